From an optimization exercise on the open Yosys and OpenROAD flow, aimed at small area; shortcuts taken in it are not production practice.
Where RTL was checked, it was by simulation tests only, not by an equivalence proof against the original.
The runs stand in the order in which they began. Some may have run side by side, so a run need not build on the results above it, and the first need not be the original design.
Not every run is shown, and edits may drop behaviour that the tests do not exercise.
The RTL of run 1 was laid out without a check of its function.
Power and IR drop assume default switching activity. No driver is modelled on the clock port, so clocking that relies on it looks cheaper here than on a real chip.

<file path="flow/config.mk">
export PLATFORM = sky130hd
export DESIGN_NAME = csr_regfile_hs
export DESIGN_NICKNAME = csr_regfile_hs
export VERILOG_FILES = /design/flow/design.v
export SDC_FILE = /design/flow/constraint.sdc
export NUM_CORES = 4
export LEC_CHECK = 0
export CAP_MARGIN = 20
export CORE_MARGIN = 2
export CORE_UTILIZATION = 40
export SLEW_MARGIN = 20
</file>
<file path="flow/constraint.sdc">
create_clock -name core_clock -period 5.5 [get_ports {clk}]
set_input_delay 1.1000 -clock core_clock [delete_from_list [all_inputs] [get_ports {clk}]]
set_output_delay 1.1000 -clock core_clock [all_outputs]
set_load 0.01 [all_outputs]
</file>
<file path="flow/design.v">
module csr_regfile_hs #(
   parameter int unsigned              DATA_WIDTH  = 32,
   parameter int unsigned              ADDR_WIDTH  = 6,
   parameter int unsigned              DEPTH       = 48,
   parameter logic [DATA_WIDTH-1:0]    RESET_VALUE = 32'h5A5A_0F0F
) (
   input  logic                        clk,
   input  logic                        rst_n,
   input  logic [ADDR_WIDTH-1:0]       w_addr,
   input  logic [DATA_WIDTH-1:0]       wdata,
   input  logic [DATA_WIDTH/8-1:0]     wstrb,
   input  logic                        csr_write_enable,
   output logic                        w_err,
   input  logic [ADDR_WIDTH-1:0]       r_addr,
   input  logic                        csr_read_enable,
   output logic                        csr_read_ready,
   output logic [DATA_WIDTH-1:0]       rdata,
   output logic                        rvalid,
   input  logic                        rready,
   output logic                        r_err
);
   localparam int unsigned           NumBytes = DATA_WIDTH / 8;
   localparam logic [ADDR_WIDTH:0]   DepthW   = (ADDR_WIDTH + 1)'(DEPTH);
   typedef enum logic [0:0] {StIdle, StResp} state_e;
   state_e                  state_q;
   logic [DATA_WIDTH-1:0]   mem_q [DEPTH];
   logic [DATA_WIDTH-1:0]   mem_d [DEPTH];
   logic [DATA_WIDTH-1:0]   rd_word;
   logic                    w_in_range;
   logic                    r_in_range;
   logic                    accept;
   assign w_in_range     = ({1'b0, w_addr} < DepthW);
   assign r_in_range     = ({1'b0, r_addr} < DepthW);
   assign rvalid         = (state_q == StResp);
   assign csr_read_ready = (state_q == StIdle) | (rvalid & rready);
   assign accept         = csr_read_enable & csr_read_ready;
   always_comb begin
      for (int i = 0; i < DEPTH; i++) begin
         mem_d[i] = mem_q[i];
         if (csr_write_enable && (w_addr == i[ADDR_WIDTH-1:0])) begin
            for (int b = 0; b < NumBytes; b++) begin
               if (wstrb[b]) mem_d[i][8*b +: 8] = wdata[8*b +: 8];
            end
         end
      end
   end
   always_comb begin
      rd_word = '0;
      for (int i = 0; i < DEPTH; i++) begin
         if (r_addr == i[ADDR_WIDTH-1:0]) rd_word = mem_d[i];
      end
   end
   always_ff @(posedge clk) begin
      if (!rst_n) begin
         for (int i = 0; i < DEPTH; i++) mem_q[i] <= RESET_VALUE;
         state_q <= StIdle;
         rdata   <= '0;
         r_err   <= 1'b0;
         w_err   <= 1'b0;
      end else begin
         for (int i = 0; i < DEPTH; i++) mem_q[i] <= mem_d[i];
         w_err <= csr_write_enable & ~w_in_range;
         if (accept) begin
            state_q <= StResp;
            rdata   <= r_in_range ? rd_word : '0;
            r_err   <= ~r_in_range;
         end else if (state_q == StResp && rready) begin
            state_q <= StIdle;
         end
      end
   end
endmodule
</file>
<file path="flow/run.sh">
#!/bin/bash
# synth_recipe.tcl (not shown) runs the flow's synth.tcl, then flattens the netlist and writes it again
# the make line also repeats each setting of config.mk as NAME=value (left out here)
make -C /OpenROAD-flow-scripts/flow DESIGN_CONFIG=/design/flow/config.mk WORK_HOME=/design/flow/orfs CLKGATE_MAP_FILE= SYNTH_SCRIPT=/design/flow/synth_recipe.tcl finish
</file>
==> results of run 1 <==
-- synth_stat cells, types with 20 or more instances --
cell	count	area, um2
o21ai_0	259	1300
nor4_1	32	200
o221ai_1	78	683
a21oi_1	407	2040
clkbuf_1	507	1900
dfxtp_1	1571	31500
nor2_1	939	3520
nor3_1	57	285
or2_2	27	169
o211ai_1	53	398
a31oi_1	32	200
nand2_2	20	125
o22ai_1	336	2100
mux2i_1	1416	14200
nor2_2	48	300
nand2_1	967	3630
or3_1	35	219
nand3_1	125	626
buf_1	67	251
a211oi_1	39	293
buf_2	49	245
and2_1	30	188
a22oi_1	30	225
or4_1	27	203
a221oi_1	23	201
a2111oi_0	33	289
mux2_2	41	462
-- critical path, cell delays in order --
cell	delay (ps)
clkdlybuf4s50_1	750
buf_4	320
nor4bb_4	600
buf_4	260
nand2_2	60
mux2_2	280
a2111oi_0	550
or3b_1	410
o2bb2a_1	320
o21ai_0	170
buf_4	160
a41o_1	320
a31oi_1	140
-- worst max-delay path by stage --
| stage | end | cells after the start |
|---|---|---|
| 5_1_grt | rdata[14]$_SDFFE_PN0P_ | 13 |
| 4_1_cts | rdata[3]$_SDFFE_PN0P_ | 12 |
| 3_5_place_dp | rdata[14]$_SDFFE_PN0P_ | 13 |
| 2_1_floorplan | rdata[2]$_SDFFE_PN0P_ | 10 |
| 6_report | rdata[24]$_SDFFE_PN0P_ | 13 |
| 3_3_place_gp | rdata[3]$_SDFFE_PN0P_ | 14 |
-- cells by family after synthesis --
family	share of synthesized area
simple gates	0.156
flops	0.459
compound gates	0.135
mux	0.213
buf+inv	0.0368
-- layout by cell type, fill, tap and decap left out, types with 31 or more instances in the layout --
cell                n
nand3_1           125
clkbuf_16         168
o221ai_1           78
nor3_1             57
buf_4             447
a31oi_1            32
mux2i_1          1416
clkbuf_8           46
a2111oi_0          33
clkdlybuf4s50_1    56
or3_1              35
buf_2              31
nand2_1           967
o22ai_1           336
o211ai_1           53
nor2_2             71
nor2_1            912
o21ai_0           259
a21oi_1           406
a211oi_1           39
nor4_1             32
clkbuf_1           43
mux2_2             41
dfxtp_1          1571
-- power by group --
group / switching [mW] / total (mW) / internal (mW) / leakage, nW
combinational: 1.08 / 1.49 / 0.403 / 19.6
clock: 4.77 / 11.3 / 6.57 / 2.70
sequential: 0.0385 / 11.5 / 11.4 / 12.7
total: 5.89 / 24.3 / 18.4 / 35.0
-- area by class of cell --
type / instances / area (um2) / share of cell area
clock buffers: 257 / 5000 / 0.0631
diodes: 8 / 20.0 / 0.000253
clock inverters: 40 / 453 / 0.00572
multi-input cells: 5367 / 34800 / 0.439
flip-flops and latches: 1571 / 31500 / 0.397
well taps: 2218 / 2780 / 0.0350
repair buffers: 565 / 4690 / 0.0592
inverters: 4 / 22.5 / 0.000284
-- registers in the layout, summed over array words and instances (netlist names) --
name,count
mem_q,1536
rdata,32
r_err,1
state_q,1
w_err,1
-- through the flow --
stage                     hold slack [ps]  power [mW]  instance area [um2]   util  worst slack [ps]
after floorplan                       431        12.4                68600      -              1530
after global placement                444        13.2                73700  0.434              1.59
after detailed placement              450        13.2                73700  0.434              54.9
after CTS                             466        24.3                79200  0.466               879
after global routing                  479        24.9                79200  0.466               683
final                                 466        24.3                79200  0.466               718
-- layer usage --
metal	share of wire	up-vias	wire, um
met5	0.00014	-	37
met4	0.055	6	14700
met3	0.086	612	22800
met2	0.44	2883	117000
met1	0.42	29840	112000
li1	-	27141	-
==> results_dict.tcl, run 1 <==
set metrics [dict create \
    run_status "finished clean" \
    setup.reg_to_reg.worst_slack_ps 2620 \
    die_w_um 418 \
    die_h_um 418 \
    post_drt_wl_per_cell_um 26.5 \
    num_rows 151 \
    dr_total_vias 60482 \
    vdd_ir_max_mv 0.292 \
    yosys.cell_types.count 80 \
    clk-insertion-delay-late_ps 820 \
    hpwl_um 185000 \
    worstReg2RegStart "state_q$_SDFFE_PN0P_" \
    power.density_cell_area_nw_per_um2 307 \
    boundaryPins 89 \
    rsz0062_at_grt "no" \
    clkSlewWorstSetupHoldPaths_ps 60 \
    via_per_inst 6.03 \
    clk_path_buf_depth 3 \
    cts_inserted_buffers 164 \
    route.detailed.drc 0 \
    worst_clock_skew_ps 32.3 \
    ys_seq_elements 1571 \
    yosys_warnings 3 \
    grt_usage 0.294 \
    final_layout_size_suffix_gt1_frac 0.126 \
    globalRouteOverflowTotal 0 \
    ys_dominant_reg_cell "dfxtp_1" \
    synthesis.instances 7579 \
    worstPathArrival_ps 5460 \
    cts.hold.buffers_added 0 \
    grt.busiest_layer "met2" \
    tritoncts "built" \
    setup_total_negative_slack_ps 0 \
    slew_violations 0 \
    finalWeightedCongestion 0.937 \
    synth_async_sr_flop_share 0 \
    critPathKind "in -> reg" \
    floorplan.die_area_um2 175000 \
    maximum_achievable_frequency_mhz 209 \
    post-route-period-util 0.869 \
    met2_usage 0.450 \
    synth_fp_nets 7632 \
    antenna_found_initial 18 \
    hp-start "mem_q[30][11]$_SDFF_PN1_" \
    report.final.setup_viol 0 \
    totalWireLength_um 266000 \
    first_iter_violations 6873 \
    core_area_um2 170000 \
    startpoint "w_addr[5]" \
    drt_pass1_iterations 7 \
    clockRootBuffer "clkbuf_16" \
    timing.max_slew.rel_slack 0.104 \
    maximum_fanout_encountered_on_the_critical_timing_path 8 \
    grtUsageMet3 0.0453 \
    ant_nets 0 \
    filler_cell_count 16188 \
    placed_cells_incl_taps 9725 \
    power.static_leakage_nw 35.0 \
    setup_buffers_after_cts 0 \
    critPathLaunchType "input port" \
    cts_max_level 4 \
    grt_first_pass_wirelength_um 386000 \
    worst_hold_path_type "reg -> reg" \
    worst-slew-pin-transition_ps 1340 \
    synth_seq_area_share 0.459 \
    max_cap_viol_count 0 \
    holdPathStages 2 \
    first_global_vias 57228 \
    cts_resized 0 \
    clk_sinks 1571 \
    crit_path_end_kind "flip-flop" \
    io_buffer_count 88 \
    finalNetCount 7726 \
    cp_data_required_time_ps 6180 \
    syn-mean-instance-area_um2 9.05 \
    initial_utilization 0.404 \
    worst_hold_end "mem_q[30][11]$_SDFF_PN1_" \
    reg2regPathDepth 9 \
    finalCriticalPeriod_ps 4780 \
    synth_enable_flop_cells 0 \
    count_of_placed_standard_cells_in_the_final_layout_fillers_left_out 10030 \
    layout-area-overhead-vs-synth_pct 15.5 \
    post_synth_design_cell_area_um2 68600 \
    rr_endpoint "rdata[15]$_SDFFE_PN0P_" \
    maximum_number_of_pins_on_one_net_before_global_route_repair 208 \
    use_met1 0.400 \
    timing.final.hold_violations 0 \
]
==> inputs of run 2 (changes only) <==
==> flow/design.v (replaced) <==
module csr_regfile_hs #(
   parameter int unsigned              DATA_WIDTH  = 32,
   parameter int unsigned              ADDR_WIDTH  = 6,
   parameter int unsigned              DEPTH       = 48,
   parameter logic [DATA_WIDTH-1:0]    RESET_VALUE = 32'h5A5A_0F0F
) (
   input  logic                        clk,
   input  logic                        rst_n,
   input  logic [ADDR_WIDTH-1:0]       w_addr,
   input  logic [DATA_WIDTH-1:0]       wdata,
   input  logic [DATA_WIDTH/8-1:0]     wstrb,
   input  logic                        csr_write_enable,
   output logic                        w_err,
   input  logic [ADDR_WIDTH-1:0]       r_addr,
   input  logic                        csr_read_enable,
   output logic                        csr_read_ready,
   output logic [DATA_WIDTH-1:0]       rdata,
   output logic                        rvalid,
   input  logic                        rready,
   output logic                        r_err
);
   localparam int unsigned           NumBytes = DATA_WIDTH / 8;
   localparam logic [ADDR_WIDTH:0]   DepthW   = (ADDR_WIDTH + 1)'(DEPTH);
   logic                    state_q;
   logic [DEPTH-1:0]        valid_q;
   logic [DATA_WIDTH-1:0]   mem_q [DEPTH];
   logic [DEPTH-1:0]        wsel;
   logic [DEPTH-1:0]        rsel;
   logic [DATA_WIDTH-1:0]   wcol;
   logic [DATA_WIDTH-1:0]   rd_raw;
   logic                    rd_valid;
   logic [DATA_WIDTH-1:0]   rd_base;
   logic [DATA_WIDTH-1:0]   rd_word;
   logic                    w_in_range;
   logic                    r_in_range;
   logic                    hit;
   logic                    accept;
   assign w_in_range     = ({1'b0, w_addr} < DepthW);
   assign r_in_range     = ({1'b0, r_addr} < DepthW);
   assign rvalid         = state_q;
   assign csr_read_ready = ~state_q | rready;
   assign accept         = csr_read_enable & csr_read_ready;
   always_comb begin
      for (int i = 0; i < DEPTH; i++) begin
         wsel[i] = csr_write_enable & (w_addr == i[ADDR_WIDTH-1:0]);
         rsel[i] = (r_addr == i[ADDR_WIDTH-1:0]);
      end
   end
   always_comb begin
      for (int b = 0; b < NumBytes; b++)
         wcol[8*b +: 8] = wstrb[b] ? wdata[8*b +: 8] : RESET_VALUE[8*b +: 8];
   end
   always_ff @(posedge clk) begin
      for (int i = 0; i < DEPTH; i++) begin
         for (int b = 0; b < NumBytes; b++) begin
            if (wsel[i] && (wstrb[b] || !valid_q[i])) mem_q[i][8*b +: 8] <= wcol[8*b +: 8];
         end
      end
   end
   always_ff @(posedge clk) begin
      if (!rst_n) valid_q <= '0;
      else        valid_q <= valid_q | wsel;
   end
   always_comb begin
      rd_raw   = '0;
      rd_valid = 1'b0;
      for (int i = 0; i < DEPTH; i++) begin
         rd_raw   = rd_raw | (mem_q[i] & {DATA_WIDTH{rsel[i]}});
         rd_valid = rd_valid | (valid_q[i] & rsel[i]);
      end
      rd_base = rd_valid ? rd_raw : (r_in_range ? RESET_VALUE : '0);
      hit     = csr_write_enable & (w_addr == r_addr);
      for (int b = 0; b < NumBytes; b++)
         rd_word[8*b +: 8] = (hit && wstrb[b]) ? wdata[8*b +: 8] : rd_base[8*b +: 8];
      if (!r_in_range) rd_word = '0;
   end
   always_ff @(posedge clk) begin
      if (!rst_n) begin
         state_q <= 1'b0;
         w_err   <= 1'b0;
      end else begin
         w_err <= csr_write_enable & ~w_in_range;
         if (accept)             state_q <= 1'b1;
         else if (rready)        state_q <= 1'b0;
      end
   end
   always_ff @(posedge clk) begin
      if (accept) begin
         rdata <= rd_word;
         r_err <= ~r_in_range;
      end
   end
endmodule
==> run 2 against run 1 <==
Compared with the run above: still clean; die area fell by 12%; sequential cell count rose by 48; critical path type unchanged; register-to-register slack got worse by 370 ps.
==> results_dict.tcl, run 2 <==
set metrics [dict create \
    run_status "finished clean" \
    holdPathStages 2 \
    final_layout_size_suffix_gt1_frac 0.171 \
    finalWeightedCongestion 1.11 \
    critPathSlowestCell "nor4_1" \
    io_buffer_count 88 \
    setup_buffers_after_cts 0 \
    num_rows 142 \
    largestRegisters "mem_q x1536, valid_q x48, rdata x32" \
    yosysMostFrequentCell "edfxtp_1" \
    post_drt_wl_per_cell_um 40.5 \
    timing.final.hold_violations 0 \
    finalCriticalPeriod_ps 4500 \
    ant_nets 0 \
    worstPathArrival_ps 5070 \
    netlist_top_cells_count "1569 x edfxtp_1, 609 x a22oi_1, 265 x nand2_1" \
    route.detailed.drc 0 \
    worst_clock_skew_ps 45.6 \
    clkSlewWorstSetupHoldPaths_ps 60 \
    tritoncts "built" \
    yosys.cell_types.count 63 \
    clk-insertion-delay-late_ps 830 \
    slew_violations 0 \
    floorplan.die_area_um2 154000 \
    maximum_achievable_frequency_mhz 222 \
    layout-area-overhead-vs-synth_pct 18.1 \
    die_h_um 393 \
    finalNetCount 4061 \
    maximum_fanout_encountered_on_the_critical_timing_path 14 \
    synth_top_cells_by_area "edfxtp_1 78%, a22oi_1 7.6%, a21oi_1 1.9%" \
    cts_max_level 4 \
    timing.max_slew.rel_slack 0.163 \
    vdd_ir_max_mv 0.282 \
    antenna_found_initial 7 \
    synth_largest_area_cell "edfxtp_1" \
    synth_seq_area_share 0.796 \
    setup_total_negative_slack_ps 0 \
    report.final.setup_viol 0 \
    placement.cell_area_um2 66200 \
    grt_usage 0.320 \
    worst-path-buf-inv 3 \
    rsz0062_at_grt "no" \
    first_iter_violations 7767 \
    synth_fp_nets 3664 \
    cts_inserted_buffers 163 \
    final_hold_slack_ps 546 \
    post_synth_design_cell_area_um2 60500 \
    largest_register_ff_count 1536 \
    clk_sinks 1619 \
    maximum_number_of_pins_on_one_net_before_global_route_repair 49 \
    cts.hold.buffers_added 0 \
    hpwl_um 158000 \
    worst_hold_end "state_q$_SDFFE_PN0P_" \
    grt_first_pass_wirelength_um 329000 \
    cp_data_required_time_ps 6070 \
    setup.reg_to_reg.worst_slack_ps 2250 \
    via_per_inst 6.62 \
    slowest_delay_ps 980 \
    worst-slew-pin-transition_ps 1250 \
    power.static_leakage_nw 23.6 \
    clockRootBuffer "clkbuf_16" \
    core_area_um2 150000 \
    boundaryPins 89 \
    largest_register "mem_q" \
    globalRouteOverflowTotal 0 \
    max_cap_viol_count 0 \
    synthesis.instances 3611 \
    crit_path_cell_trace "clkdlybuf4s50_1, buf_4, nand4b_2, nor2_4, buf_4, a22oi_1, nand2_1, nor4_1, nand3_1, o221a_2" \
    hp-start "state_q$_SDFFE_PN0P_" \
    critPathKind "in -> reg" \
    drt_pass1_iterations 8 \
    post-route-period-util 0.819 \
    cts_resized 0 \
    syn-mean-instance-area_um2 16.7 \
    totalWireLength_um 249000 \
    initial_utilization 0.403 \
    critical_path.top_delay_family "simple AND/OR/NAND/NOR gates" \
    worst_hold_path_type "reg -> reg" \
    layout.cells.most_common_list "1569 x edfxtp_1, 609 x a22oi_1, 341 x buf_4" \
    ys_dominant_reg_cell "edfxtp_1" \
    rr_endpoint "rdata[8]$_SDFFCE_PP0P_" \
    synth_top_area_share 0.779 \
    dr_total_vias 40761 \
    layout_commonest_cell "edfxtp_1" \
    critPathLaunchType "input port" \
    die_w_um 393 \
    worstReg2RegStart "valid_q[23]$_SDFF_PN0_" \
    first_global_vias 37737 \
    design_area_um2 71400 \
    synth_async_sr_flop_share 0 \
    crit_path_end_kind "flip-flop" \
    clk_path_buf_depth 3 \
    reg2regPathDepth 8 \
    cp_common_cell "buf_4" \
    synth_enable_flop_cells 1569 \
    power.density_cell_area_nw_per_um2 357 \
    ys_seq_elements 1619 \
    yosys_warnings 2 \
]
-- run 2: cell types whose count changed after synthesis, moves of 579 or more --
| cell | change |
|---|---|
| dfxtp_1 | -1521 |
| mux2i_1 | -1404 |
| nand2_1 | -702 |
| a22oi_1 | +579 |
| nor2_1 | -875 |
| edfxtp_1 | +1569 |
-- run 2: worst reg2reg max path, delay by kind of cell, from the launching register on --
kind | cells | cell delay (ps)
flip-flops | 1 | 750
buffers and inverters | 1 | 250
AND/OR/NAND/NOR | 4 | 1320
multiplexers | 1 | 200
AO/OA/AOI/OAI | 2 | 480
-- run 2: layer usage --
layer  part of all wire  GRT usage
met4              0.066      0.174
met1               0.35      0.427
met5            0.00046          0
met2               0.43      0.474
met3               0.15     0.0880
-- run 2: report_power, final --
group          total [mW]  switching, mW  internal, mW  leakage, nW
sequential           13.6         0.0316          13.6         14.6
clock                11.0           4.82          6.15         2.52
combinational       0.865          0.653         0.212         6.40
-- run 2: per-stage QoR --
step                      power, mW  instances  utilization  worst slack [ps]
after detailed placement       14.7       5858        0.441               413
after global placement         14.7       5852        0.440               456
after floorplan                14.3       3611            -              2320
after CTS                      25.4       6152        0.476              1250
final                          25.5       6158        0.476               995
after global routing           25.9       6153        0.476              1120
-- run 2: worst max-delay path by stage --
stage	start	endpoint	slack (ps)	cells after the start
2_1_floorplan	r_addr[5]	rdata[23]$_SDFFCE_PP0P_	2320	10
3_3_place_gp	r_addr[4]	rdata[23]$_SDFFCE_PP0P_	460	10
3_5_place_dp	r_addr[3]	rdata[9]$_SDFFCE_PP0P_	410	10
4_1_cts	r_addr[3]	rdata[9]$_SDFFCE_PP0P_	1250	10
5_1_grt	r_addr[3]	rdata[23]$_SDFFCE_PP0P_	1120	11
6_report	r_addr[3]	rdata[9]$_SDFFCE_PP0P_	1000	10
-- run 2: cell families (layout without fill, tap and decap cells) --
kind of cell | after synthesis | count (layout) | share of synthesized area
AND/OR/NAND/NOR | 669 | 669 | 0.0560
flip-flops | 1619 | 1619 | 0.796
multiplexers | 19 | 19 | 0.00329
other | 0 | 5 | 0
buffers and inverters | 245 | 771 | 0.0188
AO/OA/AOI/OAI | 1053 | 1053 | 0.125
XOR/XNOR | 6 | 6 | 0.000869
-- run 2: final cells by class --
class                   instances  area (um2)
flip-flops and latches       1619       48100
repair buffers                448        3840
clock inverters                94         840
inverters                      29         109
well taps                    2016        2520
fillers                     12802       78600
clock buffers                 200        4310
diodes                          5        12.5
multi-input cells            1747       11600
==> inputs of run 3 (changes only) <==
--- a/flow/design.v
+++ b/flow/design.v
@@ -19,17 +19,16 @@
    input  logic                        rready,
    output logic                        r_err
 );
-   localparam int unsigned           NumBytes = DATA_WIDTH / 8;
-   localparam logic [ADDR_WIDTH:0]   DepthW   = (ADDR_WIDTH + 1)'(DEPTH);
+   localparam int unsigned           NumBytes  = DATA_WIDTH / 8;
+   localparam int unsigned           NumGroups = (DEPTH + 2) / 3;
+   localparam logic [ADDR_WIDTH:0]   DepthW    = (ADDR_WIDTH + 1)'(DEPTH);
    logic                    state_q;
-   logic [DEPTH-1:0]        valid_q;
    logic [DATA_WIDTH-1:0]   mem_q [DEPTH];
    logic [DEPTH-1:0]        wsel;
    logic [DEPTH-1:0]        rsel;
    logic [DATA_WIDTH-1:0]   wcol;
+   logic [NumGroups-1:0]    grp_n [DATA_WIDTH];
    logic [DATA_WIDTH-1:0]   rd_raw;
-   logic                    rd_valid;
-   logic [DATA_WIDTH-1:0]   rd_base;
    logic [DATA_WIDTH-1:0]   rd_word;
    logic                    w_in_range;
    logic                    r_in_range;
@@ -46,33 +45,41 @@
          rsel[i] = (r_addr == i[ADDR_WIDTH-1:0]);
       end
    end
-   always_comb begin
-      for (int b = 0; b < NumBytes; b++)
-         wcol[8*b +: 8] = wstrb[b] ? wdata[8*b +: 8] : RESET_VALUE[8*b +: 8];
-   end
+   csr_regfile_hs_wdata #(
+      .DATA_WIDTH  (DATA_WIDTH),
+      .RESET_VALUE (RESET_VALUE)
+   ) u_wdata (
+      .rst_n (rst_n),
+      .wdata (wdata),
+      .wcol  (wcol)
+   );
    always_ff @(posedge clk) begin
       for (int i = 0; i < DEPTH; i++) begin
          for (int b = 0; b < NumBytes; b++) begin
-            if (wsel[i] && (wstrb[b] || !valid_q[i])) mem_q[i][8*b +: 8] <= wcol[8*b +: 8];
+            if (!rst_n || (wsel[i] && wstrb[b])) mem_q[i][8*b +: 8] <= wcol[8*b +: 8];
          end
       end
    end
-   always_ff @(posedge clk) begin
-      if (!rst_n) valid_q <= '0;
-      else        valid_q <= valid_q | wsel;
+   for (genvar g = 0; g < NumGroups; g++) begin : g_grp
+      for (genvar k = 0; k < DATA_WIDTH; k++) begin : g_bit
+         logic [2:0] d, s;
+         for (genvar j = 0; j < 3; j++) begin : g_in
+            if (3*g + j < DEPTH) begin : g_used
+               assign d[j] = mem_q[3*g+j][k];
+               assign s[j] = rsel[3*g+j];
+            end else begin : g_unused
+               assign d[j] = 1'b0;
+               assign s[j] = 1'b0;
+            end
+         end
+         csr_regfile_hs_aoi222 u_aoi (.d(d), .s(s), .y_n(grp_n[k][g]));
+      end
    end
    always_comb begin
-      rd_raw   = '0;
-      rd_valid = 1'b0;
-      for (int i = 0; i < DEPTH; i++) begin
-         rd_raw   = rd_raw | (mem_q[i] & {DATA_WIDTH{rsel[i]}});
-         rd_valid = rd_valid | (valid_q[i] & rsel[i]);
-      end
-      rd_base = rd_valid ? rd_raw : (r_in_range ? RESET_VALUE : '0);
-      hit     = csr_write_enable & (w_addr == r_addr);
+      for (int k = 0; k < DATA_WIDTH; k++) rd_raw[k] = ~(&grp_n[k]);
+      hit = csr_write_enable & r_in_range & (w_addr == r_addr);
       for (int b = 0; b < NumBytes; b++)
-         rd_word[8*b +: 8] = (hit && wstrb[b]) ? wdata[8*b +: 8] : rd_base[8*b +: 8];
-      if (!r_in_range) rd_word = '0;
+         rd_word[8*b +: 8] = (hit && wstrb[b]) ? wdata[8*b +: 8] : rd_raw[8*b +: 8];
    end
    always_ff @(posedge clk) begin
       if (!rst_n) begin
@@ -80,8 +87,8 @@
          w_err   <= 1'b0;
       end else begin
          w_err <= csr_write_enable & ~w_in_range;
-         if (accept)             state_q <= 1'b1;
-         else if (rready)        state_q <= 1'b0;
+         if (accept)      state_q <= 1'b1;
+         else if (rready) state_q <= 1'b0;
       end
    end
    always_ff @(posedge clk) begin
@@ -91,3 +98,20 @@
       end
    end
 endmodule
+module csr_regfile_hs_wdata #(
+   parameter int unsigned              DATA_WIDTH  = 32,
+   parameter logic [DATA_WIDTH-1:0]    RESET_VALUE = '0
+) (
+   input  logic                        rst_n,
+   input  logic [DATA_WIDTH-1:0]       wdata,
+   output logic [DATA_WIDTH-1:0]       wcol
+);
+   assign wcol = rst_n ? wdata : RESET_VALUE;
+endmodule
+module csr_regfile_hs_aoi222 (
+   input  logic [2:0] d,
+   input  logic [2:0] s,
+   output logic       y_n
+);
+   assign y_n = ~|(d & s);
+endmodule
==> flow/config.mk (replaced) <==
export PLATFORM = sky130hd
export DESIGN_NAME = csr_regfile_hs
export DESIGN_NICKNAME = csr_regfile_hs
export VERILOG_FILES = /design/flow/design.v
export SDC_FILE = /design/flow/constraint.sdc
export NUM_CORES = 4
export LEC_CHECK = 0
export CAP_MARGIN = 10
export CORE_MARGIN = 2
export CORE_UTILIZATION = 60
export CTS_CLUSTER_DIAMETER = 100
export CTS_CLUSTER_SIZE = 30
export SETUP_SLACK_MARGIN = 0.2
export SLEW_MARGIN = 10
export SYNTH_HIERARCHICAL = 1
==> run 3 against run 2 <==
Compared with the run above: largest power group unchanged; register-to-register slack better by 560 ps; clock-buffer cell count is 115 lower; global-route usage is 3.3 points higher.
==> results_dict.tcl, run 3 <==
set metrics [dict create \
    setup_total_negative_slack_ps 0 \
    final_layout_size_suffix_gt1_frac 0.147 \
    reg2regPathDepth 4 \
    synth_largest_area_cell "edfxtp_1" \
    maximum_fanout_encountered_on_the_critical_timing_path 18 \
    synthXorXnorAreaFrac 0.00105 \
    post-route-period-util 0.785 \
    timing.final.hold_violations 0 \
    rr_endpoint "rdata[29]$_DFFE_PP_" \
    hp-start "state_q$_SDFFE_PN0P_" \
    totalWireLength_um 169000 \
    cts_resized 0 \
    max_cap_viol_count 0 \
    post_synth_design_cell_area_um2 56000 \
    power.density_cell_area_nw_per_um2 340 \
    synth_fa_ha_area_frac 0 \
    timing.max_slew.rel_slack 0.0863 \
    netlist_top_cells_count "1569 x edfxtp_1, 512 x a222oi_1, 192 x o21ai_0" \
    die_w_um 309 \
    synth_enable_flop_cells 1569 \
    clk_path_buf_depth 3 \
    yosysMostFrequentCell "edfxtp_1" \
    filler_cell_count 6111 \
    post_drt_wl_per_cell_um 38.4 \
    boundaryPins 89 \
    num_rows 112 \
    cp_data_required_time_ps 6000 \
    synth_top_cells_by_area "edfxtp_1 84%, a222oi_1 9.2%, o21ai_0 1.7%" \
    clk-insertion-delay-late_ps 740 \
    rsz0062_at_grt "no" \
    setup.reg_to_reg.worst_slack_ps 2810 \
    report.final.setup_viol 0 \
    clockRootBuffer "clkbuf_16" \
    layout_commonest_cell "edfxtp_1" \
    floorplan.die_area_um2 95700 \
    via_per_inst 7.45 \
    tritoncts "built" \
    slew_violations 0 \
    syn-mean-instance-area_um2 20.5 \
    drt_pass1_iterations 13 \
    count_of_placed_standard_cells_in_the_final_layout_fillers_left_out 4400 \
    placed_cells_incl_taps 4301 \
    synth_simple_gate_area_frac 0.0359 \
    cts_max_level 2 \
    synth_seq_area_share 0.843 \
    crit_path_end_kind "flip-flop" \
    synth_fp_nets 2785 \
    largest_register_ff_count 1536 \
    antenna_found_initial 23 \
    grt_first_pass_wirelength_um 233000 \
    share_of_cell_area_taken_by_muxes_after_synthesis 0.00644 \
    die_h_um 309 \
    critPathKind "in -> reg" \
    largestRegisters "mem_q x1536, rdata x32" \
    layout.cells.most_common_list "1569 x edfxtp_1, 512 x a222oi_1, 285 x buf_4" \
    setup_buffers_after_cts 0 \
    post-place-ws_ps 574 \
    dr_total_vias 32770 \
    io_buffer_count 88 \
    run_status "finished clean" \
    synthesis.instances 2732 \
    worst-slew-pin-transition_ps 1370 \
    maximum_number_of_pins_on_one_net_before_global_route_repair 77 \
    critPathLaunchType "input port" \
    globalRouteOverflowTotal 0 \
    final_core_utilization 0.670 \
    synth_async_sr_flop_share 0 \
    yosys_warnings 10 \
    worst_hold_path_type "reg -> reg" \
    vdd_ir_max_mv 0.262 \
    first_iter_violations 7035 \
    initial_utilization 0.602 \
    clk_sinks 1571 \
    finalWeightedCongestion 0.969 \
    worst_hold_end "state_q$_SDFFE_PN0P_" \
    maximum_achievable_frequency_mhz 232 \
    first_global_vias 30762 \
    route.detailed.drc 0 \
    post_synthesis_compound_gate_area_fraction 0.109 \
    worst_clock_skew_ps 27.0 \
    yosys.cell_types.count 32 \
    holdPathStages 2 \
    cts_inserted_buffers 58 \
    largest_register "mem_q" \
    finalNetCount 3160 \
    synth_top_area_share 0.842 \
    power.static_leakage_nw 20.3 \
    hpwl_um 112000 \
    cts.hold.buffers_added 0 \
    ys_dominant_reg_cell "edfxtp_1" \
    worstPathArrival_ps 4810 \
    ant_nets 0 \
    grt_usage 0.353 \
    ys_seq_elements 1571 \
    worstReg2RegStart "mem_q[27][29]$_DFFE_PP_" \
    layout-area-overhead-vs-synth_pct 11.2 \
    timing.final.ws_setup_ps 1180 \
    clkSlewWorstSetupHoldPaths_ps 110 \
    finalCriticalPeriod_ps 4320 \
    core_area_um2 92900 \
    largest_family_of_logic_cells_by_synthesized_area "compound AO/OA/AOI/OAI gates" \
]
[run 3: cell count changes in the layout (fill, tap and decap cells not counted), sizes merged, moves of 40 or more]
cell    before  now
a22oi      609    0
buf        363  289
clkinv      67    0
nor4        58   11
nand2      270   65
a221oi      64    0
a22o        65    0
nand4       67  129
dfxtp       50    2
a222oi       2  512
o21ai       10  192
nor3        46    6
a21oi      231    0
clkbuf     200   85
[run 3: Yosys stat by module, one instance, submodules excluded, a selection]
module	flops+latches	cells	area, um2
csr_regfile_hs	1571	2185	50600
csr_regfile_hs_aoi222	0	1	10.0
[run 3: routing by layer]
metal / share of wire / global-route usage / vias up
li1: - / - / 13196
met1: 0.36 / 0.485 / 16735
met2: 0.47 / 0.562 / 2471
met3: 0.13 / 0.0822 / 354
met4: 0.043 / 0.125 / 14
met5: 0.0010 / 0.00859 / -
[run 3: critical path: stages]
cell and delay (ps):
clkdlybuf4s50_1 650, nand2b_1 210, buf_4 330, nor2_2 310, buf_4 270, a222oi_1 680, nand4_1 360, or4_1 600
mux2_2 270
[run 3: cell families (layout without fill, tap and decap cells)]
kind of cell / Yosys count / after routing
flops: 1571 / 1571
simple gates: 352 / 352
compound gates: 706 / 706
buf+inv: 66 / 467
xor+xnor: 5 / 5
other cells: 0 / 13
mux: 32 / 32
[run 3: report_power, final]
| group | switching (mW) | internal, mW | total (mW) |
|---|---|---|---|
| Clock | 3.35 | 2.06 | 5.41 |
| Combinational | 0.868 | 0.346 | 1.21 |
| Sequential | 0.295 | 14.3 | 14.6 |
[run 3: metrics by stage]
step	hold slack [ps]	total power [mW]	cell area, um2
2_1_floorplan	610	15.2	56000
3_3_place_gp	529	15.9	60500
3_5_place_dp	536	16.0	60600
4_1_cts	551	21.2	62200
5_1_grt	582	21.7	62200
6_report	548	21.2	62200
[run 3: final cells by class]
cell class | count | area, um2 | share of cell area
tap | 1254 | 1570 | 0.0252
sequential | 1571 | 47200 | 0.758
antenna | 13 | 32.5 | 0.000523
timing repair buffer | 376 | 3080 | 0.0494
clock buffer | 85 | 1620 | 0.0260
multi-input combinational | 1095 | 8760 | 0.141
inverter | 5 | 18.8 | 0.000302
clock inverter | 1 | 20.0 | 0.000322
[run 3: how the worst max path moves through the flow]
stage / end / startpoint / slack, ps / cells past startpoint
2_1_floorplan: rdata[0]$_DFFE_PP_ / r_addr[5] / 910 / 7
3_3_place_gp: rdata[14]$_DFFE_PP_ / r_addr[5] / 570 / 9
3_5_place_dp: rdata[14]$_DFFE_PP_ / r_addr[5] / 570 / 9
4_1_cts: rdata[14]$_DFFE_PP_ / r_addr[5] / 1340 / 9
5_1_grt: rdata[3]$_DFFE_PP_ / r_addr[5] / 1200 / 8
6_report: rdata[10]$_DFFE_PP_ / r_addr[5] / 1180 / 9
==> inputs of run 4 (changes only) <==
==> flow/flow/run.sh (new file) <==
#!/bin/bash
# The standard layout (standard.sh) with three extra ORFS settings:
#  - port buffers use the smallest buffer cell,
#  - CTS inserts no dummy loads,
#  - after global routing, non-critical cells are downsized (RECOVER_POWER).
# make's full output goes to flow.log; each ORFS step logs under orfs/logs/.
set -euo pipefail
export BUFFER_PORTS_ARGS="-buffer_cell sky130_fd_sc_hd__buf_1"
export CTS_ARGS="-sink_clustering_enable -repair_clock_nets -sink_clustering_size 30 -sink_clustering_max_diameter 100 -dont_use_dummy_load"
export RECOVER_POWER=100
bash standard.sh > flow.log 2>&1
==> flow/standard.sh (new file) <==
#!/bin/bash
# synth_recipe.tcl (not shown) runs the flow's synth.tcl, then flattens the netlist and writes it again
# the make line also repeats each setting of config.mk as NAME=value (left out here)
make -C /OpenROAD-flow-scripts/flow DESIGN_CONFIG=/design/flow/config.mk WORK_HOME=/design/flow/orfs CLKGATE_MAP_FILE= SYNTH_SCRIPT=/design/flow/synth_recipe.tcl "${@:-finish}"
removed: flow/run.sh
==> run 4 against run 3 <==
Compared with the run above: clock power down 4.8%; largest power group unchanged; sequential power about the same; critical path depth down 1; non-clock buffer count down 21; combinational power down 13%; synthesized area unchanged; worst setup slack worse by 590 ps; now fails the layout checks on max-capacitance violations, max-slew violations; critical endpoint is now rdata[14]$_DFFE_PP_; core utilization down 1.7 points; power down 1.9%; sequential share of layout area up 2.0 points; highest routed layer unchanged.
==> results_dict.tcl, run 4 <==
set metrics [dict create \
    run_status "failed layout checks" \
    so.violations "max-capacitance violations, max-slew violations" \
    initial_utilization 0.602 \
    timing.final.hold_violations 0 \
    finalNetCount 3139 \
    maximum_number_of_pins_on_one_net_before_global_route_repair 65 \
    layout-area-overhead-vs-synth_pct 8.33 \
    first_iter_violations 6881 \
    syn-mean-instance-area_um2 20.5 \
    finalWeightedCongestion 0.927 \
    worst-slew-pin-transition_ps 3780 \
    vdd_ir_max_mv 0.363 \
    cp_common_cell "clkbuf_1" \
    clk_sinks 1571 \
    clk-insertion-delay-late_ps 680 \
    route.detailed.drc 0 \
    worst-path-buf-inv 2 \
    cts.hold.buffers_added 0 \
    io_buffer_count 88 \
    reg2regPathDepth 2 \
    ant_nets 0 \
    floorplan.die_area_um2 95700 \
    worst_hold_path_type "reg -> reg" \
    yosysMostFrequentCell "edfxtp_1" \
    largest_register "mem_q" \
    power.static_leakage_nw 19.1 \
    rr_endpoint "rdata[2]$_DFFE_PP_" \
    worst_hold_end "state_q$_SDFFE_PN0P_" \
    largestRegisters "mem_q x1536, rdata x32" \
    worstPathArrival_ps 5380 \
    rsz0062_at_grt "no" \
    grt_usage 0.351 \
    cp_data_required_time_ps 5970 \
    yosys.cell_types.count 32 \
    max_cap_viol_count 36 \
    timing.max_slew.rel_slack -1.52 \
    worst_clock_skew_ps 31.4 \
    largest_register_ff_count 1536 \
    hp-start "state_q$_SDFFE_PN0P_" \
    synthesis.instances 2732 \
    maximum_achievable_frequency_mhz 204 \
    synth_top_cells_by_area "edfxtp_1 84%, a222oi_1 9.2%, o21ai_0 1.7%" \
    critPathKind "in -> reg" \
    critPathLaunchType "input port" \
    critical_path.top_delay_family "simple AND/OR/NAND/NOR gates" \
    die_h_um 309 \
    globalRouteOverflowTotal 0 \
    antenna_found_initial 33 \
    yosys_warnings 10 \
    ys_seq_elements 1571 \
    finalCriticalPeriod_ps 4910 \
    boundaryPins 89 \
    holdPathStages 2 \
    clkSlewWorstSetupHoldPaths_ps 110 \
    core_area_um2 92900 \
    layout_commonest_cell "edfxtp_1" \
    report.final.setup_viol 0 \
    slowest_delay_ps 840 \
    via_per_inst 7.43 \
    worstReg2RegStart "state_q$_SDFFE_PN0P_" \
    synth_top_area_share 0.842 \
    clk_path_buf_depth 3 \
    crit_path_cell_trace "clkbuf_1, nand2b_1, nor2_1, clkbuf_1, a222oi_1, nand4_1, or4_1, mux2_2" \
    first_global_vias 30264 \
    setup_buffers_after_cts 0 \
    layout.cells.most_common_list "1569 x edfxtp_1, 512 x a222oi_1, 197 x clkbuf_1" \
    slew_violations 1632 \
    netlist_top_cells_count "1569 x edfxtp_1, 512 x a222oi_1, 192 x o21ai_0" \
    post_drt_wl_per_cell_um 38.3 \
    hpwl_um 110000 \
    final_hold_slack_ps 546 \
    synth_seq_area_share 0.843 \
    power.density_cell_area_nw_per_um2 343 \
    synth_enable_flop_cells 1569 \
    synth_async_sr_flop_share 0 \
    tritoncts "built" \
    dr_total_vias 32529 \
    clockRootBuffer "clkbuf_16" \
    drt_pass1_iterations 14 \
    post_synth_design_cell_area_um2 56000 \
    critPathSlowestCell "nand2b_1" \
    setup_total_negative_slack_ps 0 \
    synth_largest_area_cell "edfxtp_1" \
    cts_inserted_buffers 58 \
    num_rows 112 \
    maximum_fanout_encountered_on_the_critical_timing_path 17 \
    cts_max_level 2 \
    post-route-period-util 0.893 \
    filler_cell_count 6413 \
    die_w_um 309 \
    totalWireLength_um 168000 \
    synth_fp_nets 2785 \
    crit_path_end_kind "flip-flop" \
    grt_first_pass_wirelength_um 231000 \
    setup.reg_to_reg.worst_slack_ps 1820 \
    cts_resized 0 \
    final_layout_size_suffix_gt1_frac 0.0717 \
    ys_dominant_reg_cell "edfxtp_1" \
]
[run 4: cell types whose count changed in the layout (fill, tap and decap cells not counted), moves of 30 or more]
| cell | change |
|---|---|
| diode_2 | +30 |
| buf_1 | +84 |
| clkbuf_1 | +173 |
| clkdlybuf4s50_1 | -87 |
| buf_4 | -217 |
[run 4: metal layers]
layer	routed length [um]	GRT usage
met3	23000	0.0801
met1	63100	0.520
met2	76100	0.522
met5	102	0.00354
met4	5660	0.120
[run 4: how the worst max path moves through the flow]
stage	start	endpoint	slack, ps	cells past startpoint
floorplan	r_addr[5]	rdata[0]$_DFFE_PP_	910	7
global placement	r_addr[4]	rdata[1]$_DFFE_PP_	440	8
detailed placement	r_addr[4]	rdata[1]$_DFFE_PP_	440	8
CTS	r_addr[4]	rdata[1]$_DFFE_PP_	1180	8
global route	r_addr[4]	rdata[14]$_DFFE_PP_	490	8
finish	r_addr[4]	rdata[14]$_DFFE_PP_	590	8
[run 4: modules after synthesis (local to each module, per instance), a selection]
module / cell area, um2 / cells / copies in the design / flops+latches
csr_regfile_hs_aoi222: 10.0 / 1 / 512 / 0
csr_regfile_hs: 50600 / 2185 / 1 / 1571
[run 4: through the flow]
stage                     cells   util  setup slack, ps  cell area (um2)  power, mW
after floorplan            2732      -              906            56000       15.2
after global placement     4274  0.643              437            59800       15.8
after detailed placement   4276  0.644              440            59800       15.9
after CTS                  4334  0.659             1180            61300       20.8
after global routing       4342  0.651              494            60500       21.3
final                      4381  0.653              590            60600       20.8
[run 4: cells by family after synthesis]
family                    share of synthesized area
and+or+nand+nor                              0.0359
DFF                                           0.843
buffers and inverters                       0.00476
AOI/OAI and AO/OA                             0.109
xor gates and xnor gates                    0.00105
muxes                                       0.00644
[run 4: cell type report]
| class | count | area [um2] | share of cell area |
|---|---|---|---|
| antenna | 43 | 108 | 0.00177 |
| timing repair buffer | 355 | 1640 | 0.0270 |
| sequential | 1571 | 47200 | 0.778 |
| tap | 1254 | 1570 | 0.0259 |
| clock buffer | 58 | 1450 | 0.0239 |
| multi-input combinational | 1095 | 8680 | 0.143 |
| inverter | 5 | 18.8 | 0.000310 |
[run 4: where the power goes]
group	total, mW	switching [mW]	internal, mW
logic	1.05	0.840	0.211
clock network	5.15	3.26	1.90
registers	14.6	0.297	14.3
[run 4: tightest hold or removal path: cells and delay by family (launching register included)]
kind	cells	cell delay (ps)
AO/OA/AOI/OAI	1	80
AND/OR/NAND/NOR	1	100
flip-flops	1	320
==> inputs of run 5 (changes only) <==
==> flow/flow/run.sh (replaced) <==
#!/bin/bash
# The standard layout (standard.sh) with a few extra ORFS settings:
#  - port buffers use the smallest buffer cell,
#  - CTS inserts no dummy loads,
#  - before global placement, cells synthesized at size _0 get the same-area size _1
#    (more drive, so placement's repair needs fewer buffers).
# make's full output goes to flow.log; each ORFS step logs under orfs/logs/.
set -euo pipefail
export BUFFER_PORTS_ARGS="-buffer_cell sky130_fd_sc_hd__buf_1"
export CTS_ARGS="-sink_clustering_enable -repair_clock_nets -sink_clustering_size 30 -sink_clustering_max_diameter 100 -dont_use_dummy_load"
export PRE_GLOBAL_PLACE_TCL="$PWD/flow/swap0.tcl"
bash standard.sh > flow.log 2>&1
==> flow/flow/swap0.tcl (new file) <==
# Give every cell that has a "_0" size the "_1" size of the same area (and larger drive).
set n 0
foreach inst [[ord::get_db_block] getInsts] {
  set m [[$inst getMaster] getName]
  if {[regexp {^sky130_fd_sc_hd__(o21ai|a21boi|and2|or2|o311ai)_0$} $m -> base]} {
    set new [[ord::get_db] findMaster sky130_fd_sc_hd__${base}_1]
    if {$new ne "NULL" && $new ne ""} { $inst swapMaster $new; incr n }
  }
}
puts "swap0: resized $n cells from _0 to _1"
--- a/flow/config.mk
+++ b/flow/config.mk
@@ -5,11 +5,11 @@
 export SDC_FILE = /design/flow/constraint.sdc
 export NUM_CORES = 4
 export LEC_CHECK = 0
-export CAP_MARGIN = 10
+export CAP_MARGIN = 20
 export CORE_MARGIN = 2
 export CORE_UTILIZATION = 60
 export CTS_CLUSTER_DIAMETER = 100
 export CTS_CLUSTER_SIZE = 30
 export SETUP_SLACK_MARGIN = 0.2
-export SLEW_MARGIN = 10
+export SLEW_MARGIN = 20
 export SYNTH_HIERARCHICAL = 1
==> run 5 against run 4 <==
Compared with the run above: the run now finishes clean; clock skew grew 25 ps; via count decreased by 2.7%; sequential cell count is the same; die area is the same; worst setup slack improved by 740 ps; register-to-register slack better by 870 ps.
==> results_dict.tcl, run 5 <==
set metrics [dict create \
    dr_total_vias 31665 \
    post-route-period-util 0.758 \
    rr_endpoint "rdata[2]$_DFFE_PP_" \
    timing.max_slew.rel_slack 0.177 \
    largest_register "mem_q" \
    placement.cell_area_um2 58600 \
    cts_inserted_buffers 58 \
    die_h_um 309 \
    largest_register_ff_count 1536 \
    crit_path_end_kind "flip-flop" \
    post_drt_wl_per_cell_um 40.0 \
    first_global_vias 29651 \
    timing.final.hold_violations 0 \
    cts_resized 0 \
    run_status "finished clean" \
    int_pwr_mw 16.4 \
    largestRegisters "mem_q x1536, rdata x32" \
    initial_utilization 0.602 \
    ys_seq_elements 1571 \
    cts.hold.buffers_added 0 \
    netlist_top_cells_count "1569 x edfxtp_1, 512 x a222oi_1, 192 x o21ai_0" \
    setup.reg_to_reg.worst_slack_ps 2690 \
    layout_commonest_cell "edfxtp_1" \
    grt_usage 0.350 \
    maximum_number_of_pins_on_one_net_before_global_route_repair 61 \
    antenna_found_initial 20 \
    hp-start "state_q$_SDFFE_PN0P_" \
    finalWeightedCongestion 0.954 \
    synth_largest_area_cell "edfxtp_1" \
    clk_sinks 1571 \
    worstReg2RegStart "mem_q[36][2]$_DFFE_PP_" \
    synth_top_cells_by_area "edfxtp_1 84%, a222oi_1 9.2%, o21ai_0 1.7%" \
    cp_data_required_time_ps 5960 \
    worst-slew-pin-transition_ps 1230 \
    clk_path_buf_depth 3 \
    ys_dominant_reg_cell "edfxtp_1" \
    core_area_um2 92900 \
    finalNetCount 2970 \
    rsz0062_at_grt "no" \
    worst_clock_skew_ps 56.3 \
    report.final.setup_viol 0 \
    final_layout_size_suffix_gt1_frac 0.0923 \
    clk-insertion-delay-late_ps 710 \
    slew_violations 0 \
    post-place-ws_ps 758 \
    reg2regPathDepth 4 \
    max_cap_viol_count 0 \
    finalCriticalPeriod_ps 4170 \
    combPwrFrac 0.049 \
    tritoncts "built" \
    vdd_ir_max_mv 0.284 \
    timing.final.ws_setup_ps 1330 \
    yosys_warnings 10 \
    worst_hold_end "state_q$_SDFFE_PN0P_" \
    yosysMostFrequentCell "edfxtp_1" \
    first_iter_violations 6917 \
    synth_fp_nets 2785 \
    final_hold_slack_ps 548 \
    io_buffer_count 88 \
    synth_seq_area_share 0.843 \
    synth_async_sr_flop_share 0 \
    ant_nets 0 \
    globalRouteOverflowTotal 0 \
    worst_hold_path_type "reg -> reg" \
    boundaryPins 89 \
    totalWireLength_um 167000 \
    yosys.cell_types.count 32 \
    worstPathArrival_ps 4630 \
    maximum_achievable_frequency_mhz 240 \
    net-switching-power_mw 4.44 \
    via_per_inst 7.58 \
    cts_max_level 2 \
    drt_pass1_iterations 14 \
    power.density_cell_area_nw_per_um2 346 \
    filler_cell_count 6311 \
    holdPathStages 2 \
    critPathKind "in -> reg" \
    synth_top_area_share 0.842 \
    synthesis.instances 2732 \
    design_area_um2 60100 \
    total_power_mw 20.8 \
    floorplan.die_area_um2 95700 \
    grt_first_pass_wirelength_um 230000 \
    setup_buffers_after_cts 0 \
    hpwl_um 110000 \
    clockRootBuffer "clkbuf_16" \
    layout-area-overhead-vs-synth_pct 7.37 \
    num_rows 112 \
    power.share.switching 0.213 \
    maximum_fanout_encountered_on_the_critical_timing_path 17 \
    critPathLaunchType "input port" \
    setup_total_negative_slack_ps 0 \
    power.static_leakage_nw 19.0 \
    seq_power_share 0.700 \
    layout.cells.most_common_list "1569 x edfxtp_1, 512 x a222oi_1, 192 x o21ai_1" \
    post_synth_design_cell_area_um2 56000 \
    route.detailed.drc 0 \
    clkSlewWorstSetupHoldPaths_ps 110 \
    clkPwrFrac 0.250 \
    syn-mean-instance-area_um2 20.5 \
    die_w_um 309 \
    synth_enable_flop_cells 1569 \
]
[run 5: cell counts after synthesis]
No cell type changed its count.
[run 5: logic make-up (layout without fill, tap and decap cells)]
kind of cell           Yosys count  in the layout  share of synthesized area
AO/OA/AOI/OAI                  706            706                      0.109
XOR/XNOR                         5              5                    0.00105
buffers and inverters           66            249                    0.00476
flip-flops                    1571           1571                      0.843
multiplexers                    32             32                    0.00644
other                            0              8                          0
AND/OR/NAND/NOR                352            352                     0.0359
[run 5: Yosys stat by module (local to each module, per instance), excerpt]
module                 cells inside  copies in the design
csr_regfile_hs                 2185                     1
csr_regfile_hs_aoi222             1                   512
[run 5: power by group through the flow]
stage                     clock, mW  sequential (mW)  combinational (mW)
after floorplan                   0             14.7               0.516
after global routing           5.60             14.7                1.08
after CTS                      5.25             14.6                1.02
after global placement            0             14.8               0.985
after detailed placement          0             14.8                1.02
final                          5.21             14.6                1.02
[run 5: critical path: stages]
cell and delay (ps):
buf_1 200, nand2b_1 560, buf_4 330, nor2_2 210, a222oi_1 910, nand4_1 410
or4_1 610, mux2_2 280
[run 5: final cells by class]
type | count | area, um2 | share of cell area
Timing Repair Buffer | 186 | 1080 | 0.0180
Multi-Input combinational cell | 1095 | 8790 | 0.146
Inverter | 5 | 18.8 | 0.000312
Tap cell | 1254 | 1570 | 0.0261
Clock buffer | 58 | 1450 | 0.0242
Sequential cell | 1571 | 47200 | 0.785
Antenna cell | 8 | 20.0 | 0.000333
[run 5: through the flow]
step,instances,utilization
final,4177,0.647
after global routing,4170,0.647
after CTS,4166,0.646
after detailed placement,4108,0.630
after global placement,4108,0.630
after floorplan,2732,-
[run 5: worst max path at each step]
stage,start,to,slack [ps]
after detailed placement,r_addr[4],rdata[4]$_DFFE_PP_,760
after floorplan,r_addr[5],rdata[0]$_DFFE_PP_,910
after global routing,r_addr[4],rdata[4]$_DFFE_PP_,1290
final,r_addr[4],rdata[2]$_DFFE_PP_,1330
after global placement,r_addr[4],rdata[31]$_DFFE_PP_,720
after CTS,r_addr[4],rdata[4]$_DFFE_PP_,1540
[run 5: routing by layer]
metal | global-route usage | up-vias | wire length [um]
li1 | - | 12783 | -
met1 | 0.513 | 16377 | 62900
met2 | 0.522 | 2207 | 75500
met3 | 0.0870 | 268 | 22700
met4 | 0.117 | 30 | 5810
met5 | 0.00404 | - | 221
==> inputs of run 6 (changes only) <==
--- a/flow/design.v
+++ b/flow/design.v
@@ -23,10 +23,14 @@
    localparam int unsigned           NumGroups = (DEPTH + 2) / 3;
    localparam logic [ADDR_WIDTH:0]   DepthW    = (ADDR_WIDTH + 1)'(DEPTH);
    logic                    state_q;
+   logic                    phase_q;
    logic [DATA_WIDTH-1:0]   mem_q [DEPTH];
+   logic [DATA_WIDTH-1:0]   mem_d [DEPTH];
    logic [DEPTH-1:0]        wsel;
    logic [DEPTH-1:0]        rsel;
-   logic [DATA_WIDTH-1:0]   wcol;
+   logic [NumBytes-1:0]     wen   [DEPTH];
+   logic [NumBytes-1:0]     wen_n [DEPTH];
+   logic [DATA_WIDTH-1:0]   wval_n;
    logic [NumGroups-1:0]    grp_n [DATA_WIDTH];
    logic [DATA_WIDTH-1:0]   rd_raw;
    logic [DATA_WIDTH-1:0]   rd_word;
@@ -45,20 +49,34 @@
          rsel[i] = (r_addr == i[ADDR_WIDTH-1:0]);
       end
    end
-   csr_regfile_hs_wdata #(
-      .DATA_WIDTH  (DATA_WIDTH),
-      .RESET_VALUE (RESET_VALUE)
-   ) u_wdata (
-      .rst_n (rst_n),
-      .wdata (wdata),
-      .wcol  (wcol)
-   );
    always_ff @(posedge clk) begin
-      for (int i = 0; i < DEPTH; i++) begin
-         for (int b = 0; b < NumBytes; b++) begin
-            if (!rst_n || (wsel[i] && wstrb[b])) mem_q[i][8*b +: 8] <= wcol[8*b +: 8];
-         end
+      if (!rst_n) phase_q <= 1'b0;
+      else        phase_q <= ~phase_q;
+   end
+   logic [DEPTH-1:0]        wrow;
+   logic [NumBytes-1:0]     wlane;
+   assign wrow  = wsel | {DEPTH{~rst_n}};
+   assign wlane = wstrb | {NumBytes{~rst_n}};
+   for (genvar i = 0; i < DEPTH; i++) begin : g_wen
+      for (genvar b = 0; b < NumBytes; b++) begin : g_lane
+         csr_regfile_hs_wen u_wen (
+            .row (wrow[i]), .lane (wlane[b]), .en (wen[i][b]), .en_n (wen_n[i][b]));
       end
+   end
+   assign wval_n = rst_n ? (wdata ^ {DATA_WIDTH{phase_q}}) : ~RESET_VALUE;
+   for (genvar i = 0; i < DEPTH; i++) begin : g_reg
+      for (genvar k = 0; k < DATA_WIDTH; k++) begin : g_bit
+         csr_regfile_hs_bit u_bit (
+            .q      (mem_q[i][k]),
+            .en     (wen[i][k/8]),
+            .en_n   (wen_n[i][k/8]),
+            .wval_n (wval_n[k]),
+            .d      (mem_d[i][k])
+         );
+      end
+   end
+   always_ff @(posedge clk) begin
+      for (int i = 0; i < DEPTH; i++) mem_q[i] <= mem_d[i];
    end
    for (genvar g = 0; g < NumGroups; g++) begin : g_grp
       for (genvar k = 0; k < DATA_WIDTH; k++) begin : g_bit
@@ -77,7 +95,8 @@
    end
    always_comb begin
       for (int k = 0; k < DATA_WIDTH; k++) rd_raw[k] = ~(&grp_n[k]);
-      hit = csr_write_enable & r_in_range & (w_addr == r_addr);
+      rd_raw = r_in_range ? (rd_raw ^ {DATA_WIDTH{phase_q}}) : '0;
+      hit    = csr_write_enable & r_in_range & (w_addr == r_addr);
       for (int b = 0; b < NumBytes; b++)
          rd_word[8*b +: 8] = (hit && wstrb[b]) ? wdata[8*b +: 8] : rd_raw[8*b +: 8];
    end
@@ -98,15 +117,14 @@
       end
    end
 endmodule
-module csr_regfile_hs_wdata #(
-   parameter int unsigned              DATA_WIDTH  = 32,
-   parameter logic [DATA_WIDTH-1:0]    RESET_VALUE = '0
-) (
-   input  logic                        rst_n,
-   input  logic [DATA_WIDTH-1:0]       wdata,
-   output logic [DATA_WIDTH-1:0]       wcol
+module csr_regfile_hs_bit (
+   input  logic q,
+   input  logic en,
+   input  logic en_n,
+   input  logic wval_n,
+   output logic d
 );
-   assign wcol = rst_n ? wdata : RESET_VALUE;
+   assign d = ~((q | en) & (en_n | wval_n));
 endmodule
 module csr_regfile_hs_aoi222 (
    input  logic [2:0] d,
@@ -115,3 +133,18 @@
 );
    assign y_n = ~|(d & s);
 endmodule
+module csr_regfile_hs_wen (
+   input  logic row,
+   input  logic lane,
+   output logic en,
+   output logic en_n
+);
+   assign en_n = ~(row & lane);
+   csr_regfile_hs_inv u_inv (.a(en_n), .y(en));
+endmodule
+module csr_regfile_hs_inv (
+   input  logic a,
+   output logic y
+);
+   assign y = ~a;
+endmodule
==> run 6 against run 5 <==
Compared with the run above: clock skew down 9.2 ps; synthesized area shrank 8.5%; first-iteration DRC count increased by 12%; clock power grew 2%; hold slack lost 100 ps; non-clock buffer count up 81; synthesized cell count is 65% higher; sequential share of layout area decreased by 22 points; critical path type unchanged; highest routed layer unchanged.
==> results_dict.tcl, run 6 <==
set metrics [dict create \
    run_status "finished clean" \
    combPwrFrac 0.130 \
    dr_total_vias 45845 \
    timing.max_slew.rel_slack 0.0301 \
    finalCriticalPeriod_ps 4150 \
    io_buffer_count 88 \
    worstReg2RegStart "phase_q$_SDFF_PN0_" \
    synth_fp_nets 4555 \
    route.detailed.drc 0 \
    netlist_top_cells_count "1539 x dfxtp_1, 1536 x o22ai_1, 512 x a222oi_1" \
    totalWireLength_um 194000 \
    clockRootBuffer "clkbuf_16" \
    setup_buffers_after_cts 0 \
    maximum_achievable_frequency_mhz 241 \
    seq_power_share 0.634 \
    final_layout_size_suffix_gt1_frac 0.0795 \
    die_h_um 296 \
    power.density_cell_area_nw_per_um2 400 \
    clkPwrFrac 0.235 \
    timing.final.hold_violations 0 \
    synth_enable_flop_cells 33 \
    clk_sinks 1572 \
    slowest_delay_ps 700 \
    worst_hold_path_type "reg -> reg" \
    worst-slew-pin-transition_ps 1450 \
    synth_seq_area_share 0.621 \
    synth_async_sr_flop_share 0 \
    num_rows 107 \
    yosys.cell_types.count 31 \
    crit_path_end_kind "flip-flop" \
    die_w_um 296 \
    maximum_fanout_encountered_on_the_critical_timing_path 17 \
    via_per_inst 7.71 \
    cp_data_required_time_ps 5960 \
    yosysMostFrequentCell "dfxtp_1" \
    crit_path_cell_trace "buf_1, or2_2, nor2_4, buf_4, a222oi_1, nand4_1, nor4_1, mux2i_1, mux2_1" \
    hp-start "mem_q[18][4]$_DFF_P_" \
    cts_max_level 2 \
    largest_register_ff_count 1536 \
    largest_register "mem_q" \
    post_drt_wl_per_cell_um 32.7 \
    synthesis.instances 4502 \
    tritoncts "built" \
    syn-mean-instance-area_um2 11.4 \
    layout-area-overhead-vs-synth_pct 9.66 \
    first_iter_violations 7771 \
    clk-insertion-delay-late_ps 700 \
    filler_cell_count 6845 \
    grt_usage 0.427 \
    int_pwr_mw 16.2 \
    ys_dominant_reg_cell "dfxtp_1" \
    finalNetCount 4845 \
    post-route-period-util 0.755 \
    synth_top_area_share 0.601 \
    worstPathArrival_ps 4610 \
    layout.cells.most_common_list "1538 x dfxtp_1, 1536 x o22ai_1, 512 x a222oi_1" \
    clk_path_buf_depth 3 \
    final_core_utilization 0.662 \
    max_cap_viol_count 0 \
    antenna_found_initial 16 \
    startpoint "r_addr[5]" \
    vdd_ir_max_mv 0.301 \
    first_global_vias 41358 \
    post_synth_design_cell_area_um2 51200 \
    cts_resized 0 \
    boundaryPins 89 \
    drt_pass1_iterations 14 \
    setup_total_negative_slack_ps 0 \
    yosys_warnings 13 \
    rsz0062_at_grt "no" \
    core_area_um2 84900 \
    largestRegisters "mem_q x1536, rdata x32" \
    cts_inserted_buffers 58 \
    ys_seq_elements 1572 \
    floorplan.die_area_um2 87700 \
    worst_clock_skew_ps 47.1 \
    slew_violations 0 \
    synth_largest_area_cell "dfxtp_1" \
    critPathLaunchType "input port" \
    synth_top_cells_by_area "dfxtp_1 60%, o22ai_1 19%, a222oi_1 10%" \
    ant_nets 0 \
    total_power_mw 22.5 \
    finalWeightedCongestion 0.965 \
    report.final.setup_viol 0 \
    initial_utilization 0.604 \
    power.static_leakage_nw 21.2 \
    cts.hold.buffers_added 0 \
    net-switching-power_mw 6.28 \
    grt_first_pass_wirelength_um 279000 \
    clkSlewWorstSetupHoldPaths_ps 110 \
    critPathKind "in -> reg" \
    critPathSlowestCell "or2_2" \
    hpwl_um 132000 \
    layout_commonest_cell "dfxtp_1" \
    maximum_number_of_pins_on_one_net_before_global_route_repair 72 \
    globalRouteOverflowTotal 0 \
    power.share.switching 0.279 \
]
[run 6: changes by cell type in the layout (fill, tap and decap cells not counted), sizes merged, moves of 144 or more]
cell | previous run | this run
dfxtp | 2 | 1539
edfxtp | 1569 | 33
o21ai | 192 | 48
nand2 | 65 | 228
inv | 1 | 193
o22ai | 0 | 1536
[run 6: final timing paths]
check,endpoint,slack [ps],cells past startpoint
worst min-delay path,mem_q[18][4]$_DFF_P_,440,1
worst max-delay path,rdata[30]$_DFFE_PP_,1350,9
worst min register to register,mem_q[18][4]$_DFF_P_,440,1
worst max register to register,rdata[24]$_DFFE_PP_,2480,4
[run 6: per-stage QoR]
step | cell area (um2) | cells | worst slack [ps] | hold WS, ps
finish | 56200 | 5943 | 1350 | 445
global route | 56200 | 5937 | 1320 | 459
CTS | 56100 | 5934 | 1560 | 446
detailed placement | 54700 | 5876 | 816 | 436
global placement | 54700 | 5876 | 824 | 429
floorplan | 51200 | 4502 | 540 | 421
[run 6: routing by layer]
metal  up-vias  track usage  routed length, um
li1      19826            -                  -
met1     22333        0.582              74400
met3       580        0.107              25500
met2      3092        0.600              79000
met5         -       0.0200                292
met4        14        0.279              15200
[run 6: modules after synthesis, one instance, submodules excluded]
| module | cell area, um2 | times used |
|---|---|---|
| csr_regfile_hs_aoi222 | 10.0 | 512 |
| csr_regfile_hs_inv | 3.75 | 192 |
| csr_regfile_hs_bit | 6.26 | 1536 |
| csr_regfile_hs_wen | 3.75 | 192 |
| csr_regfile_hs | 35100 | 1 |
[run 6: cell type report]
cell class                      count  area [um2]  area share
Timing Repair Buffer              267        1700      0.0303
Multi-Input combinational cell   2700       19000       0.339
Inverter                          193         724      0.0129
Antenna cell                        9        22.5    0.000401
Sequential cell                  1572       31800       0.566
Clock buffer                       58        1450      0.0258
Tap cell                         1144        1430      0.0255
[run 6: cells by family (layout without fill, tap and decap cells)]
logic type             count (synthesis)  in the layout  share of synthesized area
multiplexers                          64             64                     0.0133
buffers and inverters                230            518                     0.0170
AND/OR/NAND/NOR                      501            501                     0.0493
other                                  0              9                          0
AO/OA/AOI/OAI                       2098           2098                      0.293
flip-flops                          1572           1572                      0.621
XOR/XNOR                              37             37                    0.00691
[run 6: worst max-delay path, delay by kind of cell]
kind                   cells  cell delay [ps]
AOI/OAI and AO/OA          1              630
muxes                      2              500
buffers and inverters      2              710
and+or+nand+nor            4             1640
[run 6: power by group through the flow]
stage	clock network, mW	registers [mW]	logic [mW]
6_report	5.29	14.3	2.93
5_1_grt	5.66	14.4	3.09
4_1_cts	5.30	14.2	2.81
3_5_place_dp	0	14.5	2.82
3_3_place_gp	0	14.4	2.72
2_1_floorplan	0	14.1	1.87
==> inputs of run 7 (changes only) <==
--- a/flow/config.mk
+++ b/flow/config.mk
@@ -7,7 +7,7 @@
 export LEC_CHECK = 0
 export CAP_MARGIN = 20
 export CORE_MARGIN = 2
-export CORE_UTILIZATION = 60
+export CORE_UTILIZATION = 70
 export CTS_CLUSTER_DIAMETER = 100
 export CTS_CLUSTER_SIZE = 30
 export SETUP_SLACK_MARGIN = 0.2
==> run 7 against run 6 <==
Compared with the run above: still clean; maximum frequency up 4.0%; synthesized area unchanged; register-to-register slack better by 300 ps; global-route usage rose by 6.3 points; via count increased by 2.5%; critical path type unchanged; largest power group unchanged; highest routed layer unchanged.
==> results_dict.tcl, run 7 <==
set metrics [dict create \
    synth_top_cells_by_area "dfxtp_1 60%, o22ai_1 19%, a222oi_1 10%" \
    power.density_cell_area_nw_per_um2 404 \
    largestRegisters "mem_q x1536, rdata x32" \
    post-route-period-util 0.726 \
    final_hold_slack_ps 450 \
    worstPathArrival_ps 4450 \
    worst_hold_path_type "reg -> reg" \
    maximum_fanout_encountered_on_the_critical_timing_path 17 \
    cp_data_required_time_ps 5960 \
    largest_register_ff_count 1536 \
    syn-mean-instance-area_um2 11.4 \
    worst_clock_skew_ps 45.9 \
    design_area_um2 55700 \
    first_global_vias 42453 \
    dr_total_vias 46983 \
    largest_register "mem_q" \
    antenna_found_initial 13 \
    tritoncts "built" \
    via_per_inst 8.22 \
    final_core_utilization 0.766 \
    initial_utilization 0.705 \
    yosys.cell_types.count 31 \
    timing.final.hold_violations 0 \
    die_w_um 275 \
    report.final.setup_viol 0 \
    post_synth_design_cell_area_um2 51200 \
    slew_violations 0 \
    yosysMostFrequentCell "dfxtp_1" \
    drt_pass1_iterations 14 \
    filler_cell_count 4963 \
    synth_fp_nets 4555 \
    cts.hold.buffers_added 0 \
    finalCriticalPeriod_ps 3990 \
    synth_largest_area_cell "dfxtp_1" \
    net-switching-power_mw 6.30 \
    critPathKind "in -> reg" \
    maximum_number_of_pins_on_one_net_before_global_route_repair 58 \
    netlist_top_cells_count "1539 x dfxtp_1, 1536 x o22ai_1, 512 x a222oi_1" \
    int_pwr_mw 16.2 \
    cts_resized 0 \
    io_buffer_count 88 \
    run_status "finished clean" \
    crit_path_end_kind "flip-flop" \
    route.detailed.drc 0 \
    clk_path_buf_depth 3 \
    worst-slew-pin-transition_ps 1340 \
    yosys_warnings 13 \
    rsz0062_at_grt "no" \
    finalWeightedCongestion 1.01 \
    power.static_leakage_nw 21.1 \
    globalRouteOverflowTotal 0 \
    floorplan.die_area_um2 75400 \
    synth_async_sr_flop_share 0 \
    cts_max_level 2 \
    post-place-ws_ps 1010 \
    synth_enable_flop_cells 33 \
    ys_dominant_reg_cell "dfxtp_1" \
    die_h_um 275 \
    finalNetCount 4803 \
    combPwrFrac 0.131 \
    setup_buffers_after_cts 0 \
    synth_top_area_share 0.601 \
    clk_sinks 1572 \
    timing.max_slew.rel_slack 0.103 \
    clkPwrFrac 0.233 \
    clockRootBuffer "clkbuf_16" \
    first_iter_violations 9927 \
    synthesis.instances 4502 \
    ys_seq_elements 1572 \
    maximum_achievable_frequency_mhz 250 \
    timing.final.ws_setup_ps 1510 \
    seq_power_share 0.636 \
    num_rows 99 \
    vdd_ir_max_mv 0.391 \
    power.share.switching 0.280 \
    clk-insertion-delay-late_ps 710 \
    hpwl_um 128000 \
    placement.cell_area_um2 54100 \
    post_drt_wl_per_cell_um 33.6 \
    setup_total_negative_slack_ps 0 \
    clkSlewWorstSetupHoldPaths_ps 110 \
    final_layout_size_suffix_gt1_frac 0.0701 \
    cts_inserted_buffers 58 \
    grt_first_pass_wirelength_um 276000 \
    layout_commonest_cell "dfxtp_1" \
    totalWireLength_um 192000 \
    grt_usage 0.490 \
    ant_nets 0 \
    layout-area-overhead-vs-synth_pct 8.75 \
    core_area_um2 72700 \
    synth_seq_area_share 0.621 \
    critPathLaunchType "input port" \
    max_cap_viol_count 0 \
    boundaryPins 89 \
    layout.cells.most_common_list "1538 x dfxtp_1, 1536 x o22ai_1, 512 x a222oi_1" \
]
-- run 7: power by group through the flow --
stage | combinational, mW | clock [mW] | sequential, mW
global placement | 2.64 | 0 | 14.4
global route | 3.07 | 5.58 | 14.4
finish | 2.94 | 5.24 | 14.3
CTS | 2.76 | 5.19 | 14.2
detailed placement | 2.77 | 0 | 14.5
floorplan | 1.87 | 0 | 14.1
-- run 7: final timing paths --
check	start	end	slack, ps	cells past startpoint
setup / recovery	r_addr[1]	rdata[13]$_DFFE_PP_	1510	10
hold / removal	mem_q[19][14]$_DFF_P_	mem_q[19][14]$_DFF_P_	450	1
setup reg to reg	phase_q$_SDFF_PN0_	rdata[12]$_DFFE_PP_	2780	4
hold reg to reg	mem_q[19][14]$_DFF_P_	mem_q[19][14]$_DFF_P_	450	1
-- run 7: cell families after synthesis --
kind of cell,after synthesis,synth area share
compound gates,2098,0.293
flops,1572,0.621
simple gates,501,0.0493
buf+inv,230,0.0170
mux,64,0.0133
xor+xnor,37,0.00691
-- run 7: layout make-up --
class | instances | area [um2] | share of cell area
tap | 959 | 1200 | 0.0215
antenna | 12 | 30.0 | 0.000539
timing repair buffer | 225 | 1490 | 0.0267
sequential | 1572 | 31800 | 0.571
multi-input combinational | 2700 | 19000 | 0.341
clock buffer | 58 | 1450 | 0.0261
inverter | 193 | 724 | 0.0130
-- run 7: routing by layer --
layer / vias to the layer above / wire [um] / GRT usage
met2: 3921 / 76600 / 0.671
li1: 19748 / - / -
met5: - / 69 / 0.00188
met4: 10 / 16800 / 0.349
met3: 829 / 31100 / 0.202
met1: 22475 / 67700 / 0.625
-- run 7: worst max-delay path, stage by stage --
cell and delay, ps:
buf_1 480, nor2b_1 200, nand2_1 220, nor2_2 240
buf_4 320, a222oi_1 470, nand4_1 230, nor4_1 710
mux2i_1 160, mux2_2 300
-- run 7: through the flow --
stage,std cells,power (mW)
after CTS,5704,22.2
after detailed placement,5646,17.2
after global routing,5707,23.1
after floorplan,4502,16.0
after global placement,5644,17.1
final,5719,22.5
-- run 7: per-module statistics from Yosys, one instance, submodules excluded --
| module | flops+latches | area [um2] |
|---|---|---|
| csr_regfile_hs | 1572 | 35100 |
| csr_regfile_hs_aoi222 | 0 | 10.0 |
| csr_regfile_hs_bit | 0 | 6.26 |
| csr_regfile_hs_wen | 0 | 3.75 |
| csr_regfile_hs_inv | 0 | 3.75 |
==> inputs of run 8 (changes only) <==
--- a/flow/config.mk
+++ b/flow/config.mk
@@ -7,7 +7,7 @@
 export LEC_CHECK = 0
 export CAP_MARGIN = 20
 export CORE_MARGIN = 2
-export CORE_UTILIZATION = 70
+export CORE_UTILIZATION = 65
 export CTS_CLUSTER_DIAMETER = 100
 export CTS_CLUSTER_SIZE = 30
 export SETUP_SLACK_MARGIN = 0.2
==> run 8 against run 7 <==
Compared with the run above: hold slack is essentially flat; global-route usage shrank 3.2 points; sequential cell count is the same; clock power is essentially flat; routed wire length grew 1.3%; power grew 0.11%; combinational power shrank 2%; die area grew 7.6%; synthesized area is the same; first-iteration DRC count shrank 1.7%; non-clock buffer count shrank 38; critical path type unchanged; critical endpoint is now rdata[2]$_DFFE_PP_; highest routed layer unchanged.
==> results_dict.tcl, run 8 <==
set metrics [dict create \
    run_status "finished clean" \
    layout.cells.most_common_list "1538 x dfxtp_1, 1536 x o22ai_1, 512 x a222oi_1" \
    ys_seq_elements 1572 \
    boundaryPins 89 \
    via_per_inst 8.11 \
    maximum_number_of_pins_on_one_net_before_global_route_repair 71 \
    maximum_fanout_encountered_on_the_critical_timing_path 32 \
    clk-insertion-delay-late_ps 700 \
    yosys_warnings 13 \
    maximum_achievable_frequency_mhz 252 \
    clockRootBuffer "clkbuf_16" \
    timing.max_slew.rel_slack 0.116 \
    tritoncts "built" \
    finalCriticalPeriod_ps 3970 \
    num_rows 102 \
    die_w_um 285 \
    critPathKind "in -> reg" \
    dr_total_vias 46699 \
    slowest_delay_ps 920 \
    cts_max_level 2 \
    clk_sinks 1572 \
    crit_path_end_kind "flip-flop" \
    report.final.setup_viol 0 \
    synth_top_area_share 0.601 \
    die_h_um 285 \
    critPathLaunchType "input port" \
    final_layout_size_suffix_gt1_frac 0.0628 \
    first_global_vias 41413 \
    timing.final.hold_violations 0 \
    antenna_found_initial 17 \
    cts_resized 0 \
    synth_async_sr_flop_share 0 \
    route.detailed.drc 0 \
    placed_cells_incl_taps 5688 \
    post-route-period-util 0.721 \
    finalNetCount 4765 \
    worst_hold_path_type "reg -> reg" \
    yosysMostFrequentCell "dfxtp_1" \
    worst_clock_skew_ps 52.4 \
    post_drt_wl_per_cell_um 33.8 \
    yosys.cell_types.count 31 \
    finalWeightedCongestion 0.996 \
    cts.hold.buffers_added 0 \
    core_area_um2 77700 \
    clkSlewWorstSetupHoldPaths_ps 110 \
    multiInputGateArea_um2 19100 \
    largestRegisters "mem_q x1536, rdata x32" \
    max_cap_viol_count 0 \
    power.static_leakage_nw 20.9 \
    count_of_placed_standard_cells_in_the_final_layout_fillers_left_out 5760 \
    largest_register "mem_q" \
    placement.cell_area_um2 54000 \
    post_synth_design_cell_area_um2 51200 \
    syn-mean-instance-area_um2 11.4 \
    clk_path_buf_depth 3 \
    critPathSlowestCell "nor2_4" \
    ys_dominant_reg_cell "dfxtp_1" \
    globalRouteOverflowTotal 0 \
    worstPathArrival_ps 4410 \
    hpwl_um 129000 \
    first_iter_violations 9761 \
    synth_seq_area_share 0.621 \
    grt_first_pass_wirelength_um 281000 \
    ant_nets 0 \
    rsz0062_at_grt "no" \
    final-seq-area_um2 31800 \
    synth_fp_nets 4555 \
    synth_enable_flop_cells 33 \
    synthesis.instances 4502 \
    largest_register_ff_count 1536 \
    filler_cell_count 5681 \
    synth_top_cells_by_area "dfxtp_1 60%, o22ai_1 19%, a222oi_1 10%" \
    synth_largest_area_cell "dfxtp_1" \
    floorplan.die_area_um2 81100 \
    setup_buffers_after_cts 0 \
    crit_path_cell_trace "buf_1, nor2b_1, nand2_1, nor2_4, a222oi_1, nand4_1, nor4_1, mux2i_1, mux2_2" \
    design_area_um2 55600 \
    netlist_top_cells_count "1539 x dfxtp_1, 1536 x o22ai_1, 512 x a222oi_1" \
    worst-slew-pin-transition_ps 1320 \
    totalWireLength_um 195000 \
    layout_commonest_cell "dfxtp_1" \
    slew_violations 0 \
    layout-area-overhead-vs-synth_pct 8.45 \
    vdd_ir_max_mv 0.364 \
    initial_utilization 0.659 \
    cts_inserted_buffers 58 \
    drt_pass1_iterations 14 \
    setup_total_negative_slack_ps 0 \
    power.density_cell_area_nw_per_um2 405 \
    io_buffer_count 88 \
    cp_data_required_time_ps 5950 \
    grt_usage 0.459 \
    final_core_utilization 0.715 \
]
==> run 8: cell types whose count changed in the layout (fill, tap and decap cells not counted), sizes merged <==
cell / delta
diode: -2
buf: -38
==> run 8: metrics by stage <==
stage | power [mW] | hold WS (ps) | setup WS (ps)
after floorplan | 16.0 | 421 | 540
after global placement | 17.2 | 429 | 1020
after detailed placement | 17.3 | 436 | 1020
after CTS | 22.3 | 450 | 1720
after global routing | 23.1 | 460 | 1500
final | 22.5 | 451 | 1530
==> run 8: logic make-up after synthesis <==
kind of cell | Yosys count | synth area share
AOI/OAI and AO/OA | 2098 | 0.293
DFF | 1572 | 0.621
and+or+nand+nor | 501 | 0.0493
buffers and inverters | 230 | 0.0170
muxes | 64 | 0.0133
xor gates and xnor gates | 37 | 0.00691
==> run 8: worst paths after layout <==
path,slack [ps],startpoint,endpoint,depth (start not counted)
hold / removal,450,mem_q[7][24]$_DFF_P_,mem_q[7][24]$_DFF_P_,1
hold reg to reg,450,mem_q[7][24]$_DFF_P_,mem_q[7][24]$_DFF_P_,1
setup / recovery,1530,r_addr[3],rdata[2]$_DFFE_PP_,9
setup reg to reg,2740,phase_q$_SDFF_PN0_,rdata[26]$_DFFE_PP_,4
==> run 8: final cells by class <==
cell class,count,area share
well taps,1040,0.0234
repair buffers,187,0.0212
multi-input cells,2700,0.343
inverters,193,0.0130
clock buffers,58,0.0261
diodes,10,0.000450
flip-flops and latches,1572,0.572
==> run 8: per-layer routing <==
| layer | share of wire | wire length, um | vias to the layer above | global-route usage |
|---|---|---|---|---|
| met5 | 0.0020 | 386 | - | 0.0203 |
| met3 | 0.16 | 30500 | 694 | 0.146 |
| li1 | - | - | 19697 | - |
| met2 | 0.40 | 77600 | 3697 | 0.623 |
| met1 | 0.36 | 71000 | 22583 | 0.627 |
| met4 | 0.079 | 15400 | 28 | 0.296 |
==> run 8: worst max-delay path, delay by kind of cell <==
kind,cells,cell delay (ps)
compound gates,1,360
mux,2,470
simple gates,5,1940
buf+inv,1,480
==> run 8: per-module statistics from Yosys (local to each module, per instance) <==
| module | cells inside | area [um2] |
|---|---|---|
| csr_regfile_hs_bit | 1 | 6.26 |
| csr_regfile_hs_aoi222 | 1 | 10.0 |
| csr_regfile_hs_inv | 1 | 3.75 |
| csr_regfile_hs | 2070 | 35100 |
| csr_regfile_hs_wen | 1 | 3.75 |
==> run 8: where the power goes <==
part           switching [mW]  internal [mW]
clock                    3.37           1.90
combinational            1.83           1.06
sequential               1.14           13.2

==> port drivers added, routing unchanged <==
In the flow no input, the clock included, has a driving cell. The finished layouts below were timed again as built, in two steps. Step 1 assumes that a clkbuf_16 drives the clock port and a buf_2 every other input. Step 2 also shifts input and output timing later by t, the mid clock arrival at the registers, as if the neighbouring blocks saw the same clock. a / b / c = ideal / step 1 / step 2; a / b = the first two.
| run | t, ns | slack for setup (ns) | worst hold slack (ns) |
|---|---|---|---|
| run 1 | 0.889 | 0.718 / 0.776 / -0.113 | 0.466 / 0.466 / 0.466 |
| run 2 | 0.890 | 0.995 / 1.031 / 0.141 | 0.546 / 0.546 / 0.546 |
| run 3 | 0.792 | 1.183 / 1.146 / 0.354 | 0.548 / 0.548 / 0.548 |
| run 4 | 0.750 | 0.590 / 0.627 / -0.123 | 0.546 / 0.546 / 0.546 |
| run 5 | 0.758 | 1.331 / 1.264 / 0.506 | 0.548 / 0.548 / 0.548 |
| run 6 | 0.754 | 1.350 / 1.380 / 0.625 | 0.445 / 0.445 / 0.445 |
| run 7 | 0.766 | 1.508 / 1.479 / 0.713 | 0.450 / 0.450 / 0.450 |
| run 8 | 0.750 | 1.533 / 1.521 / 0.771 | 0.451 / 0.451 / 0.451 |
The setup slack of run 2, which loses most, moves by +0.036 ns with the drivers and by -0.854 ns with both steps.
